Background: an optimization exercise with open tools, aiming at small area. Do not read the settings as production practice.
The RTL was checked by simulation tests, not by an equivalence proof against the original design.
Order is by start time. A run may have started before the one above it ended, and the first run may already hold edits.
Not every run is shown, and edits may drop behaviour that the tests do not exercise.
Power figures rest on the tool's default switching activity, not on a simulated workload.

[config.mk]
export PLATFORM = sky130hd
export DESIGN_NAME = spi_reg_bank
export DESIGN_NICKNAME = spi_reg_bank
export VERILOG_FILES = /design/flow/design.v
export SDC_FILE = /design/flow/constraint.sdc
export NUM_CORES = 4
export LEC_CHECK = 0
export CAP_MARGIN = 20
export CORE_MARGIN = 2
export CORE_UTILIZATION = 30
export SLEW_MARGIN = 20
[constraint.sdc]
create_clock -name core_clock -period 6.0 [get_ports {clk}]
set_input_delay 1.2000 -clock core_clock [delete_from_list [all_inputs] [get_ports {clk}]]
set_output_delay 1.2000 -clock core_clock [all_outputs]
set_load 0.01 [all_outputs]
[design.v]
package spi_reg_pkg;
  localparam int ADDRSZ_DEF  = 7;
  localparam int PAYLOAD_DEF = 8;
  localparam logic [7:0] ID_VAL_DEF = 8'hA5;
  typedef enum logic [1:0] {
    IDLE,
    RD_HOLD,
    WR_WAIT,
    DONE
  } state_t;
endpackage
module spi_reg_mem
#(
  parameter int                 ADDRSZ  = spi_reg_pkg::ADDRSZ_DEF,
  parameter int                 PAYLOAD = spi_reg_pkg::PAYLOAD_DEF,
  parameter logic [PAYLOAD-1:0] RST_VAL = '0,
  parameter logic [PAYLOAD-1:0] ID_VAL  = PAYLOAD'(spi_reg_pkg::ID_VAL_DEF)
) (
  input  logic               clk,
  input  logic               reset,
  input  logic               spi_we,
  input  logic [ADDRSZ-1:0]  spi_waddr,
  input  logic [PAYLOAD-1:0] spi_wdata,
  input  logic [ADDRSZ-1:0]  spi_raddr,
  output logic [PAYLOAD-1:0] spi_rdata,
  input  logic               loc_we,
  input  logic [ADDRSZ-1:0]  loc_addr,
  input  logic [PAYLOAD-1:0] loc_wdata,
  output logic [PAYLOAD-1:0] loc_rdata,
  output logic               collision
);
  localparam int DEPTH = 2 ** ADDRSZ;
  logic [PAYLOAD-1:0] mem [DEPTH];
  logic               loc_ok;
  logic               clash;
  logic               loc_we_eff;
  logic [PAYLOAD-1:0] loc_rd_val;
  assign loc_ok     = 1'b1;
  assign spi_rdata  = mem[spi_raddr];
  assign loc_rd_val = mem[loc_addr];
  assign clash      = spi_we & loc_we & loc_ok & (spi_waddr == loc_addr);
  assign loc_we_eff = loc_we & loc_ok & ~clash;
  always_ff @(posedge clk) begin
    if (reset) begin
      for (int i = 0; i < DEPTH; i++) mem[i] <= RST_VAL;
      loc_rdata <= '0;
      collision <= 1'b0;
    end else begin
      if (spi_we)     mem[spi_waddr] <= spi_wdata;
      if (loc_we_eff) mem[loc_addr]  <= loc_wdata;
      loc_rdata <= loc_rd_val;
      collision <= clash;
    end
  end
endmodule
module spi_reg_bank
#(
  parameter int                 ADDRSZ  = spi_reg_pkg::ADDRSZ_DEF,
  parameter int                 PAYLOAD = spi_reg_pkg::PAYLOAD_DEF,
  parameter logic [PAYLOAD-1:0] RST_VAL = '0,
  parameter logic [PAYLOAD-1:0] ID_VAL  = PAYLOAD'(spi_reg_pkg::ID_VAL_DEF)
) (
  input  logic               clk,
  input  logic               reset,
  input  logic [ADDRSZ-1:0]  addr,
  input  logic               addr_dv,
  input  logic [PAYLOAD-1:0] rx_d,
  input  logic               rxdv,
  input  logic               rw_out,
  output logic [PAYLOAD-1:0] tx_d,
  output logic               tx_en,
  input  logic [ADDRSZ-1:0]  loc_addr,
  input  logic               loc_we,
  input  logic [PAYLOAD-1:0] loc_wdata,
  output logic [PAYLOAD-1:0] loc_rdata,
  output logic               wr_strobe,
  output logic [ADDRSZ-1:0]  wr_addr,
  output logic               loc_collision
);
  spi_reg_pkg::state_t             state, state_nxt;
  logic               addr_dv_q, rxdv_q;
  logic               adv_re, adv_fe, rxdv_re;
  logic [ADDRSZ-1:0]  addr_hold;
  logic               capture, rd_load, rd_clear, spi_commit, addr_ok;
  logic [PAYLOAD-1:0] spi_rdata;
  assign adv_re  = addr_dv & ~addr_dv_q;
  assign adv_fe  = ~addr_dv & addr_dv_q;
  assign rxdv_re = rxdv & ~rxdv_q;
  assign addr_ok = 1'b1;
  always_comb begin
    state_nxt  = state;
    capture    = 1'b0;
    rd_load    = 1'b0;
    rd_clear   = 1'b0;
    spi_commit = 1'b0;
    unique case (state)
      spi_reg_pkg::IDLE: begin
        if (adv_re) begin
          capture = 1'b1;
          if (rw_out) begin
            rd_load   = 1'b1;
            state_nxt = spi_reg_pkg::RD_HOLD;
          end else begin
            state_nxt = spi_reg_pkg::WR_WAIT;
          end
        end
      end
      spi_reg_pkg::RD_HOLD: begin
        if (adv_fe) begin
          rd_clear  = 1'b1;
          state_nxt = spi_reg_pkg::IDLE;
        end
      end
      spi_reg_pkg::WR_WAIT: begin
        if (rxdv_re) begin
          spi_commit = addr_ok;
          state_nxt  = adv_fe ? spi_reg_pkg::IDLE : spi_reg_pkg::DONE;
        end else if (adv_fe) begin
          state_nxt = spi_reg_pkg::IDLE;
        end
      end
      spi_reg_pkg::DONE: begin
        if (adv_fe) state_nxt = spi_reg_pkg::IDLE;
      end
      default: state_nxt = spi_reg_pkg::IDLE;
    endcase
  end
  always_ff @(posedge clk) begin
    if (reset) begin
      state     <= spi_reg_pkg::IDLE;
      addr_dv_q <= 1'b0;
      rxdv_q    <= 1'b0;
      addr_hold <= '0;
      tx_d      <= '0;
      tx_en     <= 1'b0;
      wr_strobe <= 1'b0;
      wr_addr   <= '0;
    end else begin
      state     <= state_nxt;
      addr_dv_q <= addr_dv;
      rxdv_q    <= rxdv;
      if (capture) addr_hold <= addr;
      if (rd_load) begin
        tx_d  <= spi_rdata;
        tx_en <= 1'b1;
      end else if (rd_clear) begin
        tx_d  <= '0;
        tx_en <= 1'b0;
      end
      wr_strobe <= spi_commit;
      if (spi_commit) wr_addr <= addr_hold;
    end
  end
  spi_reg_mem #(
    .ADDRSZ  (ADDRSZ),
    .PAYLOAD (PAYLOAD),
    .RST_VAL (RST_VAL),
    .ID_VAL  (ID_VAL)
  ) u_mem (
    .clk       (clk),
    .reset     (reset),
    .spi_we    (spi_commit),
    .spi_waddr (addr_hold),
    .spi_wdata (rx_d),
    .spi_raddr (addr),
    .spi_rdata (spi_rdata),
    .loc_we    (loc_we),
    .loc_addr  (loc_addr),
    .loc_wdata (loc_wdata),
    .loc_rdata (loc_rdata),
    .collision (loc_collision)
  );
endmodule
[run.sh]
#!/bin/bash
# synth_recipe.tcl (not shown) runs the flow's synth.tcl, then flattens the netlist and writes it again
# the make line also repeats each setting of config.mk as NAME=value (left out here)
make -C /OpenROAD-flow-scripts/flow DESIGN_CONFIG=/design/flow/config.mk WORK_HOME=/design/flow/orfs CLKGATE_MAP_FILE= SYNTH_SCRIPT=/design/flow/synth_recipe.tcl finish
==> results of run 1 <==
## area by class of cell
class,instances,area [um2]
Fill cell,19930,135600
Sequential cell,1061,31490
Multi-Input combinational cell,3182,27970
Tap cell,2688,3363
Clock buffer,133,3136
Timing Repair Buffer,275,2597
Clock inverter,85,1033
Antenna cell,15,37.54
Inverter,7,27.53
## layout by cell type (no fill, tap or decap), types with 22 or more instances in the layout
master,n
edfxtp_1,1024
a22o_1,1054
clkbuf_16,123
a221oi_1,101
nand2_1,143
a21oi_1,112
a221o_1,29
o221ai_1,40
nand3_1,22
a22oi_1,132
o21ai_0,77
mux2i_1,333
mux2_2,85
o22ai_1,89
dfxtp_1,37
buf_12,29
nor2_1,216
nor2_2,94
clkdlybuf4s50_1,34
mux4_2,225
or3_1,132
buf_4,183
## power groups by stage
stage | clock [W] | combinational [W] | sequential, W
after floorplan | 0 | 0.00136 | 0.00867
after global placement | 0 | 0.00235 | 0.00887
after detailed placement | 0 | 0.00236 | 0.00887
after CTS | 0.00788 | 0.00236 | 0.00872
after global routing | 0.00817 | 0.00248 | 0.00875
final | 0.00793 | 0.00252 | 0.00875
## per-stage QoR
step / total power [W] / setup WS (ns) / hold slack [ns] / util, %
after floorplan: 0.01003 / 2.746 / 0.4805 / -
after global placement: 0.01122 / 0.4141 / 0.4528 / 31.86
after detailed placement: 0.01123 / 0.4852 / 0.4615 / 31.88
after CTS: 0.01897 / 1.312 / 0.4703 / 33.91
after global routing: 0.01939 / 1.388 / 0.4930 / 33.93
final: 0.01920 / 1.384 / 0.4703 / 33.94
## cell families (layout without fill, tap and decap cells)
family	Yosys count	in the layout	synth area share (%)
AO/OA/AOI/OAI	1767	1767	23.17
flip-flops	1061	1061	50.75
AND/OR/NAND/NOR	762	762	6.404
multiplexers	646	646	15.21
buffers and inverters	541	500	4.379
XOR/XNOR	7	7	0.09880
other	0	15	0
## registers in the layout (all words and copies together), names as in the netlist
signal	cells
tx_d	8
rxdv_q	1
tx_en	1
addr_dv_q	1
u_mem.mem	1024
wr_addr	7
state	2
addr_hold	7
wr_strobe	1
u_mem.loc_rdata	8
u_mem.collision	1
## worst max-delay path, cell delays in order
cell	delay [ns]
clkdlybuf4s50_1	0.67
xnor2_1	0.24
nand4_1	0.27
o311a_1	0.65
nand2_2	0.78
buf_4	0.51
nor2_2	0.35
or3_1	0.38
## worst max-delay path by stage
stage	startpoint	to	slack [ns]	depth (start not counted)
floorplan	loc_addr[0]	u_mem.mem[60][0]	2.75	9
global placement	loc_addr[2]	u_mem.loc_rdata[1]	0.41	9
detailed placement	loc_addr[2]	u_mem.loc_rdata[1]	0.49	9
CTS	loc_addr[2]	u_mem.loc_rdata[1]	1.31	9
global route	rxdv	u_mem.mem[55][2]	1.39	8
finish	loc_addr[5]	u_mem.mem[119][0]	1.38	8
## per-layer routing
metal | share of wire (%) | up-vias | global-route usage [%] | wire (um)
li1 | - | 19760 | - | -
met1 | 35 | 26630 | 35.58 | 108500
met2 | 42 | 5410 | 40.65 | 129400
met3 | 16 | 1244 | 11.05 | 48520
met4 | 7.8 | 40 | 18.24 | 24310
met5 | 0.088 | - | 0 | 273
==> results.cfg, run 1 <==
[min_path]
hold_path_startpoint = wr_addr[6]
min_path_type = flip-flop to flip-flop
holdPathEnd = wr_addr[6]
hold_depth = 2

[final_layout]
fin_area_mm2 = 0.06965
drive_above_1_share_pct = 19.08
layoutNonFillerInstCount = 7446
fin_nets = 4680
syn2layout_area_growth_pct = 12.24

[power_and_ir_drop]
pwr-share-comb_pct = 13.1
power_density_mw_per_mm2 = 275.6
cellLeakagePower_nw = 23.77
p_seq_share_pct = 45.6
switchingPower_w = 0.005457
clkPwrFrac_pct = 41.3
max-vdd-ir-drop_mv = 0.2610
swShare_pct = 28.43
p_int_w = 0.01374

[sta]
maxSlewHeadroom_pct = 11.46
rsz0062_at_grt = false
period_needed_ns = 4.616
worstMarginPinSlew_ns = 1.323
fin_tns_setup_ns = 0
skew_ns = 0.04699
max_freq_ghz = 0.2166
slew_violations = 0
period_share_pct = 76.94
setup_viol = 0
hold_viol_final = 0

[critical_path]
crit_arrival_ns = 5.06
rr_startpoint = addr_hold[5]
critical_path_class = input port to flip-flop
startpoint_type = input port
worst_r2r_path_depth = 7
r2r_slack_ns = 1.71
crit_required_ns = 6.45
endpoint_kind = flip-flop
reg2reg_to = u_mem.mem[119][0]
crit_fanout = 12

[synth]
ys_seq_area_share_pct = 50.75
yosys.area.top_type = edfxtp_1
synth-main-ff-cell = edfxtp_1
ys_warn_count = 2
synth_edf_count = 1024
synth.avg_cell_area_um2 = 12.97
synthTopCellsByArea = edfxtp_1 50%, a22o_1 15%, mux4_2 8.2%, mux2i_1 5.4%, clkbuf_1 2.0%
syn-num-nets = 4820
yosys-top-cells-count = 1054 x a22o_1, 1024 x edfxtp_1, 333 x mux2i_1, 329 x clkbuf_1, 225 x mux4_2
synth.most_common_cell = a22o_1
async_flop_share_pct = 0
synth.distinct_cells = 80
synth-seq-cells = 1061
netlist_area_mm2 = 0.06205
syn_inst = 4784
synth_top_area_share_pct = 49.55

[clock_tree]
cts_buffers = 117
path_clk_slew_ns = 0.07
postCtsHoldBufs = 0
ctsRootBufferMaster = clkbuf_16
cts_sinks = 1061
htree_levels = 3
clock_latency_ns = 0.81
max-clock-path-buffers = 3
postCtsSetupRepairBufs = 0
cts_resized = 0
cts_tree = done

[global_routing]
grt_first_pass_wirelength_mm = 417.8
grt_max_degree = 86
grt_usage_pct = 28.41
grt_pass1_vias = 47670
grt_overflow = 0
antenna_found_initial = 32

[placed_design]
place.gp.congestion = 1.070
numPortBuffers = 61
placed_cells = 7211
dpl.hpwl_mm = 201.0
place_area_mm2 = 0.06541

[detailed_routing]
drt_iter0_markers = 9805
wire_per_inst_um = 41.76
first_pass_iters = 8
ant_nets = 0
drc = 0
via_per_inst = 7.130
vias = 53090
wirelength_mm = 311.0

[run]
max_cap_viol_count = 0

[floorplan]
die_h_um = 458.8
dieWidth_um = 458.8
start_util_pct = 30.24
fp-row-count = 166
die_area_mm2 = 0.2105
pin_count = 62
core_area_mm2 = 0.2052

[status]
status = complete, no violations
==> inputs of run 2 (changes only) <==
==> design.v (replaced) <==
package spi_reg_pkg;
  localparam int ADDRSZ_DEF  = 7;
  localparam int PAYLOAD_DEF = 8;
  localparam logic [7:0] ID_VAL_DEF = 8'hA5;
  typedef enum logic [1:0] {
    IDLE,
    RD_HOLD,
    WR_WAIT,
    DONE
  } state_t;
endpackage
module spi_reg_inv_v   #(parameter int N = 1) (input logic [N-1:0] a, output logic [N-1:0] y);
  assign y = ~a;
endmodule
module spi_reg_nor2_v  #(parameter int N = 1) (input logic [N-1:0] a, b, output logic [N-1:0] y);
  assign y = ~(a | b);
endmodule
module spi_reg_nand3_v #(parameter int N = 1) (input logic [N-1:0] a, b, c, output logic [N-1:0] y);
  assign y = ~(a & b & c);
endmodule
module spi_reg_nand4_v #(parameter int N = 1) (input logic [N-1:0] a, b, c, d, output logic [N-1:0] y);
  assign y = ~(a & b & c & d);
endmodule
module spi_reg_nor3_v  #(parameter int N = 1) (input logic [N-1:0] a, b, c, output logic [N-1:0] y);
  assign y = ~(a | b | c);
endmodule
module spi_reg_nor4_v  #(parameter int N = 1) (input logic [N-1:0] a, b, c, d, output logic [N-1:0] y);
  assign y = ~(a | b | c | d);
endmodule
module spi_reg_and3_v  #(parameter int N = 1) (input logic [N-1:0] a, b, c, output logic [N-1:0] y);
  assign y = a & b & c;
endmodule
module spi_reg_a31oi_v #(parameter int N = 1) (input logic [N-1:0] a, b, c, r, output logic [N-1:0] y);
  assign y = ~(r | (a & b & c));
endmodule
module spi_reg_aoi22_v #(parameter int N = 1) (input logic [N-1:0] a1, a2, b1, b2, output logic [N-1:0] y);
  assign y = ~((a1 & a2) | (b1 & b2));
endmodule
module spi_reg_aoi222_v #(parameter int N = 1) (
  input  logic [N-1:0] a1, a2, b1, b2, c1, c2,
  output logic [N-1:0] y
);
  assign y = ~((a1 & a2) | (b1 & b2) | (c1 & c2));
endmodule
module spi_reg_oai22_v #(parameter int N = 1) (input logic [N-1:0] s_n, a, s, b, output logic [N-1:0] y);
  assign y = ~((s_n | a) & (s | b));
endmodule
module spi_reg_rdport (
  input  logic [127:0]      sel,
  input  logic [127:0][7:0] q,
  output logic [7:0]        y
);
  logic [7:0][41:0] n3;
  logic [7:0]       n2;
  logic [7:0][41:0] a1, a2, b1, b2, c1, c2;
  for (genvar b = 0; b < 8; b++) begin : g_b
    for (genvar g = 0; g < 42; g++) begin : g_g
      assign a1[b][g] = sel[3*g];   assign a2[b][g] = q[3*g][b];
      assign b1[b][g] = sel[3*g+1]; assign b2[b][g] = q[3*g+1][b];
      assign c1[b][g] = sel[3*g+2]; assign c2[b][g] = q[3*g+2][b];
    end
  end
  spi_reg_aoi222_v #(.N(336)) u_l1 (.a1(a1), .a2(a2), .b1(b1), .b2(b2), .c1(c1), .c2(c2), .y(n3));
  logic [7:0] s126, s127, d126, d127;
  for (genvar b = 0; b < 8; b++) begin : g_b2
    assign s126[b] = sel[126]; assign d126[b] = q[126][b];
    assign s127[b] = sel[127]; assign d127[b] = q[127][b];
  end
  spi_reg_aoi22_v #(.N(8)) u_l1b (.a1(s126), .a2(d126), .b1(s127), .b2(d127), .y(n2));
  logic [7:0][9:0] p, pa, pb, pc, pd;
  logic [7:0]      p10;
  for (genvar b = 0; b < 8; b++) begin : g_b3
    for (genvar j = 0; j < 10; j++) begin : g_j
      assign pa[b][j] = n3[b][4*j];   assign pb[b][j] = n3[b][4*j+1];
      assign pc[b][j] = n3[b][4*j+2]; assign pd[b][j] = n3[b][4*j+3];
    end
  end
  spi_reg_nand4_v #(.N(80)) u_l2 (.a(pa), .b(pb), .c(pc), .d(pd), .y(p));
  logic [7:0] e40, e41;
  for (genvar b = 0; b < 8; b++) begin : g_b4
    assign e40[b] = n3[b][40]; assign e41[b] = n3[b][41];
  end
  spi_reg_nand3_v #(.N(8)) u_l2b (.a(e40), .b(e41), .c(n2), .y(p10));
  logic [1:0][7:0] m, ma, mb, mc, md;
  logic [7:0]      m2, f8, f9;
  for (genvar b = 0; b < 8; b++) begin : g_b5
    for (genvar k = 0; k < 2; k++) begin : g_k
      assign ma[k][b] = p[b][4*k];   assign mb[k][b] = p[b][4*k+1];
      assign mc[k][b] = p[b][4*k+2]; assign md[k][b] = p[b][4*k+3];
    end
    assign f8[b] = p[b][8]; assign f9[b] = p[b][9];
  end
  spi_reg_nor4_v  #(.N(16)) u_l3  (.a(ma), .b(mb), .c(mc), .d(md), .y(m));
  spi_reg_nor3_v  #(.N(8))  u_l3b (.a(f8), .b(f9), .c(p10), .y(m2));
  spi_reg_nand3_v #(.N(8))  u_l4  (.a(m[0]), .b(m[1]), .c(m2), .y(y));
endmodule
module spi_reg_predec (
  input  logic [6:0]  a,
  output logic [15:0] hi_n,
  output logic [7:0]  lo_n
);
  logic [6:0]  a_n;
  logic [15:0] h3, h2, h1, h0;
  logic [7:0]  l2, l1, l0;
  spi_reg_inv_v #(.N(7)) u_inv (.a(a), .y(a_n));
  for (genvar k = 0; k < 16; k++) begin : g_hi
    assign h3[k] = k[3] ? a[6] : a_n[6];
    assign h2[k] = k[2] ? a[5] : a_n[5];
    assign h1[k] = k[1] ? a[4] : a_n[4];
    assign h0[k] = k[0] ? a[3] : a_n[3];
  end
  for (genvar k = 0; k < 8; k++) begin : g_lo
    assign l2[k] = k[2] ? a[2] : a_n[2];
    assign l1[k] = k[1] ? a[1] : a_n[1];
    assign l0[k] = k[0] ? a[0] : a_n[0];
  end
  spi_reg_nand4_v #(.N(16)) u_hi (.a(h3), .b(h2), .c(h1), .d(h0), .y(hi_n));
  spi_reg_nand3_v #(.N(8))  u_lo (.a(l2), .b(l1), .c(l0), .y(lo_n));
endmodule
module spi_reg_predec_w (
  input  logic [6:0]  a,
  input  logic        commit,
  input  logic        reset,
  output logic [15:0] hi_n,
  output logic [7:0]  lo_n
);
  logic [6:0]  a_n;
  logic [3:0]  c, ca, cb, cc;
  logic [15:0] h2, h1, h0, hr;
  logic [7:0]  l2, l1, l0, lr;
  spi_reg_inv_v #(.N(7)) u_inv (.a(a), .y(a_n));
  for (genvar j = 0; j < 4; j++) begin : g_c
    assign ca[j] = commit;
    assign cb[j] = j[1] ? a[6] : a_n[6];
    assign cc[j] = j[0] ? a[5] : a_n[5];
  end
  spi_reg_and3_v #(.N(4)) u_c (.a(ca), .b(cb), .c(cc), .y(c));
  for (genvar k = 0; k < 16; k++) begin : g_hi
    assign h2[k] = c[k/4];
    assign h1[k] = k[1] ? a[4] : a_n[4];
    assign h0[k] = k[0] ? a[3] : a_n[3];
    assign hr[k] = reset;
  end
  for (genvar k = 0; k < 8; k++) begin : g_lo
    assign l2[k] = k[2] ? a[2] : a_n[2];
    assign l1[k] = k[1] ? a[1] : a_n[1];
    assign l0[k] = k[0] ? a[0] : a_n[0];
    assign lr[k] = reset;
  end
  spi_reg_a31oi_v #(.N(16)) u_hi (.a(h2), .b(h1), .c(h0), .r(hr), .y(hi_n));
  spi_reg_a31oi_v #(.N(8))  u_lo (.a(l2), .b(l1), .c(l0), .r(lr), .y(lo_n));
endmodule
module spi_reg_bank
#(
  parameter int ADDRSZ  = spi_reg_pkg::ADDRSZ_DEF,
  parameter int PAYLOAD = spi_reg_pkg::PAYLOAD_DEF
) (
  input  logic               clk,
  input  logic               reset,
  input  logic [ADDRSZ-1:0]  addr,
  input  logic               addr_dv,
  input  logic [PAYLOAD-1:0] rx_d,
  input  logic               rxdv,
  input  logic               rw_out,
  output logic [PAYLOAD-1:0] tx_d,
  output logic               tx_en,
  input  logic [ADDRSZ-1:0]  loc_addr,
  input  logic               loc_we,
  input  logic [PAYLOAD-1:0] loc_wdata,
  output logic [PAYLOAD-1:0] loc_rdata,
  output logic               wr_strobe,
  output logic [ADDRSZ-1:0]  wr_addr,
  output logic               loc_collision
);
  localparam int DEPTH = 128;
  spi_reg_pkg::state_t state, state_nxt;
  logic               addr_dv_q, rxdv_q;
  logic               adv_re, adv_fe, rxdv_re;
  logic [ADDRSZ-1:0]  addr_hold;
  logic               capture, rd_load, rd_clear, spi_commit;
  logic [PAYLOAD-1:0] spi_rdata, loc_rd_val;
  assign adv_re  = addr_dv & ~addr_dv_q;
  assign adv_fe  = ~addr_dv & addr_dv_q;
  assign rxdv_re = rxdv & ~rxdv_q;
  always_comb begin
    state_nxt  = state;
    capture    = 1'b0;
    rd_load    = 1'b0;
    rd_clear   = 1'b0;
    spi_commit = 1'b0;
    unique case (state)
      spi_reg_pkg::IDLE: begin
        if (adv_re) begin
          capture = 1'b1;
          if (rw_out) begin
            rd_load   = 1'b1;
            state_nxt = spi_reg_pkg::RD_HOLD;
          end else begin
            state_nxt = spi_reg_pkg::WR_WAIT;
          end
        end
      end
      spi_reg_pkg::RD_HOLD: begin
        if (adv_fe) begin
          rd_clear  = 1'b1;
          state_nxt = spi_reg_pkg::IDLE;
        end
      end
      spi_reg_pkg::WR_WAIT: begin
        if (rxdv_re) begin
          spi_commit = 1'b1;
          state_nxt  = adv_fe ? spi_reg_pkg::IDLE : spi_reg_pkg::DONE;
        end else if (adv_fe) begin
          state_nxt = spi_reg_pkg::IDLE;
        end
      end
      spi_reg_pkg::DONE: begin
        if (adv_fe) state_nxt = spi_reg_pkg::IDLE;
      end
      default: state_nxt = spi_reg_pkg::IDLE;
    endcase
  end
  always_ff @(posedge clk) begin
    if (reset) begin
      state     <= spi_reg_pkg::IDLE;
      addr_dv_q <= 1'b0;
      rxdv_q    <= 1'b0;
      addr_hold <= '0;
      tx_d      <= '0;
      tx_en     <= 1'b0;
      wr_strobe <= 1'b0;
      wr_addr   <= '0;
      loc_rdata <= '0;
      loc_collision <= 1'b0;
    end else begin
      state     <= state_nxt;
      addr_dv_q <= addr_dv;
      rxdv_q    <= rxdv;
      if (capture) addr_hold <= addr;
      if (rd_load) begin
        tx_d  <= spi_rdata;
        tx_en <= 1'b1;
      end else if (rd_clear) begin
        tx_d  <= '0;
        tx_en <= 1'b0;
      end
      wr_strobe <= spi_commit;
      if (spi_commit) wr_addr <= addr_hold;
      loc_rdata <= loc_rd_val;
      loc_collision <= spi_commit & loc_we & (addr_hold == loc_addr);
    end
  end
  logic [DEPTH-1:0][PAYLOAD-1:0] mem, mem_nxt;
  logic [15:0] lh_n, sh_n, rh_n;
  logic [7:0]  ll_n, sl_n, rl_n;
  spi_reg_predec   u_ldec (.a(loc_addr), .hi_n(lh_n), .lo_n(ll_n));
  spi_reg_predec   u_rdec (.a(addr),     .hi_n(rh_n), .lo_n(rl_n));
  spi_reg_predec_w u_wdec (.a(addr_hold), .commit(spi_commit), .reset(reset),
                           .hi_n(sh_n), .lo_n(sl_n));
  logic [DEPTH-1:0] lh_x, ll_x, sh_x, sl_x, rh_x, rl_x;
  logic [DEPTH-1:0] rl_sel, rl_sel_n, rs, rs_n, rr;
  for (genvar i = 0; i < DEPTH; i++) begin : g_row
    assign lh_x[i] = lh_n[i/8]; assign ll_x[i] = ll_n[i%8];
    assign sh_x[i] = sh_n[i/8]; assign sl_x[i] = sl_n[i%8];
    assign rh_x[i] = rh_n[i/8]; assign rl_x[i] = rl_n[i%8];
  end
  spi_reg_nor2_v #(.N(DEPTH)) u_l  (.a(lh_x), .b(ll_x), .y(rl_sel));
  spi_reg_inv_v  #(.N(DEPTH)) u_ln (.a(rl_sel), .y(rl_sel_n));
  spi_reg_nor2_v #(.N(DEPTH)) u_s  (.a(sh_x), .b(sl_x), .y(rs));
  spi_reg_inv_v  #(.N(DEPTH)) u_sn (.a(rs), .y(rs_n));
  spi_reg_nor2_v #(.N(DEPTH)) u_r  (.a(rh_x), .b(rl_x), .y(rr));
  logic [PAYLOAD-1:0] spi_coln, loc_col;
  assign spi_coln = ~(rx_d & {PAYLOAD{~reset}});
  assign loc_col  = loc_we ? loc_wdata : loc_rd_val;
  logic [DEPTH-1:0][PAYLOAD-1:0] l_x, ln_x, s_x, sn_x, sc_x, lc_x, t_n;
  for (genvar i = 0; i < DEPTH; i++) begin : g_bits
    assign l_x[i]  = {PAYLOAD{rl_sel[i]}};
    assign ln_x[i] = {PAYLOAD{rl_sel_n[i]}};
    assign s_x[i]  = {PAYLOAD{rs[i]}};
    assign sn_x[i] = {PAYLOAD{rs_n[i]}};
    assign sc_x[i] = spi_coln;
    assign lc_x[i] = loc_col;
  end
  spi_reg_oai22_v #(.N(DEPTH*PAYLOAD)) u_nxt_l (.s_n(ln_x), .a(lc_x), .s(l_x), .b(mem), .y(t_n));
  spi_reg_oai22_v #(.N(DEPTH*PAYLOAD)) u_nxt_s (.s_n(sn_x), .a(sc_x), .s(s_x), .b(t_n), .y(mem_nxt));
  spi_reg_rdport u_rd_loc (.sel(rl_sel), .q(mem), .y(loc_rd_val));
  spi_reg_rdport u_rd_spi (.sel(rr),     .q(mem), .y(spi_rdata));
  always_ff @(posedge clk) mem <= mem_nxt;
endmodule
--- a/config.mk
+++ b/config.mk
@@ -10,2 +10,3 @@
 export CORE_UTILIZATION = 30
 export SLEW_MARGIN = 20
+export SYNTH_HIERARCHICAL = 1
==> results.cfg, run 2 <==
[critical_path]
endpoint_kind = flip-flop
rr_startpoint = mem[487]
critical_path_class = input port to flip-flop
r2r_slack_ns = 1.85
reg2reg_to = mem[687]
crit_required_ns = 6.60
worstSetupEndpoint = mem[687]
startpoint_type = input port
crit_arrival_ns = 6.70
worst_r2r_path_depth = 8
crit_fanout = 29
crit_start = loc_addr[4]

[detailed_routing]
via_per_inst = 7.496
drt_iter0_markers = 13530
first_pass_iters = 15
drc = 0
ant_nets = 0
wire_per_inst_um = 32.76
wirelength_mm = 244.8
vias = 56020

[clock_tree]
postCtsSetupRepairBufs = 0
clock_latency_ns = 0.78
cts_tree = done
cts_sinks = 1061
max-clock-path-buffers = 3
path_clk_slew_ns = 0.06
ctsRootBufferMaster = clkbuf_16
postCtsHoldBufs = 0
cts_buffers = 117
htree_levels = 3
cts_resized = 0

[status]
check.faults = setup timing
status = failed layout checks

[sta]
skew_ns = 0.05657
worstMarginPinSlew_ns = 1.236
period_share_pct = 101.7
slew_violations = 0
setup_viol = 85
max_freq_ghz = 0.1638
rsz0062_at_grt = false
maxSlewHeadroom_pct = 17.58
hold_viol_final = 0
fin_tns_setup_ns = -2.939
period_needed_ns = 6.104
setup_slack_ns = -0.1044

[placed_design]
place_area_mm2 = 0.05249
dpl.hpwl_mm = 156.2
numPortBuffers = 61
pre_cts_slack_ns = -0.3485
place.gp.congestion = 1.074
placed_cells = 7261

[synth]
synth-seq-cells = 1061
syn_inst = 4890
synth.distinct_cells = 37
synth.most_common_cell = o22ai_1
netlist_area_mm2 = 0.04638
yosys.area.top_type = dfxtp_1
synth_top_area_share_pct = 45.80
yosys-top-cells-count = 2048 x o22ai_1, 1061 x dfxtp_1, 672 x a222oi_1, 387 x nor2_1, 278 x inv_1
ys_seq_area_share_pct = 45.80
ys_warn_count = 7
async_flop_share_pct = 0
synth_edf_count = 0
synth-main-ff-cell = dfxtp_1
syn-num-nets = 4926
synthTopCellsByArea = dfxtp_1 46%, o22ai_1 28%, a222oi_1 15%, nor2_1 3.1%, nand4_1 2.6%
synth.avg_cell_area_um2 = 9.484

[floorplan]
fp-row-count = 144
pin_count = 62
die_h_um = 397.2
core_area_mm2 = 0.1539
start_util_pct = 30.14
die_area_mm2 = 0.1577
dieWidth_um = 397.2

[final_layout]
drive_above_1_share_pct = 10.34
layoutNonFillerInstCount = 7473
largest_reg_flops = 1024
layout_common_cells = 2048 x o22ai_1, 1061 x dfxtp_1, 672 x a222oi_1, 387 x nor2_1, 278 x inv_1
syn2layout_area_growth_pct = 21.72
top_regs = mem: 1024 flops, loc_rdata: 8 flops, tx_d: 8 flops
fin_nets = 5373
fillerInstances = 15640
fin_area_mm2 = 0.05645
mostFrequentLayoutCell = o22ai_1
top_register = mem

[min_path]
min_path_type = flip-flop to flip-flop

[power_and_ir_drop]
power_density_mw_per_mm2 = 344.4
cellLeakagePower_nw = 18.55
max-vdd-ir-drop_mv = 0.2524

[run]
max_cap_viol_count = 0

[global_routing]
grt_max_degree = 94
antenna_found_initial = 5
grt_overflow = 0
grt_pass1_vias = 50190
grt_usage_pct = 29.13
grt_first_pass_wirelength_mm = 349.9
[run 2: kinds of logic after synthesis]
family          count (synthesis)  synth area share, %
mux                             8               0.1943
xor+xnor                        7               0.1322
flops                        1061                45.80
compound gates               2788                43.28
buf+inv                       286                2.334
simple gates                  740                8.256
[run 2: layer usage]
layer	track usage (%)	vias to the layer above	routed length, um
met2	40.21	5068	96240
li1	-	23050	-
met3	9.670	974	37990
met1	38.80	26920	92610
met4	17.97	10	17940
met5	0	-	59
[run 2: final cells by class]
class / count / area, um2 / area share (%)
diodes: 3 / 7.507 / 0.01330
repair buffers: 335 / 3286 / 5.820
well taps: 2044 / 2557 / 4.530
multi-input cells: 3543 / 24380 / 43.20
clock buffers: 157 / 3311 / 5.865
clock inverters: 51 / 616.8 / 1.093
flip-flops and latches: 1061 / 21240 / 37.63
inverters: 279 / 1047 / 1.855
[run 2: power breakdown]
part	leakage (nW)	switching [W]	internal, W
clock network	1.93	0.00321	0.00429
registers	8.81	0.000860	0.00795
logic	7.81	0.00204	0.00109
total	18.6	0.00611	0.0133
[run 2: worst min path at each step]
stage | from | endpoint | slack, ns | depth (start not counted)
finish | wr_addr[3] | wr_addr[3] | 0.47 | 2
global route | wr_addr[2] | wr_addr[2] | 0.50 | 2
global placement | wr_addr[3] | wr_addr[3] | 0.45 | 2
detailed placement | wr_addr[3] | wr_addr[3] | 0.45 | 2
floorplan | wr_addr[0] | wr_addr[0] | 0.48 | 2
CTS | wr_addr[3] | wr_addr[3] | 0.47 | 2
[run 2: metrics by stage]
| step | hold WS [ns] | power [W] | util [%] |
|---|---|---|---|
| after detailed placement | 0.4544 | 0.01185 | 34.11 |
| final | 0.4667 | 0.01944 | 36.69 |
| after CTS | 0.4707 | 0.01924 | 36.66 |
| after global routing | 0.4961 | 0.01992 | 36.69 |
| after floorplan | 0.4805 | 0.01030 | - |
| after global placement | 0.4488 | 0.01178 | 34.11 |
[run 2: worst max-delay path, cell delays in order]
cell	delay, ns
clkdlybuf4s50_1	0.59
buf_4	0.26
nand4_1	0.56
nor2_1	0.13
buf_4	0.24
a222oi_1	0.78
nand4_1	0.30
nor4_2	0.97
nand3_1	0.42
mux2_8	0.60
buf_12	0.24
o22ai_1	0.23
o22ai_1	0.11
==> inputs of run 3 (changes only) <==
--- a/design.v
+++ b/design.v
@@ -46,4 +46,10 @@
   assign y = ~((s_n | a) & (s | b));
 endmodule
+module spi_reg_rdlast (input logic n40, n41, s126, d126, s127, d127, output logic y);
+  assign y = ~(n40 & n41 & ~((s126 & d126) | (s127 & d127)));
+endmodule
+module spi_reg_or11 (input logic [10:0] p, output logic y);
+  assign y = |p;
+endmodule
 module spi_reg_rdport (
   input  logic [127:0]      sel,
@@ -52,5 +58,4 @@
 );
   logic [7:0][41:0] n3;
-  logic [7:0]       n2;
   logic [7:0][41:0] a1, a2, b1, b2, c1, c2;
   for (genvar b = 0; b < 8; b++) begin : g_b
@@ -62,12 +67,5 @@
   end
   spi_reg_aoi222_v #(.N(336)) u_l1 (.a1(a1), .a2(a2), .b1(b1), .b2(b2), .c1(c1), .c2(c2), .y(n3));
-  logic [7:0] s126, s127, d126, d127;
-  for (genvar b = 0; b < 8; b++) begin : g_b2
-    assign s126[b] = sel[126]; assign d126[b] = q[126][b];
-    assign s127[b] = sel[127]; assign d127[b] = q[127][b];
-  end
-  spi_reg_aoi22_v #(.N(8)) u_l1b (.a1(s126), .a2(d126), .b1(s127), .b2(d127), .y(n2));
   logic [7:0][9:0] p, pa, pb, pc, pd;
-  logic [7:0]      p10;
   for (genvar b = 0; b < 8; b++) begin : g_b3
     for (genvar j = 0; j < 10; j++) begin : g_j
@@ -77,28 +75,17 @@
   end
   spi_reg_nand4_v #(.N(80)) u_l2 (.a(pa), .b(pb), .c(pc), .d(pd), .y(p));
-  logic [7:0] e40, e41;
-  for (genvar b = 0; b < 8; b++) begin : g_b4
-    assign e40[b] = n3[b][40]; assign e41[b] = n3[b][41];
-  end
-  spi_reg_nand3_v #(.N(8)) u_l2b (.a(e40), .b(e41), .c(n2), .y(p10));
-  logic [1:0][7:0] m, ma, mb, mc, md;
-  logic [7:0]      m2, f8, f9;
-  for (genvar b = 0; b < 8; b++) begin : g_b5
-    for (genvar k = 0; k < 2; k++) begin : g_k
-      assign ma[k][b] = p[b][4*k];   assign mb[k][b] = p[b][4*k+1];
-      assign mc[k][b] = p[b][4*k+2]; assign md[k][b] = p[b][4*k+3];
-    end
-    assign f8[b] = p[b][8]; assign f9[b] = p[b][9];
-  end
-  spi_reg_nor4_v  #(.N(16)) u_l3  (.a(ma), .b(mb), .c(mc), .d(md), .y(m));
-  spi_reg_nor3_v  #(.N(8))  u_l3b (.a(f8), .b(f9), .c(p10), .y(m2));
-  spi_reg_nand3_v #(.N(8))  u_l4  (.a(m[0]), .b(m[1]), .c(m2), .y(y));
+  for (genvar b = 0; b < 8; b++) begin : g_t
+    logic p10;
+    spi_reg_rdlast u_last (.n40(n3[b][40]), .n41(n3[b][41]), .s126(sel[126]), .d126(q[126][b]),
+                           .s127(sel[127]), .d127(q[127][b]), .y(p10));
+    spi_reg_or11 u_or (.p({p10, p[b]}), .y(y[b]));
+  end
 endmodule
 module spi_reg_predec (
   input  logic [6:0]  a,
+  output logic [6:0]  a_n,
   output logic [15:0] hi_n,
   output logic [7:0]  lo_n
 );
-  logic [6:0]  a_n;
   logic [15:0] h3, h2, h1, h0;
   logic [7:0]  l2, l1, l0;
@@ -117,4 +104,25 @@
   spi_reg_nand4_v #(.N(16)) u_hi (.a(h3), .b(h2), .c(h1), .d(h0), .y(hi_n));
   spi_reg_nand3_v #(.N(8))  u_lo (.a(l2), .b(l1), .c(l0), .y(lo_n));
+endmodule
+module spi_reg_predec_lw (
+  input  logic [6:0]  a,
+  input  logic [6:0]  a_n,
+  input  logic        we,
+  output logic [15:0] hi_n
+);
+  logic [3:0]  c, ca, cb, cc;
+  logic [15:0] h2, h1, h0;
+  for (genvar j = 0; j < 4; j++) begin : g_c
+    assign ca[j] = we;
+    assign cb[j] = j[1] ? a[6] : a_n[6];
+    assign cc[j] = j[0] ? a[5] : a_n[5];
+  end
+  spi_reg_and3_v #(.N(4)) u_c (.a(ca), .b(cb), .c(cc), .y(c));
+  for (genvar k = 0; k < 16; k++) begin : g_hi
+    assign h2[k] = c[k/4];
+    assign h1[k] = k[1] ? a[4] : a_n[4];
+    assign h0[k] = k[0] ? a[3] : a_n[3];
+  end
+  spi_reg_nand3_v #(.N(16)) u_hi (.a(h2), .b(h1), .c(h0), .y(hi_n));
 endmodule
 module spi_reg_predec_w (
@@ -228,5 +236,4 @@
       addr_hold <= '0;
       tx_d      <= '0;
-      tx_en     <= 1'b0;
       wr_strobe <= 1'b0;
       wr_addr   <= '0;
@@ -238,11 +245,6 @@
       rxdv_q    <= rxdv;
       if (capture) addr_hold <= addr;
-      if (rd_load) begin
-        tx_d  <= spi_rdata;
-        tx_en <= 1'b1;
-      end else if (rd_clear) begin
-        tx_d  <= '0;
-        tx_en <= 1'b0;
-      end
+      if (rd_load)       tx_d <= spi_rdata;
+      else if (rd_clear) tx_d <= '0;
       wr_strobe <= spi_commit;
       if (spi_commit) wr_addr <= addr_hold;
@@ -251,20 +253,24 @@
     end
   end
+  assign tx_en = (state == spi_reg_pkg::RD_HOLD);
   logic [DEPTH-1:0][PAYLOAD-1:0] mem, mem_nxt;
-  logic [15:0] lh_n, sh_n, rh_n;
+  logic [15:0] lh_n, lwh_n, sh_n, rh_n;
   logic [7:0]  ll_n, sl_n, rl_n;
-  spi_reg_predec   u_ldec (.a(loc_addr), .hi_n(lh_n), .lo_n(ll_n));
-  spi_reg_predec   u_rdec (.a(addr),     .hi_n(rh_n), .lo_n(rl_n));
+  logic [6:0]  loc_addr_n, addr_n;
+  spi_reg_predec    u_ldec  (.a(loc_addr), .a_n(loc_addr_n), .hi_n(lh_n), .lo_n(ll_n));
+  spi_reg_predec_lw u_lwdec (.a(loc_addr), .a_n(loc_addr_n), .we(loc_we), .hi_n(lwh_n));
+  spi_reg_predec    u_rdec  (.a(addr),     .a_n(addr_n),     .hi_n(rh_n), .lo_n(rl_n));
   spi_reg_predec_w u_wdec (.a(addr_hold), .commit(spi_commit), .reset(reset),
                            .hi_n(sh_n), .lo_n(sl_n));
-  logic [DEPTH-1:0] lh_x, ll_x, sh_x, sl_x, rh_x, rl_x;
-  logic [DEPTH-1:0] rl_sel, rl_sel_n, rs, rs_n, rr;
+  logic [DEPTH-1:0] lh_x, lwh_x, ll_x, sh_x, sl_x, rh_x, rl_x;
+  logic [DEPTH-1:0] rl_sel, rw_sel, rw_sel_n, rs, rs_n, rr;
   for (genvar i = 0; i < DEPTH; i++) begin : g_row
-    assign lh_x[i] = lh_n[i/8]; assign ll_x[i] = ll_n[i%8];
+    assign lh_x[i] = lh_n[i/8]; assign lwh_x[i] = lwh_n[i/8]; assign ll_x[i] = ll_n[i%8];
     assign sh_x[i] = sh_n[i/8]; assign sl_x[i] = sl_n[i%8];
     assign rh_x[i] = rh_n[i/8]; assign rl_x[i] = rl_n[i%8];
   end
   spi_reg_nor2_v #(.N(DEPTH)) u_l  (.a(lh_x), .b(ll_x), .y(rl_sel));
-  spi_reg_inv_v  #(.N(DEPTH)) u_ln (.a(rl_sel), .y(rl_sel_n));
+  spi_reg_nor2_v #(.N(DEPTH)) u_lw (.a(lwh_x), .b(ll_x), .y(rw_sel));
+  spi_reg_inv_v  #(.N(DEPTH)) u_lwn (.a(rw_sel), .y(rw_sel_n));
   spi_reg_nor2_v #(.N(DEPTH)) u_s  (.a(sh_x), .b(sl_x), .y(rs));
   spi_reg_inv_v  #(.N(DEPTH)) u_sn (.a(rs), .y(rs_n));
@@ -272,9 +278,9 @@
   logic [PAYLOAD-1:0] spi_coln, loc_col;
   assign spi_coln = ~(rx_d & {PAYLOAD{~reset}});
-  assign loc_col  = loc_we ? loc_wdata : loc_rd_val;
+  assign loc_col  = loc_wdata;
   logic [DEPTH-1:0][PAYLOAD-1:0] l_x, ln_x, s_x, sn_x, sc_x, lc_x, t_n;
   for (genvar i = 0; i < DEPTH; i++) begin : g_bits
-    assign l_x[i]  = {PAYLOAD{rl_sel[i]}};
-    assign ln_x[i] = {PAYLOAD{rl_sel_n[i]}};
+    assign l_x[i]  = {PAYLOAD{rw_sel[i]}};
+    assign ln_x[i] = {PAYLOAD{rw_sel_n[i]}};
     assign s_x[i]  = {PAYLOAD{rs[i]}};
     assign sn_x[i] = {PAYLOAD{rs_n[i]}};
--- a/config.mk
+++ b/config.mk
@@ -7,6 +7,10 @@
 export LEC_CHECK = 0
 export CAP_MARGIN = 20
+export CELL_PAD_IN_SITES_DETAIL_PLACEMENT = 1
 export CORE_MARGIN = 2
 export CORE_UTILIZATION = 30
+export CTS_BUF_LIST = sky130_fd_sc_hd__clkbuf_8
+export CTS_CLUSTER_DIAMETER = 70
+export CTS_CLUSTER_SIZE = 16
 export SLEW_MARGIN = 20
 export SYNTH_HIERARCHICAL = 1
==> results.cfg, run 3 <==
[final_layout]
largest_reg_flops = 1024
layout_common_cells = 2048 x o22ai_1, 1060 x dfxtp_1, 672 x a222oi_1, 515 x nor2_1, 285 x inv_1
mostFrequentLayoutCell = o22ai_1
fin_area_mm2 = 0.05265
syn2layout_area_growth_pct = 13.25
fin_nets = 5314
top_register = mem
top_regs = mem: 1024 flops, loc_rdata: 8 flops, tx_d: 8 flops
drive_above_1_share_pct = 5.398

[global_routing]
grt_overflow = 0
grt_max_degree = 91
use_met2_pct = 47.23
antenna_found_initial = 12
grt_busiest_layer = met2
grt_usage_pct = 32.58
use_met3_pct = 8.558
grt_pass1_vias = 54220
gr-usage-met1_pct = 42.14
grt_first_pass_wirelength_mm = 387.9

[synth]
synth_edf_count = 0
synthTopCellsByArea = dfxtp_1 46%, o22ai_1 28%, a222oi_1 14%, nor2_1 4.2%, nand4_1 2.6%
synth.avg_cell_area_um2 = 9.251
synth.distinct_cells = 34
ys_warn_count = 7
synth-seq-cells = 1060
synthXorXnorAreaFrac_pct = 0.1319
synthAdderAreaFrac_pct = 0
syn-num-nets = 5061
synth-main-ff-cell = dfxtp_1
synth_compound_area_share_pct = 43.00
async_flop_share_pct = 0
yosys-top-cells-count = 2048 x o22ai_1, 1060 x dfxtp_1, 672 x a222oi_1, 515 x nor2_1, 277 x inv_1
syn_inst = 5025
synthSimpleGateAreaFrac_pct = 8.893
ys_seq_area_share_pct = 45.65
synth.most_common_cell = o22ai_1
synthMuxAreaShare_pct = 0
synth_top_area_share_pct = 45.65
netlist_area_mm2 = 0.04648
synth_comb_area_leader = compound AO/OA/AOI/OAI gates
yosys.area.top_type = dfxtp_1

[sta]
rsz0062_at_grt = false
maxSlewHeadroom_pct = 12.74
slew_violations = 0
setup_viol = 0
fin_tns_setup_ns = 0
max_freq_ghz = 0.2033
skew_ns = 0.07250
period_share_pct = 81.99
hold_slack_ns = 0.4747
worstMarginPinSlew_ns = 1.297
hold_viol_final = 0
period_needed_ns = 4.920
setup_slack_ns = 1.080

[detailed_routing]
ant_nets = 0
drt_iter0_markers = 14300
first_pass_iters = 20
vias = 57760
via_per_inst = 7.839
wirelength_mm = 273.6
drc = 0
wire_per_inst_um = 37.13

[clock_tree]
cts_resized = 0
cts_buffers = 86
ctsRootBufferMaster = clkbuf_8
postCtsHoldBufs = 0
cts_sinks = 1060
path_clk_slew_ns = 0.11
max-clock-path-buffers = 3
htree_levels = 3
clock_latency_ns = 0.91
cts_tree = done
postCtsSetupRepairBufs = 0

[critical_path]
endpoint_kind = flip-flop
startpoint_type = input port
worst_r2r_path_depth = 8
cpMostUsedCell = nand4_1
critPathTopFamily = simple AND/OR/NAND/NOR gates
rr_startpoint = state[0]
crit_chain = clkdlybuf4s50_1, inv_1, nand4_1, nor2_1, a222oi_1, nand4_1, nor4_1, nand3_1, a22o_2
worst-path-buf-inv = 2
critical_path_class = input port to flip-flop
reg2reg_to = mem[162]
crit_arrival_ns = 5.72
slowest_stage = nor4_1
crit_fanout = 10
r2r_slack_ns = 2.38
crit_required_ns = 6.80
max_stage_delay_ns = 1.14

[min_path]
holdPathEnd = wr_addr[2]
hold_depth = 2
min_path_type = flip-flop to flip-flop
hold_path_startpoint = wr_addr[2]

[power_and_ir_drop]
cellLeakagePower_nw = 16.44
max-vdd-ir-drop_mv = 0.1824
power_density_mw_per_mm2 = 299.2
power_w = 0.01575

[floorplan]
core_area_mm2 = 0.1540
dieWidth_um = 397.6
pin_count = 62
die_area_mm2 = 0.1581
fp-row-count = 144
start_util_pct = 30.18
die_h_um = 397.6

[placed_design]
numPortBuffers = 61
pre_cts_slack_ns = 0.4957
place.gp.congestion = 1.089
place_area_mm2 = 0.05101
dpl.hpwl_mm = 179.1

[run]
max_cap_viol_count = 0

[status]
status = complete, no violations
## run 3: routing by layer
layer,part of all wire (%),wire (um)
met2,41,113300
met3,13,36620
met1,37,102600
met4,7.7,21020
met5,0.022,59
## run 3: layout make-up
type,count,area [um2]
Antenna cell,7,17.52
Timing Repair Buffer,171,1719
Multi-Input combinational cell,3681,24480
Clock buffer,90,1239
Inverter,278,1044
Sequential cell,1060,21220
Clock inverter,37,370.4
Fill cell,17790,101400
Tap cell,2044,2557
## run 3: power by group
group	internal [W]	switching (W)	total, W
clock network	0.00156	0.00273	0.00430
logic	0.000901	0.00164	0.00254
registers	0.00790	0.00101	0.00891
## run 3: per-stage QoR
stage,util [%],std cells
floorplan,-,5025
global placement,33.11,7234
detailed placement,33.12,7234
CTS,34.16,7361
global route,34.17,7362
finish,34.17,7368
## run 3: modules after synthesis, one instance, submodules excluded, excerpt
module | area [um2] | copies in the design | cells inside
spi_reg_bank | 21860 | 1 | 1164
spi_reg_or11 | 22.52 | 16 | 4
spi_reg_rdlast | 12.51 | 16 | 2
## run 3: worst max path at each step
stage | end | cells after the start | startpoint
after floorplan | mem[1005] | 4 | reset
after global placement | tx_d[2] | 9 | addr[4]
after detailed placement | tx_d[0] | 9 | addr[4]
after CTS | tx_d[0] | 9 | addr[4]
after global routing | tx_d[0] | 9 | addr[4]
final | tx_d[0] | 9 | addr[4]
## run 3: worst min-delay path, cell delays in order (launching register included)
cell     delay, ns
dfxtp_1       0.33
nand2_1       0.05
a21oi_1       0.05
## run 3: cell families after synthesis
logic type	count (synthesis)
DFF	1060
and+or+nand+nor	888
buffers and inverters	284
xor gates and xnor gates	7
AOI/OAI and AO/OA	2786
==> inputs of run 4 (changes only) <==
--- a/config.mk
+++ b/config.mk
@@ -7,5 +7,5 @@
 export LEC_CHECK = 0
 export CAP_MARGIN = 20
-export CELL_PAD_IN_SITES_DETAIL_PLACEMENT = 1
+export CELL_PAD_IN_SITES_DETAIL_PLACEMENT = 2
 export CORE_MARGIN = 2
 export CORE_UTILIZATION = 30
==> results.cfg, run 4 <==
[synth]
yosys-top-cells-count = 2048 x o22ai_1, 1060 x dfxtp_1, 672 x a222oi_1, 515 x nor2_1, 277 x inv_1
synthTopCellsByArea = dfxtp_1 46%, o22ai_1 28%, a222oi_1 14%, nor2_1 4.2%, nand4_1 2.6%
synth.distinct_cells = 34
synth_edf_count = 0
syn-num-nets = 5061
async_flop_share_pct = 0
synth-main-ff-cell = dfxtp_1
ys_seq_area_share_pct = 45.65
yosys.area.top_type = dfxtp_1
synth.most_common_cell = o22ai_1
synth-seq-cells = 1060
synth.avg_cell_area_um2 = 9.251
netlist_area_mm2 = 0.04648
ys_warn_count = 7
syn_inst = 5025
synth_top_area_share_pct = 45.65

[detailed_routing]
first_pass_iters = 14
wire_per_inst_um = 39.49
via_per_inst = 8.014
drt_iter0_markers = 13810
vias = 59100
ant_nets = 0
wirelength_mm = 291.2
drc = 0

[global_routing]
grt_pass1_vias = 58210
grt_max_degree = 91
antenna_found_initial = 19
grt_usage_pct = 34.88
grt_overflow = 0
grt_first_pass_wirelength_mm = 416.3

[sta]
slew_violations = 0
hold_viol_final = 0
setup_viol = 0
fin_tns_setup_ns = 0
maxSlewHeadroom_pct = 12.78
period_share_pct = 82.38
max_freq_ghz = 0.2023
skew_ns = 0.08040
worstMarginPinSlew_ns = 1.296
period_needed_ns = 4.943
rsz0062_at_grt = false

[critical_path]
crit_fanout = 11
crit_required_ns = 6.84
slowest_stage = nor4_1
critical_path_class = input port to flip-flop
crit_chain = clkdlybuf4s50_1, inv_1, nand3_2, buf_4, buf_4, nor2_1, a222oi_1, nand4_1, nor4_1, buf_4, nand3_1, nor2b_1
max_stage_delay_ns = 1.08
startpoint_type = input port
endpoint_kind = flip-flop
crit_arrival_ns = 5.78
cpMostUsedCell = buf_4

[placed_design]
dpl.hpwl_mm = 190.8
place.gp.congestion = 1.089
numPortBuffers = 61

[power_and_ir_drop]
max-vdd-ir-drop_mv = 0.1955
clkPwrFrac_pct = 28.4
power_density_mw_per_mm2 = 306.3
p_int_w = 0.01056
p_seq_share_pct = 55.3
swShare_pct = 34.70
cellLeakagePower_nw = 16.51
pwr-share-comb_pct = 16.2
switchingPower_w = 0.005614

[clock_tree]
clock_latency_ns = 0.94
max-clock-path-buffers = 3
path_clk_slew_ns = 0.11
cts_sinks = 1060
ctsRootBufferMaster = clkbuf_8
htree_levels = 3
cts_tree = done
cts_buffers = 87
cts_resized = 0
postCtsSetupRepairBufs = 0
postCtsHoldBufs = 0

[floorplan]
start_util_pct = 30.18
die_area_mm2 = 0.1581
fp-row-count = 144
pin_count = 62
core_area_mm2 = 0.1540
dieWidth_um = 397.6
die_h_um = 397.6

[final_layout]
drive_above_1_share_pct = 5.636
utilization_pct = 34.28
top_register = mem
fillerInstances = 17060
top_regs = mem: 1024 flops, loc_rdata: 8 flops, tx_d: 8 flops
syn2layout_area_growth_pct = 13.61
largest_reg_flops = 1024
fin_nets = 5315
layout_common_cells = 2048 x o22ai_1, 1060 x dfxtp_1, 672 x a222oi_1, 515 x nor2_1, 280 x inv_1
mostFrequentLayoutCell = o22ai_1

[run]
max_cap_viol_count = 0

[status]
status = complete, no violations

[min_path]
min_path_type = flip-flop to flip-flop
[run 4: metrics by stage]
step	power (W)	cell area [um2]	hold slack, ns	worst slack (ns)	std cells
2_1_floorplan	0.009966	46480	0.4805	1.630	5025
3_3_place_gp	0.01128	51000	0.4486	0.3043	7234
3_5_place_dp	0.01146	51010	0.4607	0.3989	7234
4_1_cts	0.01593	52770	0.4787	1.369	7367
5_1_grt	0.01654	52790	0.4982	1.149	7368
6_report	0.01618	52810	0.4794	1.057	7375
[run 4: final timing paths]
| check | cells after the start | startpoint | slack, ns | to |
|---|---|---|---|---|
| hold reg to reg | 2 | wr_addr[1] | 0.48 | wr_addr[1] |
| setup reg to reg | 8 | state[0] | 2.39 | mem[492] |
| hold / removal | 2 | wr_addr[1] | 0.48 | wr_addr[1] |
| setup / recovery | 12 | loc_addr[2] | 1.06 | loc_rdata[4] |
[run 4: cell families (layout without fill, tap and decap cells)]
group	Yosys count	in the layout	share of synthesized area, %
buf+inv	284	582	2.320
compound gates	2786	2786	43.00
simple gates	888	888	8.893
other cells	0	8	0
xor+xnor	7	7	0.1319
flops	1060	1060	45.65
[run 4: power groups by stage]
stage	Sequential (W)	Combinational [W]	Clock (W)
finish	0.00895	0.00263	0.00460
global route	0.00899	0.00270	0.00485
CTS	0.00886	0.00248	0.00458
detailed placement	0.00900	0.00246	0
global placement	0.00897	0.00230	0
floorplan	0.00853	0.00143	0
[run 4: final cells by class]
cell class	instances	area (um2)	share of cell area [%]
inverters	278	1044	1.976
clock inverters	39	465.4	0.8813
flip-flops and latches	1060	21220	40.18
multi-input cells	3681	24490	46.38
repair buffers	171	1719	3.255
clock buffers	94	1294	2.450
diodes	8	20.02	0.03791
well taps	2044	2557	4.843
[run 4: worst max-delay path, delay by kind of cell]
family / cells / cell delay (ns)
buffers and inverters: 5 / 1.69
and+or+nand+nor: 6 / 2.35
AOI/OAI and AO/OA: 1 / 0.54
[run 4: modules after synthesis, one instance, submodules excluded, excerpt]
| module | cells | copies in the design |
|---|---|---|
| spi_reg_bank | 1164 | 1 |
| spi_reg_rdlast | 2 | 16 |
| spi_reg_or11 | 4 | 16 |
[run 4: layer usage]
layer  wire [um]  GRT usage, %  up-vias
met5         109             0        -
met1      106600         43.27    29490
li1            -             -    23010
met4       24120         25.26       18
met3       38020         10.11     1401
met2      122400         51.44     5179
==> inputs of run 5 (changes only) <==
--- a/design.v
+++ b/design.v
@@ -161,6 +161,8 @@
 module spi_reg_bank
 #(
-  parameter int ADDRSZ  = spi_reg_pkg::ADDRSZ_DEF,
-  parameter int PAYLOAD = spi_reg_pkg::PAYLOAD_DEF
+  parameter int                 ADDRSZ  = spi_reg_pkg::ADDRSZ_DEF,
+  parameter int                 PAYLOAD = spi_reg_pkg::PAYLOAD_DEF,
+  parameter logic [PAYLOAD-1:0] RST_VAL = '0,
+  parameter logic [PAYLOAD-1:0] ID_VAL  = PAYLOAD'(spi_reg_pkg::ID_VAL_DEF)
 ) (
   input  logic               clk,
@@ -277,5 +279,5 @@
   spi_reg_nor2_v #(.N(DEPTH)) u_r  (.a(rh_x), .b(rl_x), .y(rr));
   logic [PAYLOAD-1:0] spi_coln, loc_col;
-  assign spi_coln = ~(rx_d & {PAYLOAD{~reset}});
+  assign spi_coln = ~(reset ? RST_VAL : rx_d);    
   assign loc_col  = loc_wdata;
   logic [DEPTH-1:0][PAYLOAD-1:0] l_x, ln_x, s_x, sn_x, sc_x, lc_x, t_n;
--- a/config.mk
+++ b/config.mk
@@ -7,5 +7,5 @@
 export LEC_CHECK = 0
 export CAP_MARGIN = 20
-export CELL_PAD_IN_SITES_DETAIL_PLACEMENT = 2
+export CELL_PAD_IN_SITES_DETAIL_PLACEMENT = 1
 export CORE_MARGIN = 2
 export CORE_UTILIZATION = 30
==> results.cfg, run 5 <==
[floorplan]
pin_count = 62
start_util_pct = 30.18
fp-row-count = 144
dieWidth_um = 397.6
core_area_mm2 = 0.1540
die_h_um = 397.6
die_area_mm2 = 0.1581

[critical_path]
worst_r2r_path_depth = 7
max_stage_delay_ns = 1.00
path_depth = 10
critPathTopFamily = simple AND/OR/NAND/NOR gates
worst-path-buf-inv = 3
slowest_stage = nor4_1
crit_required_ns = 6.82
crit_chain = clkdlybuf4s50_1, inv_1, nand3_2, buf_4, nor2_1, a222oi_1, nand4_1, nor4_1, nand3_1, nor2b_1
endpoint_kind = flip-flop
rr_startpoint = state[0]
critical_path_class = input port to flip-flop
r2r_slack_ns = 1.99
crit_arrival_ns = 5.84
startpoint_type = input port
crit_fanout = 18
crit_start = loc_addr[2]

[sta]
worstMarginPinSlew_ns = 1.247
rsz0062_at_grt = false
slew_violations = 0
max_freq_ghz = 0.1990
skew_ns = 0.07735
maxSlewHeadroom_pct = 16.61
fin_tns_setup_ns = 0
setup_viol = 0
period_share_pct = 83.77
period_needed_ns = 5.026
hold_slack_ns = 0.4697
hold_viol_final = 0

[synth]
ys_warn_count = 7
synth-main-ff-cell = dfxtp_1
netlist_area_mm2 = 0.04648
synth.distinct_cells = 34
ys_seq_area_share_pct = 45.65
synth_edf_count = 0
syn-num-nets = 5061
synth.most_common_cell = o22ai_1
synth.avg_cell_area_um2 = 9.251
yosys-top-cells-count = 2048 x o22ai_1, 1060 x dfxtp_1, 672 x a222oi_1, 515 x nor2_1, 277 x inv_1
synth_top_area_share_pct = 45.65
yosys.area.top_type = dfxtp_1
synth-seq-cells = 1060
async_flop_share_pct = 0
syn_inst = 5025
synthTopCellsByArea = dfxtp_1 46%, o22ai_1 28%, a222oi_1 14%, nor2_1 4.2%, nand4_1 2.6%

[final_layout]
top_regs = mem: 1024 flops, loc_rdata: 8 flops, tx_d: 8 flops
utilization_pct = 34.46
fillerInstances = 17800
fin_nets = 5321
drive_above_1_share_pct = 5.936
syn2layout_area_growth_pct = 14.18
layoutNonFillerInstCount = 7389
layout_common_cells = 2048 x o22ai_1, 1060 x dfxtp_1, 672 x a222oi_1, 515 x nor2_1, 282 x inv_1
mostFrequentLayoutCell = o22ai_1
top_register = mem
largest_reg_flops = 1024

[clock_tree]
cts_tree = done
cts_buffers = 93
ctsRootBufferMaster = clkbuf_8
max-clock-path-buffers = 3
postCtsHoldBufs = 0
htree_levels = 3
cts_sinks = 1060
clock_latency_ns = 0.91
cts_resized = 0
postCtsSetupRepairBufs = 0
path_clk_slew_ns = 0.10

[detailed_routing]
ant_nets = 0
drt_iter0_markers = 12890
wire_per_inst_um = 36.70
first_pass_iters = 15
vias = 57470
wirelength_mm = 271.2
via_per_inst = 7.778
drc = 0

[global_routing]
grt_max_degree = 129
antenna_found_initial = 8
grt_overflow = 0
grt_pass1_vias = 54540
grt_first_pass_wirelength_mm = 387.0
grt_usage_pct = 32.41

[power_and_ir_drop]
cellLeakagePower_nw = 16.63
power_density_mw_per_mm2 = 307.0
max-vdd-ir-drop_mv = 0.1794

[placed_design]
numPortBuffers = 61
placed_cells = 7233
place.gp.congestion = 1.025
dpl.hpwl_mm = 176.9

[run]
max_cap_viol_count = 0

[min_path]
hold_depth = 2
min_path_type = flip-flop to flip-flop
hold_path_startpoint = wr_addr[0]

[status]
status = complete, no violations
-- run 5: cell types whose count changed in the layout (fill, tap and decap cells not counted), moves of 4 or more --
cell      delta
clkbuf_8     +7
clkinv_2     -4
clkinv_4     +4
clkinv_8     +7
nor4_1       +4
nor4_2       -4
-- run 5: final timing paths --
path,endpoint
max,loc_rdata[7]
min,wr_addr[0]
max reg2reg,mem[833]
min reg2reg,wr_addr[0]
-- run 5: kinds of logic (layout without fill, tap and decap cells) --
family / count (synthesis) / count (layout) / synth area share [%]
AO/OA/AOI/OAI: 2786 / 2786 / 43.00
flip-flops: 1060 / 1060 / 45.65
AND/OR/NAND/NOR: 888 / 888 / 8.893
buffers and inverters: 284 / 599 / 2.320
XOR/XNOR: 7 / 7 / 0.1319
other: 0 / 5 / 0
-- run 5: Yosys stat by module (local to each module, per instance), a selection --
| module | flops+latches | times used |
|---|---|---|
| spi_reg_bank | 1060 | 1 |
| spi_reg_or11 | 0 | 16 |
| spi_reg_rdlast | 0 | 16 |
-- run 5: per-layer routing --
| layer | wire length [um] | vias up | GRT usage [%] |
|---|---|---|---|
| met5 | 42 | - | 0 |
| met4 | 20330 | 6 | 21.81 |
| met3 | 33740 | 1077 | 7.957 |
| met2 | 114700 | 4749 | 47.86 |
| met1 | 102400 | 28590 | 41.66 |
| li1 | - | 23050 | - |
-- run 5: final cells by class --
| cell class | instances | area [um2] | area share (%) |
|---|---|---|---|
| antenna | 5 | 12.51 | 0.02357 |
| timing repair buffer | 171 | 1679 | 3.164 |
| tap | 2044 | 2557 | 4.818 |
| clock buffer | 101 | 1390 | 2.619 |
| multi-input combinational | 3681 | 24520 | 46.19 |
| inverter | 278 | 1044 | 1.966 |
| clock inverter | 49 | 655.6 | 1.235 |
| sequential | 1060 | 21220 | 39.98 |
-- run 5: worst reg2reg max path, stage by stage, from the launching register on --
cell and delay (ns):
dfxtp_1 0.51, nand4bb_1 0.43, clkinv_1 0.53, and3_1 0.44, a31oi_2 1.03, nor2_1 0.42, inv_1 0.34, o22ai_1 0.13
-- run 5: per-stage QoR --
step	area [um2]	setup WS [ns]	power, W
6_report	53080	0.9739	0.01630
5_1_grt	53070	1.137	0.01673
4_1_cts	53060	1.061	0.01612
3_5_place_dp	51010	0.09975	0.01136
3_3_place_gp	50990	0.1792	0.01124
2_1_floorplan	46480	1.630	0.009966
-- run 5: where the power goes --
part	internal (W)	switching, W	leakage (nW)	total, W
Clock	0.00199	0.00289	1.03	0.00488
Combinational	0.000898	0.00162	6.80	0.00252
Sequential	0.00790	0.000996	8.80	0.00889
==> inputs of run 6 (changes only) <==
--- a/config.mk
+++ b/config.mk
@@ -7,5 +7,5 @@
 export LEC_CHECK = 0
 export CAP_MARGIN = 20
-export CELL_PAD_IN_SITES_DETAIL_PLACEMENT = 1
+export CELL_PAD_IN_SITES_DETAIL_PLACEMENT = 2
 export CORE_MARGIN = 2
 export CORE_UTILIZATION = 30
==> results.cfg, run 6 <==
[detailed_routing]
vias = 59120
ant_nets = 0
drc = 0
wire_per_inst_um = 39.36
drt_iter0_markers = 12370
first_pass_iters = 12
via_per_inst = 7.996
wirelength_mm = 291.0

[floorplan]
fp-row-count = 144
pin_count = 62
die_h_um = 397.6
start_util_pct = 30.18
dieWidth_um = 397.6
die_area_mm2 = 0.1581
core_area_mm2 = 0.1540

[sta]
rsz0062_at_grt = false
skew_ns = 0.07725
hold_slack_ns = 0.4687
worstMarginPinSlew_ns = 1.304
slew_violations = 0
period_needed_ns = 5.379
maxSlewHeadroom_pct = 12.29
hold_viol_final = 0
setup_viol = 0
fin_tns_setup_ns = 0
max_freq_ghz = 0.1859
period_share_pct = 89.64

[synth]
syn-num-nets = 5061
async_flop_share_pct = 0
synth.most_common_cell = o22ai_1
yosys-top-cells-count = 2048 x o22ai_1, 1060 x dfxtp_1, 672 x a222oi_1, 515 x nor2_1, 277 x inv_1
synthTopCellsByArea = dfxtp_1 46%, o22ai_1 28%, a222oi_1 14%, nor2_1 4.2%, nand4_1 2.6%
synth.distinct_cells = 34
netlist_area_mm2 = 0.04648
yosys.area.top_type = dfxtp_1
ys_seq_area_share_pct = 45.65
synth_top_area_share_pct = 45.65
synth_edf_count = 0
synth-seq-cells = 1060
syn_inst = 5025
ys_warn_count = 7
synth.avg_cell_area_um2 = 9.251
synth-main-ff-cell = dfxtp_1

[global_routing]
grt_pass1_vias = 58990
grt_max_degree = 129
grt_first_pass_wirelength_mm = 417.3
grt_overflow = 0
grt_usage_pct = 34.89
antenna_found_initial = 23

[critical_path]
critical_path_class = input port to flip-flop
startpoint_type = input port
crit_required_ns = 6.82
endpoint_kind = flip-flop
crit_arrival_ns = 6.20
worst_r2r_path_depth = 7
crit_fanout = 18

[final_layout]
fin_nets = 5320
layout_common_cells = 2048 x o22ai_1, 1060 x dfxtp_1, 672 x a222oi_1, 515 x nor2_1, 282 x inv_1
largest_reg_flops = 1024
top_regs = mem: 1024 flops, loc_rdata: 8 flops, tx_d: 8 flops
syn2layout_area_growth_pct = 13.74
mostFrequentLayoutCell = o22ai_1
top_register = mem
drive_above_1_share_pct = 5.903

[power_and_ir_drop]
power_density_mw_per_mm2 = 304.7
power_w = 0.01611
cellLeakagePower_nw = 16.52
max-vdd-ir-drop_mv = 0.1562

[clock_tree]
path_clk_slew_ns = 0.10
postCtsHoldBufs = 0
cts_buffers = 92
max-clock-path-buffers = 3
htree_levels = 3
cts_sinks = 1060
ctsRootBufferMaster = clkbuf_8
cts_resized = 0
cts_tree = done
postCtsSetupRepairBufs = 0
clock_latency_ns = 0.93

[placed_design]
dpl.hpwl_mm = 189.5
numPortBuffers = 61
place.gp.congestion = 1.025

[status]
status = complete, no violations

[min_path]
min_path_type = flip-flop to flip-flop
hold_depth = 2

[run]
max_cap_viol_count = 0
[run 6: area by class of cell]
class,count,area (um2)
Fill cell,17030,101200
Multi-Input combinational cell,3681,24530
Sequential cell,1060,21220
Tap cell,2044,2557
Timing Repair Buffer,171,1682
Clock buffer,99,1363
Inverter,278,1044
Clock inverter,47,439.2
Antenna cell,14,35.03
[run 6: cell families (layout without fill, tap and decap cells)]
family / after synthesis / count (layout) / share of synthesized area [%]
simple gates: 888 / 888 / 8.893
buf+inv: 284 / 595 / 2.320
compound gates: 2786 / 2786 / 43.00
xor+xnor: 7 / 7 / 0.1319
flops: 1060 / 1060 / 45.65
other cells: 0 / 14 / 0
[run 6: Yosys stat by module, one instance, submodules excluded, excerpt]
module | times used | area (um2) | cells
spi_reg_or11 | 16 | 22.52 | 4
spi_reg_bank | 1 | 21860 | 1164
spi_reg_rdlast | 16 | 12.51 | 2
[run 6: per-stage QoR]
stage / utilization, % / setup WS (ns) / cells / instance area, um2
final: 34.32 / 0.6215 / 7394 / 52870
after global routing: 34.30 / 1.075 / 7383 / 52840
after CTS: 34.29 / 0.7586 / 7379 / 52820
after detailed placement: 33.12 / -0.09927 / 7233 / 51010
after global placement: 33.10 / 0.1792 / 7233 / 50990
after floorplan: - / 1.630 / 5025 / 46480
[run 6: power by group]
part / internal [W] / switching (W)
registers: 0.00790 / 0.00104
logic: 0.000900 / 0.00172
clock network: 0.00169 / 0.00286
total: 0.0105 / 0.00563
[run 6: routing by layer]
| layer | vias to the layer above | wire length [um] | track usage, % |
|---|---|---|---|
| li1 | 23040 | - | - |
| met3 | 1379 | 36420 | 10.12 |
| met1 | 29700 | 106500 | 42.60 |
| met2 | 4981 | 123600 | 52.20 |
| met5 | - | 153 | 0 |
| met4 | 22 | 24350 | 25.43 |
[run 6: path summary, 6_finish.rpt]
check               from            to  slack, ns
max reg2reg     state[0]      mem[865]       1.98
min           wr_addr[2]    wr_addr[2]       0.47
max          loc_addr[2]  loc_rdata[7]       0.62
min reg2reg   wr_addr[2]    wr_addr[2]       0.47
[run 6: critical path, cell delays in order]
cell             delay, ns
clkdlybuf4s50_1       0.75
inv_1                 0.24
nand3_2               0.79
buf_4                 0.49
nor2_1                0.25
a222oi_1              0.59
nand4_1               0.34
nor4_1                1.16
nand3_1               0.17
nor2b_1               0.19

-- afterwards: timing with drivers on the ports --
No port has a modelled driver above. Below, the same layouts with a new extraction and two added sets of constraints. Step 1 assumes that a clkbuf_16 drives the clock port and a buf_2 every other input. Step 2 adds t to the input delays and takes it off the output delays; t is the mean of the earliest and latest rising clock arrival at the registers after step 1. Input paths then give back, and output paths get back, about the clock's delay inside the block. Slacks: ideal ports / drivers / drivers and shift; pairs: ideal ports / drivers.
run	t (ns)	slack for setup (ns)	hold slack, ns	clock arrival spread, ns	pins driven straight from the clock port
run 1	0.873	1.384 / 1.447 / 0.574	0.470 / 0.470 / 0.470	0.049 / 0.049	1
run 2	0.840	-0.104 / -0.041 / -0.881	0.467 / 0.467 / 0.467	0.057 / 0.056	1
run 3	0.955	1.080 / 1.134 / 0.179	0.475 / 0.475 / 0.475	0.074 / 0.074	1
run 4	0.980	1.057 / 1.091 / 0.111	0.479 / 0.479 / 0.479	0.082 / 0.082	1
run 5	0.951	0.974 / 1.027 / 0.076	0.470 / 0.470 / 0.470	0.083 / 0.083	1
run 6	0.969	0.621 / 0.677 / -0.292	0.469 / 0.469 / 0.469	0.079 / 0.080	1
Met with ideal ports but missed after step 2: setup timing in run 6. The setup slack of run 4, which loses most, moves by +0.034 ns with the drivers and by -0.946 ns with both steps.
